From an optimization exercise on the open Yosys and OpenROAD flow, aimed at small area; shortcuts taken in it are not production practice.
Where RTL was checked, it was by simulation tests only, not by an equivalence proof against the original.
Order is by start time. A run may have started before the one above it ended, and the first run may already hold edits.
The series may have gaps, and a smaller design here may also do less where the tests do not look.
Function not checked in run 2: the RTL went through the layout flow alone.
Power is estimated from default activity; no workload was simulated.

[design/flow/constraint.sdc]
create_clock -name core_clock -period 4.0 [get_ports {user_clk}]
set_input_delay 0.8000 -clock core_clock [delete_from_list [all_inputs] [get_ports {user_clk}]]
set_output_delay 0.8000 -clock core_clock [all_outputs]
set_load 0.01 [all_outputs]
[design/flow/config.mk]
export PLATFORM = sky130hd
export DESIGN_NAME = aurora_lane_mapper
export DESIGN_NICKNAME = aurora_lane_mapper
export VERILOG_FILES = /design/flow/design.v
export SDC_FILE = /design/flow/constraint.sdc
export NUM_CORES = 4
export LEC_CHECK = 0
export CAP_MARGIN = 20
export CORE_AREA = 5 5 395 395
export DIE_AREA = 0 0 400 400
export SLEW_MARGIN = 20
[design/flow/design.v]
package aurora_lane_pkg;
   localparam int unsigned MAX_LANES = 8;
   localparam int unsigned IDX_W     = 4;
   typedef enum logic [1:0] {
      ST_ACTIVE = 2'd0,
      ST_CHECK  = 2'd1,
      ST_BLANK  = 2'd2
   } lane_state_e;
   typedef logic [MAX_LANES-1:0][IDX_W-1:0] lane_vec_t;
   function automatic lane_vec_t identity_map(input int unsigned num_lanes);
      identity_map = '0;
      for (int unsigned i = 0; i < MAX_LANES; i++) begin
         if (i < num_lanes) identity_map[i] = IDX_W'(i);
      end
   endfunction
   function automatic logic map_is_perm(input lane_vec_t m, input int unsigned num_lanes);
      logic [MAX_LANES*IDX_W-1:0] f;
      f = m;
      map_is_perm = 1'b1;
      for (int i = 0; i < MAX_LANES; i++) begin
         if (i < num_lanes) begin
            if (32'(f[i*IDX_W +: IDX_W]) >= num_lanes) map_is_perm = 1'b0;
            for (int j = 0; j < MAX_LANES; j++) begin
               if ((j < i) && (f[j*IDX_W +: IDX_W] == f[i*IDX_W +: IDX_W])) map_is_perm = 1'b0;
            end
         end
      end
   endfunction
endpackage
module aurora_lane_xbar #(
   parameter int unsigned NUM_LANES = 4,
   parameter int unsigned DATA_W    = 64,
   parameter int unsigned SEL_W     = 2,
   parameter bit          INVERSE   = 1'b0
) (
   input  logic [NUM_LANES*SEL_W-1:0]  lane_map,
   input  logic [NUM_LANES-1:0]        invert,
   input  logic [NUM_LANES*DATA_W-1:0] in_data,
   input  logic [NUM_LANES-1:0]        in_valid,
   output logic [NUM_LANES*DATA_W-1:0] out_data,
   output logic [NUM_LANES-1:0]        out_valid
);
   logic [NUM_LANES-1:0][SEL_W-1:0]  sel;
   logic [NUM_LANES-1:0][DATA_W-1:0] din;
   logic [NUM_LANES-1:0][DATA_W-1:0] dout;
   assign sel      = lane_map;
   assign din      = in_data;
   assign out_data = dout;
   always_comb begin
      dout      = '0;
      out_valid = '0;
      for (int unsigned i = 0; i < NUM_LANES; i++) begin
         for (int unsigned j = 0; j < NUM_LANES; j++) begin
            if (sel[i] == SEL_W'(j)) begin
               if (!INVERSE) begin
                  dout[i]      = din[j] ^ {DATA_W{invert[i]}};
                  out_valid[i] = in_valid[j];
               end else begin
                  dout[j]      = din[i] ^ {DATA_W{invert[i]}};
                  out_valid[j] = in_valid[i];
               end
            end
         end
      end
   end
endmodule
module aurora_lane_mapper #(
   parameter int unsigned NUM_LANES    = 4,
   parameter int unsigned DATA_W       = 64,
   parameter int unsigned SEL_W        = $clog2(NUM_LANES),
   parameter int unsigned BLANK_CYCLES = 16
) (
   input  logic                        user_clk,
   input  logic                        reset,
   input  logic [NUM_LANES*SEL_W-1:0]  cfg_map,
   input  logic [NUM_LANES-1:0]        cfg_invert,
   input  logic                        cfg_valid,
   output logic                        cfg_ready,
   output logic                        cfg_err,
   output logic                        map_busy,
   output logic [NUM_LANES*SEL_W-1:0]  cur_map,
   input  logic [NUM_LANES*DATA_W-1:0] gt_rx_data,
   input  logic [NUM_LANES-1:0]        gt_rx_valid,
   output logic [NUM_LANES*DATA_W-1:0] au_rx_data,
   output logic [NUM_LANES-1:0]        au_rx_valid,
   input  logic [NUM_LANES*DATA_W-1:0] au_tx_data,
   input  logic [NUM_LANES-1:0]        au_tx_valid,
   output logic [NUM_LANES*DATA_W-1:0] gt_tx_data,
   output logic [NUM_LANES-1:0]        gt_tx_valid
);
   localparam int unsigned CNT_W = (BLANK_CYCLES > 1) ? $clog2(BLANK_CYCLES) : 1;
   localparam logic [CNT_W-1:0] CNT_LAST = CNT_W'(BLANK_CYCLES - 1);
   aurora_lane_pkg::lane_state_e state_q, state_d;
   logic [CNT_W-1:0] cnt_q;
   logic [NUM_LANES-1:0][SEL_W-1:0] ident_map;
   logic [NUM_LANES-1:0][SEL_W-1:0] shadow_map_q;
   logic [NUM_LANES-1:0][SEL_W-1:0] active_map_q;
   logic [NUM_LANES-1:0]            shadow_inv_q;
   logic [NUM_LANES-1:0]            active_inv_q;
   logic                            cfg_err_q;
   logic [aurora_lane_pkg::MAX_LANES*aurora_lane_pkg::IDX_W-1:0] shadow_vec;
   logic      map_ok;
   logic      accept;
   logic      blank_done;
   logic [NUM_LANES*DATA_W-1:0] rx_mapped_data, tx_mapped_data;
   logic [NUM_LANES-1:0]        rx_mapped_valid, tx_mapped_valid;
   for (genvar g = 0; g < NUM_LANES; g++) begin : g_ident
      assign ident_map[g] = SEL_W'(g);
   end
   assign accept     = (state_q == aurora_lane_pkg::ST_ACTIVE) && cfg_valid;
   assign blank_done = (state_q == aurora_lane_pkg::ST_BLANK) && (cnt_q == CNT_LAST);
   assign cur_map    = active_map_q;
   assign cfg_err    = cfg_err_q;
   always_comb begin
      shadow_vec = '0;
      for (int unsigned i = 0; i < NUM_LANES; i++) begin
         shadow_vec[i*aurora_lane_pkg::IDX_W +: aurora_lane_pkg::IDX_W] =
            {{(aurora_lane_pkg::IDX_W-SEL_W){1'b0}}, shadow_map_q[i]};
      end
      map_ok = aurora_lane_pkg::map_is_perm(shadow_vec, NUM_LANES);
   end
   always_ff @(posedge user_clk or posedge reset) begin
      if (reset) state_q <= aurora_lane_pkg::ST_ACTIVE;
      else       state_q <= state_d;
   end
   always_comb begin
      state_d   = state_q;
      cfg_ready = 1'b0;
      map_busy  = 1'b0;
      case (state_q)
         aurora_lane_pkg::ST_ACTIVE: begin
            cfg_ready = 1'b1;
            if (cfg_valid) state_d = aurora_lane_pkg::ST_CHECK;
         end
         aurora_lane_pkg::ST_CHECK: begin
            map_busy = 1'b1;
            state_d  = map_ok ? aurora_lane_pkg::ST_BLANK : aurora_lane_pkg::ST_ACTIVE;
         end
         aurora_lane_pkg::ST_BLANK: begin
            map_busy = 1'b1;
            if (cnt_q == CNT_LAST) state_d = aurora_lane_pkg::ST_ACTIVE;
         end
         default: state_d = aurora_lane_pkg::ST_ACTIVE;
      endcase
   end
   always_ff @(posedge user_clk or posedge reset) begin
      if (reset) begin
         cnt_q        <= '0;
         shadow_map_q <= ident_map;
         shadow_inv_q <= '0;
         active_map_q <= ident_map;
         active_inv_q <= '0;
         cfg_err_q    <= 1'b0;
      end else begin
         cfg_err_q <= (state_q == aurora_lane_pkg::ST_CHECK) && !map_ok;
         cnt_q     <= ((state_q == aurora_lane_pkg::ST_BLANK) && !blank_done) ? cnt_q + 1'b1 : '0;
         if (accept) begin
            shadow_map_q <= cfg_map;
            shadow_inv_q <= cfg_invert;
         end
         if (blank_done) begin
            active_map_q <= shadow_map_q;
            active_inv_q <= shadow_inv_q;
         end
      end
   end
   aurora_lane_xbar #(
      .NUM_LANES (NUM_LANES),
      .DATA_W    (DATA_W),
      .SEL_W     (SEL_W),
      .INVERSE   (1'b0)
   ) u_rx_xbar (
      .lane_map  (active_map_q),
      .invert    (active_inv_q),
      .in_data   (gt_rx_data),
      .in_valid  (gt_rx_valid),
      .out_data  (rx_mapped_data),
      .out_valid (rx_mapped_valid)
   );
   aurora_lane_xbar #(
      .NUM_LANES (NUM_LANES),
      .DATA_W    (DATA_W),
      .SEL_W     (SEL_W),
      .INVERSE   (1'b1)
   ) u_tx_xbar (
      .lane_map  (active_map_q),
      .invert    (active_inv_q),
      .in_data   (au_tx_data),
      .in_valid  (au_tx_valid),
      .out_data  (tx_mapped_data),
      .out_valid (tx_mapped_valid)
   );
   always_ff @(posedge user_clk or posedge reset) begin
      if (reset) begin
         au_rx_data  <= '0;
         au_rx_valid <= '0;
         gt_tx_data  <= '0;
         gt_tx_valid <= '0;
      end else if (state_q == aurora_lane_pkg::ST_BLANK) begin
         au_rx_data  <= '0;
         au_rx_valid <= '0;
         gt_tx_data  <= '0;
         gt_tx_valid <= '0;
      end else begin
         au_rx_data  <= rx_mapped_data;
         au_rx_valid <= rx_mapped_valid;
         gt_tx_data  <= tx_mapped_data;
         gt_tx_valid <= tx_mapped_valid;
      end
   end
endmodule
[design/flow/run.sh]
#!/bin/bash
# synth_recipe.tcl (not shown) runs the flow's synth.tcl, then flattens the netlist and writes it again
# the make line also repeats each setting of config.mk as NAME=value (left out here)
make -C /OpenROAD-flow-scripts/flow DESIGN_CONFIG=/design/flow/config.mk WORK_HOME=/design/flow/orfs CLKGATE_MAP_FILE= SYNTH_SCRIPT=/design/flow/synth_recipe.tcl finish
==> run notes, run 1 <==
status timing/DRC/antenna clean; Die ar. 160000 um2; Reg-to-Reg Start active_map_q[5]$_DFFE_PP1P_; Post-synth ARST share 1.00; largest net degree at the start of global routing 145; gr ovfl total 0; Worst Tran Pin Value 1.15 ns; Detailed Place HPWL 143000 um; P per Cell Area 371 nW/um2; simple-gate share of the synthesized area 0.0787; Final Instance Area ~48000 um2; Post-CTS Resized 0; Min Hold Slack 0.474 ns; Finished Layout Cells just under 6000; first-pass GRT wire length ~260000 um; CTS Sinks 551; NumNets Final 4246; core box area 152000 um2; startpoint types flop; Period minus WS final between 3 and 4 ns; Post-Place Cell Area between 40000 and 50000 um2; DIE WIDTH around 400 um; Peak VDD IR 0.000253 V; Setup CP Type reg2out; Total Neg Setup Slack 0 ns; Adder-Cell Fraction of Synth Area 0.00153; Design Power 17.9 mW; pre-CTS setup slack 0.953 ns; Layout area overhead 47.1%; final wirelength 191000 um; DR WL/cell 32.8 um; xor-xnor portion of the synthesized cell area 0.140; most common flop cell mapped by yosys dfrtp_1; Syn Area/Cell about 12 um2; power share of the clock group 0.383; Synth top area share 0.414; compound-gate portion of the synthesized area 0.122; Post-CTS Hold Buffers 0; register area share after synthesis 0.421; max_cap viols 0; total number of vias 30700; combinational family with the most area after synthesis multiplexers; initial antenna violation count 86; Core Rows 143; antenna-violating nets left 0; syn nets roughly 3300; CP Max Fanout 67; crit path cell chain buf_12 -> clkdlybuf4s50_1; Post-synth EDFFs 0; Starting Density 0.216; origin of the worst setup path active_map_q[7]$_DFFE_PP1P_; RSZ-0062 raised after global routing no; Critical R2R Capture gt_tx_data[121]$_DFF_PP0_; Inserted Clock Buffers 72; routability congestion estimate about 0.93; Seq pwr share 0.381; vias in the first global route approximately 30000; Hold Crit Class reg2reg; Max stage delay on crit path between 0.7 and 0.8 ns; multiplexer share of the synthesized area 0.187; Psw 5.35 mW; Logic pwr share 0.235; period utilization 0.824; Req. time, crit path roughly 3.2 ns; Max Fclk about 300 MHz; Post-Syn Area ~33000 um2; most frequent cells after synthesis dfrtp_1, xor2_1, nor2_1, mux4_2, o22ai_1; crit path capture cur_map[7]; placed insts 5663; Final Skew 0.0488 ns; insertion delay to the later sink of the worst-skew pair ~0.68 ns; post-CTS setup-driven buffer insertion count 0; R2R setup slack around 1.0 ns; Slowest-stage cell, CP dfstp_4; Mapped Cells 2781; hold_sp cnt_q[0]$_DFF_PP0_; Final Max Slew Viols 0; clock-pin transition on the worst setup and hold timing paths 0.06 ns; #FFs+latches synth approximately 550; Post-Route Utilization 0.318; most frequent cell after synthesis dfrtp_1; Syn. warnings 3; Clk Tree Root Cell clkbuf_16; setup ws final 0.703 ns; first-pass iteration count of the detailed router 6; final setup fails 0; Vert. Die Dim 400 um; Top Ports approximately 1100; max_slew headroom 0.235; H-tree Lvls 3; switch share 0.299; Pint approximately 13 mW; DR iter-0 viols 3648; Port Buf Inserts around 1100; Tot GR Track Use 0.228; area leader, netlist dfrtp_1; CP arrival 2.50 ns; crit end category output port; Hold Fails Final Rpt 0; share of cells above drive strength 1 0.143; post-synth cell types 42; Reg2Reg Depth 5; dominant cells by area after synthesis dfrtp_1, mux4_2, xor2_1, a221oi_1, xnor2_1; Lkg Pwr 18.4 nW; Vias/cell 5.26; number of remaining DRC errors 0; worst-case clock buffer depth 3; CTS tree built
==> cell type report <==
cell class | instances | area [um2]
clock inverter | 32 | 463
antenna | 41 | 103
timing repair buffer | 1167 | 11800
clock buffer | 98 | 2010
sequential | 551 | 13800
tap | 2030 | 2540
inverter | 3 | 15.0
multi-input combinational | 1912 | 17500
fill | 15400 | 103000
==> per-layer routing <==
metal | wire length (um) | GRT usage | vias to the layer above
met2 | 92700 | 0.378 | 2194
met5 | 180 | 0 | -
met3 | 18900 | 0.0644 | 434
met4 | 9890 | 0.105 | 26
met1 | 69600 | 0.275 | 15600
li1 | - | - | 12500
==> kinds of logic (layout without fill, tap and decap cells) <==
logic type                 after synthesis  count (layout)
muxes                                  284             284
AOI/OAI and AO/OA                      533             533
other                                    0              41
DFF                                    551             551
adders and majority gates                4               4
xor gates and xnor gates               526             526
buffers and inverters                  318            1300
and+or+nand+nor                        565             565
==> registers in the layout, summed over array words and instances (netlist names) <==
name / cells
active_inv_q: 4
active_map_q: 8
gt_tx_valid: 4
au_rx_data: 256
au_rx_valid: 4
cfg_err_q: 1
cnt_q: 4
shadow_inv_q: 4
gt_tx_data: 256
state_q: 2
shadow_map_q: 8
==> power groups by stage <==
| stage | Clock, mW | Combinational, mW | Sequential (mW) |
|---|---|---|---|
| after global routing | 7.24 | 4.45 | 6.88 |
| final | 6.86 | 4.21 | 6.83 |
| after CTS | 7.02 | 4.25 | 6.82 |
| after floorplan | 0 | 1.12 | 7.09 |
| after detailed placement | 0 | 4.23 | 6.92 |
| after global placement | 0 | 4.19 | 6.93 |
==> cells in the final DEF, fill, tap and decap left out, types with 72 or more instances in the layout <==
cell / netlist / routed
nor3_1: 258 / 258
a221oi_1: 256 / 256
o22ai_1: 259 / 259
xnor2_1: 256 / 256
clkbuf_16: 0 / 73
mux4_2: 260 / 260
nor2_1: 262 / 262
dfrtp_1: 543 / 535
clkdlybuf4s50_1: 0 / 1065
buf_4: 61 / 72
xor2_1: 270 / 269
==> worst max-delay path: cells and delay by family (launching register included) <==
family	cells	cell delay [ns]
buffers and inverters	2	0.99
DFF	1	0.71
==> how the worst min path moves through the flow <==
stage | end | slack [ns] | cells past startpoint
floorplan | cnt_q[0]$_DFF_PP0_ | 0.43 | 1
global placement | cnt_q[0]$_DFF_PP0_ | 0.45 | 1
detailed placement | cnt_q[0]$_DFF_PP0_ | 0.46 | 1
CTS | cnt_q[0]$_DFF_PP0_ | 0.47 | 1
global route | cnt_q[0]$_DFF_PP0_ | 0.51 | 1
finish | cnt_q[0]$_DFF_PP0_ | 0.47 | 1
==> run 2, diff against run 1 <==
==> design/flow/design.v (replaced) <==
package aurora_lane_pkg;
   localparam int unsigned MAX_LANES = 8;
   localparam int unsigned IDX_W     = 4;
   typedef enum logic [1:0] {
      ST_ACTIVE = 2'd0,
      ST_CHECK  = 2'd1,
      ST_BLANK  = 2'd2
   } lane_state_e;
   typedef logic [MAX_LANES-1:0][IDX_W-1:0] lane_vec_t;
   function automatic lane_vec_t identity_map(input int unsigned num_lanes);
      identity_map = '0;
      for (int unsigned i = 0; i < MAX_LANES; i++) begin
         if (i < num_lanes) identity_map[i] = IDX_W'(i);
      end
   endfunction
   function automatic logic map_is_perm(input lane_vec_t m, input int unsigned num_lanes);
      logic [MAX_LANES*IDX_W-1:0] f;
      f = m;
      map_is_perm = 1'b1;
      for (int i = 0; i < MAX_LANES; i++) begin
         if (i < num_lanes) begin
            if (32'(f[i*IDX_W +: IDX_W]) >= num_lanes) map_is_perm = 1'b0;
            for (int j = 0; j < MAX_LANES; j++) begin
               if ((j < i) && (f[j*IDX_W +: IDX_W] == f[i*IDX_W +: IDX_W])) map_is_perm = 1'b0;
            end
         end
      end
   endfunction
endpackage
module aurora_lane_sel4 (
   input  logic [3:0] d,
   input  logic [3:0] s,
   output logic       y
);
   assign y = |(d & s);
endmodule
module aurora_lane_obit (
   input  logic q,
   input  logic n1,
   input  logic n0,
   output logic y
);
   assign y = ~(q ? n1 : n0);
endmodule
module aurora_lane_xbar #(
   parameter int unsigned NUM_LANES = 4,
   parameter int unsigned DATA_W    = 64
) (
   input  logic [NUM_LANES*NUM_LANES-1:0] sel,
   input  logic [NUM_LANES*DATA_W-1:0]    in_data,
   input  logic [NUM_LANES-1:0]           in_valid,
   output logic [NUM_LANES*DATA_W-1:0]    out_data,
   output logic [NUM_LANES-1:0]           out_valid
);
   for (genvar i = 0; i < NUM_LANES; i++) begin : g_lane
      for (genvar b = 0; b <= DATA_W; b++) begin : g_bit
         logic [3:0] d;
         for (genvar j = 0; j < NUM_LANES; j++) begin : g_in
            if (b < DATA_W) begin : g_d
               assign d[j] = in_data[j*DATA_W + b];
            end else begin : g_v
               assign d[j] = in_valid[j];
            end
         end
         if (b < DATA_W) begin : g_data
            aurora_lane_sel4 u_sel (.d(d), .s(sel[i*NUM_LANES +: NUM_LANES]), .y(out_data[i*DATA_W + b]));
         end else begin : g_valid
            aurora_lane_sel4 u_sel (.d(d), .s(sel[i*NUM_LANES +: NUM_LANES]), .y(out_valid[i]));
         end
      end
   end
endmodule
module aurora_lane_mapper #(
   parameter int unsigned NUM_LANES    = 4,
   parameter int unsigned DATA_W       = 64,
   parameter int unsigned SEL_W        = $clog2(NUM_LANES),
   parameter int unsigned BLANK_CYCLES = 16
) (
   input  logic                        user_clk,
   input  logic                        reset,
   input  logic [NUM_LANES*SEL_W-1:0]  cfg_map,
   input  logic [NUM_LANES-1:0]        cfg_invert,
   input  logic                        cfg_valid,
   output logic                        cfg_ready,
   output logic                        cfg_err,
   output logic                        map_busy,
   output logic [NUM_LANES*SEL_W-1:0]  cur_map,
   input  logic [NUM_LANES*DATA_W-1:0] gt_rx_data,
   input  logic [NUM_LANES-1:0]        gt_rx_valid,
   output logic [NUM_LANES*DATA_W-1:0] au_rx_data,
   output logic [NUM_LANES-1:0]        au_rx_valid,
   input  logic [NUM_LANES*DATA_W-1:0] au_tx_data,
   input  logic [NUM_LANES-1:0]        au_tx_valid,
   output logic [NUM_LANES*DATA_W-1:0] gt_tx_data,
   output logic [NUM_LANES-1:0]        gt_tx_valid
);
   localparam int unsigned CNT_W = (BLANK_CYCLES > 1) ? $clog2(BLANK_CYCLES) : 1;
   localparam logic [CNT_W-1:0] CNT_LAST = CNT_W'(BLANK_CYCLES - 1);
   aurora_lane_pkg::lane_state_e state_q, state_d;
   logic [CNT_W-1:0] cnt_q;
   logic [NUM_LANES*SEL_W-1:0] ident_map;
   logic [NUM_LANES*SEL_W-1:0] shadow_map_q;
   logic [NUM_LANES*SEL_W-1:0] active_map_q;
   logic [NUM_LANES-1:0]       shadow_inv_q;
   logic [NUM_LANES-1:0]       active_inv_q;
   logic                       cfg_err_q;
   logic                       en_q;
   logic      map_ok;
   logic      accept;
   logic      blank_done;
   logic [NUM_LANES*NUM_LANES-1:0] sel_rx, sel_tx;
   logic [NUM_LANES-1:0]           tx_inv;
   logic [NUM_LANES*DATA_W-1:0] rx_sel_data, tx_sel_data;
   logic [NUM_LANES-1:0]        rx_sel_valid, tx_sel_valid;
   logic [NUM_LANES*DATA_W-1:0] rx_q, tx_q;
   logic [NUM_LANES-1:0]        rx_valid_q, tx_valid_q;
   for (genvar g = 0; g < NUM_LANES; g++) begin : g_ident
      assign ident_map[g*SEL_W +: SEL_W] = SEL_W'(g);
   end
   assign accept     = (state_q == aurora_lane_pkg::ST_ACTIVE) && cfg_valid;
   assign blank_done = (state_q == aurora_lane_pkg::ST_BLANK) && (cnt_q == CNT_LAST);
   assign cur_map    = active_map_q;
   assign cfg_err    = cfg_err_q;
   always_comb begin
      map_ok = 1'b1;
      for (int i = 0; i < NUM_LANES; i++) begin
         if (32'(shadow_map_q[i*SEL_W +: SEL_W]) >= NUM_LANES) map_ok = 1'b0;
         for (int j = 0; j < i; j++) begin
            if (shadow_map_q[j*SEL_W +: SEL_W] == shadow_map_q[i*SEL_W +: SEL_W]) map_ok = 1'b0;
         end
      end
   end
   always_ff @(posedge user_clk or posedge reset) begin
      if (reset) state_q <= aurora_lane_pkg::ST_ACTIVE;
      else       state_q <= state_d;
   end
   always_comb begin
      state_d   = state_q;
      cfg_ready = 1'b0;
      map_busy  = 1'b0;
      case (state_q)
         aurora_lane_pkg::ST_ACTIVE: begin
            cfg_ready = 1'b1;
            if (cfg_valid) state_d = aurora_lane_pkg::ST_CHECK;
         end
         aurora_lane_pkg::ST_CHECK: begin
            map_busy = 1'b1;
            state_d  = map_ok ? aurora_lane_pkg::ST_BLANK : aurora_lane_pkg::ST_ACTIVE;
         end
         aurora_lane_pkg::ST_BLANK: begin
            map_busy = 1'b1;
            if (cnt_q == CNT_LAST) state_d = aurora_lane_pkg::ST_ACTIVE;
         end
         default: state_d = aurora_lane_pkg::ST_ACTIVE;
      endcase
   end
   always_ff @(posedge user_clk or posedge reset) begin
      if (reset) begin
         cnt_q        <= '0;
         shadow_map_q <= ident_map;
         shadow_inv_q <= '0;
         active_map_q <= ident_map;
         active_inv_q <= '0;
         cfg_err_q    <= 1'b0;
         en_q         <= 1'b0;
      end else begin
         cfg_err_q <= (state_q == aurora_lane_pkg::ST_CHECK) && !map_ok;
         cnt_q     <= ((state_q == aurora_lane_pkg::ST_BLANK) && !blank_done) ? cnt_q + 1'b1 : '0;
         en_q      <= (state_q != aurora_lane_pkg::ST_BLANK);
         if (accept) begin
            shadow_map_q <= cfg_map;
            shadow_inv_q <= cfg_invert;
         end
         if (blank_done) begin
            active_map_q <= shadow_map_q;
            active_inv_q <= shadow_inv_q;
         end
      end
   end
   always_comb begin
      tx_inv = '0;
      for (int unsigned i = 0; i < NUM_LANES; i++) begin
         for (int unsigned j = 0; j < NUM_LANES; j++) begin
            sel_rx[i*NUM_LANES+j] = (active_map_q[i*SEL_W +: SEL_W] == SEL_W'(j));
            sel_tx[j*NUM_LANES+i] = sel_rx[i*NUM_LANES+j];
            tx_inv[j] = tx_inv[j] | (sel_rx[i*NUM_LANES+j] & active_inv_q[i]);
         end
      end
   end
   aurora_lane_xbar #(
      .NUM_LANES (NUM_LANES),
      .DATA_W    (DATA_W)
   ) u_rx_xbar (
      .sel       (sel_rx),
      .in_data   (gt_rx_data),
      .in_valid  (gt_rx_valid),
      .out_data  (rx_sel_data),
      .out_valid (rx_sel_valid)
   );
   aurora_lane_xbar #(
      .NUM_LANES (NUM_LANES),
      .DATA_W    (DATA_W)
   ) u_tx_xbar (
      .sel       (sel_tx),
      .in_data   (au_tx_data),
      .in_valid  (au_tx_valid),
      .out_data  (tx_sel_data),
      .out_valid (tx_sel_valid)
   );
   always_ff @(posedge user_clk) begin
      rx_q       <= rx_sel_data;
      rx_valid_q <= rx_sel_valid;
      tx_q       <= tx_sel_data;
      tx_valid_q <= tx_sel_valid;
   end
   logic [NUM_LANES-1:0] rx_n1, rx_n0, tx_n1, tx_n0;
   assign rx_n1 = ~({NUM_LANES{en_q}} & ~active_inv_q);
   assign rx_n0 = ~({NUM_LANES{en_q}} &  active_inv_q);
   assign tx_n1 = ~({NUM_LANES{en_q}} & ~tx_inv);
   assign tx_n0 = ~({NUM_LANES{en_q}} &  tx_inv);
   for (genvar g = 0; g < NUM_LANES; g++) begin : g_out
      for (genvar b = 0; b < DATA_W; b++) begin : g_bit
         aurora_lane_obit u_rx (.q(rx_q[g*DATA_W + b]), .n1(rx_n1[g]), .n0(rx_n0[g]),
                                .y(au_rx_data[g*DATA_W + b]));
         aurora_lane_obit u_tx (.q(tx_q[g*DATA_W + b]), .n1(tx_n1[g]), .n0(tx_n0[g]),
                                .y(gt_tx_data[g*DATA_W + b]));
      end
      assign au_rx_valid[g] = en_q & rx_valid_q[g];
      assign gt_tx_valid[g] = en_q & tx_valid_q[g];
   end
endmodule
==> design/flow/flow/run.sh (new file) <==
#!/bin/bash
# Standard ORFS flow, with plain buf_1 cells as the port buffers.
export BUFFER_PORTS_ARGS="-buffer_cell sky130_fd_sc_hd__buf_1"
bash standard.sh > standard.log 2>&1
==> design/flow/standard.sh (new file) <==
#!/bin/bash
# synth_recipe.tcl (not shown) runs the flow's synth.tcl, then flattens the netlist and writes it again
# the make line also repeats each setting of config.mk as NAME=value (left out here)
make -C /OpenROAD-flow-scripts/flow DESIGN_CONFIG=/design/flow/config.mk WORK_HOME=/design/flow/orfs CLKGATE_MAP_FILE= SYNTH_SCRIPT=/design/flow/synth_recipe.tcl "${@:-finish}"
--- a/design/flow/config.mk
+++ b/design/flow/config.mk
@@ -9,3 +9,4 @@
 export CORE_AREA = 5 5 395 395
 export DIE_AREA = 0 0 400 400
 export SLEW_MARGIN = 20
+export SYNTH_HIERARCHICAL = 1
removed: design/flow/run.sh
==> run notes, run 2 <==
period utilization 0.976 (+0.152); DR WL/cell 32.5 um (-0.80%); most frequent cell after synthesis a22oi_1; FF/Latch Area 11200 um2 (-19%); Mapped Cells 2751 (-1.1%); Detailed Place HPWL 141000 um (-1.3%); Req. time, crit path 3.20 ns (about the same); Period minus WS final 3.90 ns (+0.607 ns); #FFs+latches synth 552 (+0.18%); Reg-to-Reg Start active_map_q[0]$_DFFE_PP0P_; register area share after synthesis 0.415 (-0.00544); fill count 16700 (+8.4%); startpoint types flop; clock-pin transition on the worst setup and hold timing paths 0.06 ns (about the same); Vias/cell 5.40 (+2.6%); Reg2Reg Depth 5 (unchanged); Inserted Clock Buffers 74 (+2.8%); insertion delay to the later sink of the worst-skew pair 0.66 ns (-0.02 ns); CTS Sinks 552 (+0.18%); Top Ports 1066 (unchanged); Peak VDD IR 0.000307 V (+22%); Post-Place Cell Area 34900 um2 (-23%); Syn. warnings 7 (+4); Setup CP Type reg2out; Tot GR Track Use 0.230 (+0.00183); NumNets Final 4525 (+6.6%); max_slew headroom 0.334 (+0.0990); Hold Fails Final Rpt 0 (unchanged); total number of vias 33000 (+7.4%); vias in the first global route 31200 (+3.2%); R2R setup slack 1.05 ns (about the same); Syn Area/Cell 9.82 um2 (-17%); dominant cells by area after synthesis dfxtp_1, a22oi_1, mux2i_1, nand2_1, dfrtp_1; Post-synth EDFFs 0 (unchanged); Die ar. 160000 um2 (unchanged); share of cells above drive strength 1 0.0797 (-0.0636); Clk Tree Root Cell clkbuf_16; placed insts 5929 (+4.7%); Max stage delay on crit path 0.61 ns (-0.10 ns); final wirelength 199000 um (+3.9%); Port Buf Inserts 1065 (unchanged); Critical R2R Capture tx_q[95]$_DFF_P_; first-pass iteration count of the detailed router 9 (+3); syn nets 3290 (-0.90%); Lkg Pwr 15.1 nW (-18%); Worst Tran Pin Value 0.999 ns (-0.148 ns); RSZ-0062 raised after global routing yes; most frequent cells after synthesis a22oi_1, nand2_1, dfxtp_1, mux2i_1; DIE WIDTH 400 um (unchanged); Min Hold Slack 0.234 ns (-0.240 ns); H-tree Lvls 3 (unchanged); Hold Crit Class in2async; Post-CTS Hold Buffers 0 (unchanged); worst-case clock buffer depth 3 (unchanged); Post-Syn Area 27000 um2 (-18%); most common flop cell mapped by yosys dfxtp_1; Post-Route Utilization 0.249 (-0.0696); Synth top area share 0.385 (-0.0290); commonest cells after routing, fill and taps aside a22oi_1, buf_1, nand2_1, dfxtp_1, mux2i_1; Final Instance Area 37700 um2 (-22%); gr ovfl total 0 (unchanged); antenna-violating nets left 0 (unchanged); routability congestion estimate 0.944 (+1.2%); CP arrival 3.10 ns (+0.60 ns); CP Max Fanout 39 (-42%); Max Fclk 256 MHz (-16%); area leader, netlist dfxtp_1; number of remaining DRC errors 0 (unchanged); status timing/DRC/antenna clean; P per Cell Area 456 nW/um2 (+23%); core box area 152000 um2 (unchanged); Final Max Slew Viols 0 (unchanged); largest net degree at the start of global routing 79 (-46%); most common cell after layout, fill and taps aside a22oi_1; crit path cell chain inv_2 -> a32o_1 -> a221o_2 -> or2_4 -> buf_6 -> mux2i_2 -> buf_12; Layout area overhead 39.6%; final setup fails 0 (unchanged); area of the multi-input gates 16100 um2 (-8.1%); initial antenna violation count 92 (+7.0%); Final Skew 0.0221 ns (-0.0267 ns); CTS tree built; crit end category output port; Vert. Die Dim 400 um (unchanged); Core Rows 143 (unchanged); Starting Density 0.178 (-0.0381); Post-synth ARST share 0.0580 (-0.942); first-pass GRT wire length 262000 um (+1.5%); DR iter-0 viols 4822 (+32%); Slowest-stage cell, CP dfstp_2; max_cap viols 0 (unchanged); Total Neg Setup Slack 0 ns (unchanged); Finished Layout Cells 6111 (+4.7%); post-synth cell types 35 (-17%); biggest regs rx_q: 256 flops, tx_q: 256 flops
[run 2: cell types whose count changed after synthesis, moves of 255 or more]
cell / change
xnor2_1: -255
dfxtp_1: +520
mux4_2: -260
mux2i_1: +512
a22oi_1: +1040
o22ai_1: -256
a221oi_1: -255
nand2_1: +524
dfrtp_1: -519
xor2_1: -257
nor3_1: -258
[run 2: repair_timing]
item                                    in CTS  in global routing
endpoints found under the setup margin     146                 37
gates resized for setup                     10                 11
cloned                                       3                  2
setup buffers                                5                  1
endpoints found under the hold margin        0                  0
pin swaps                                    3                  0
[run 2: worst max-delay path, delay by kind of cell (launching register included)]
family / cells / cell delay [ns]
buffers and inverters: 3 / 0.45
multiplexers: 1 / 0.30
flip-flops: 1 / 0.61
AO/OA/AOI/OAI: 2 / 0.66
AND/OR/NAND/NOR: 1 / 0.37
[run 2: area by class of cell]
type                       instances  area share
antenna                           39     0.00259
sequential                       552       0.298
timing repair buffer            1160       0.140
tap                             2030      0.0674
clock inverter                    32      0.0109
inverter                           7    0.000697
multi-input combinational       2191       0.426
clock buffer                     100      0.0546
[run 2: cells by family (layout without fill, tap and decap cells)]
family | after synthesis | count (layout) | synth area share
AO/OA/AOI/OAI | 1055 | 1055 | 0.293
XOR/XNOR | 14 | 14 | 0.00454
adder cells (fa/ha/maj) | 4 | 4 | 0.00185
buffers and inverters | 13 | 1299 | 0.00190
flip-flops | 552 | 552 | 0.415
multiplexers | 536 | 536 | 0.200
other | 0 | 39 | 0
AND/OR/NAND/NOR | 577 | 582 | 0.0835
[run 2: metal layers]
metal,up-vias,global-route usage,share of wire
li1,13500,-,-
met1,16000,0.279,0.36
met2,2805,0.363,0.45
met3,613,0.0767,0.12
met4,46,0.117,0.060
met5,-,0,0.0014
[run 2: worst max path at each step]
stage                     cells past startpoint                        start              end
after detailed placement                      6  active_inv_q[3]$_DFFE_PP0P_   gt_tx_data[53]
after floorplan                               4  active_map_q[2]$_DFFE_PP1P_  gt_tx_data[192]
after CTS                                     7  active_map_q[6]$_DFFE_PP1P_  gt_tx_data[103]
after global routing                          7  active_map_q[2]$_DFFE_PP1P_  gt_tx_data[170]
final                                         7  active_map_q[2]$_DFFE_PP1P_  gt_tx_data[170]
after global placement                        6  active_inv_q[3]$_DFFE_PP0P_   gt_tx_data[53]
[run 2: report_power, final]
| part | total (mW) | internal [mW] | switching, mW | leakage, nW |
|---|---|---|---|---|
| Clock | 6.97 | 4.09 | 2.88 | 1.21 |
| Sequential | 5.98 | 5.76 | 0.216 | 4.69 |
| Combinational | 4.26 | 1.35 | 2.91 | 9.19 |
[run 2: modules after synthesis (local to each module, per instance), a selection]
module              cells inside  flip-flops and latches  area (um2)  times used
aurora_lane_obit               1                       0        10.0         512
aurora_lane_mapper           679                     552       12100           1
aurora_lane_sel4               3                       0        18.8         520
[run 2: stage by stage]
| stage | setup WS, ns | power, mW |
|---|---|---|
| 3_3_place_gp | 0.636 | 10.1 |
| 2_1_floorplan | -0.310 | 7.84 |
| 5_1_grt | -0.00379 | 17.8 |
| 6_report | 0.0962 | 17.2 |
| 3_5_place_dp | 0.456 | 10.1 |
| 4_1_cts | -0.00178 | 17.2 |
==> run 3, diff against run 2 <==
--- a/design/flow/design.v
+++ b/design/flow/design.v
@@ -27,47 +27,54 @@
       end
    endfunction
 endpackage
+module aurora_lane_oai2 (
+   input  logic [1:0] dn,
+   input  logic [1:0] sn,
+   output logic       p
+);
+   assign p = ~(&(dn | sn));
+endmodule
+module aurora_lane_ao2 (
+   input  logic [1:0] d,
+   input  logic [1:0] s,
+   input  logic       p,
+   output logic       y
+);
+   assign y = (|(d & s)) | p;
+endmodule
 module aurora_lane_sel4 (
-   input  logic [3:0] d,
-   input  logic [3:0] s,
+   input  logic [1:0] dn,
+   input  logic [1:0] sn,
+   input  logic [3:2] d,
+   input  logic [3:2] s,
    output logic       y
 );
-   assign y = |(d & s);
-endmodule
-module aurora_lane_obit (
-   input  logic q,
-   input  logic n1,
-   input  logic n0,
-   output logic y
-);
-   assign y = ~(q ? n1 : n0);
+   logic p;
+   aurora_lane_oai2 u_a (.dn(dn), .sn(sn), .p(p));
+   aurora_lane_ao2  u_b (.d(d), .s(s), .p(p), .y(y));
 endmodule
 module aurora_lane_xbar #(
    parameter int unsigned NUM_LANES = 4,
    parameter int unsigned DATA_W    = 64
 ) (
    input  logic [NUM_LANES*NUM_LANES-1:0] sel,
+   input  logic [NUM_LANES*NUM_LANES-1:0] sel_n,
    input  logic [NUM_LANES*DATA_W-1:0]    in_data,
    input  logic [NUM_LANES-1:0]           in_valid,
    output logic [NUM_LANES*DATA_W-1:0]    out_data,
    output logic [NUM_LANES-1:0]           out_valid
 );
    for (genvar i = 0; i < NUM_LANES; i++) begin : g_lane
-      for (genvar b = 0; b <= DATA_W; b++) begin : g_bit
+      for (genvar b = 0; b < DATA_W; b++) begin : g_bit
          logic [3:0] d;
          for (genvar j = 0; j < NUM_LANES; j++) begin : g_in
-            if (b < DATA_W) begin : g_d
-               assign d[j] = in_data[j*DATA_W + b];
-            end else begin : g_v
-               assign d[j] = in_valid[j];
-            end
-         end
-         if (b < DATA_W) begin : g_data
-            aurora_lane_sel4 u_sel (.d(d), .s(sel[i*NUM_LANES +: NUM_LANES]), .y(out_data[i*DATA_W + b]));
-         end else begin : g_valid
-            aurora_lane_sel4 u_sel (.d(d), .s(sel[i*NUM_LANES +: NUM_LANES]), .y(out_valid[i]));
-         end
-      end
+            assign d[j] = in_data[j*DATA_W + b];
+         end
+         aurora_lane_sel4 u_sel (.dn(d[1:0]), .sn(sel_n[i*NUM_LANES +: 2]),
+                                 .d(d[3:2]), .s(sel[i*NUM_LANES+2 +: 2]),
+                                 .y(out_data[i*DATA_W + b]));
+      end
+      assign out_valid[i] = |(in_valid & sel[i*NUM_LANES +: NUM_LANES]);
    end
 endmodule
 module aurora_lane_mapper #(
@@ -109,11 +116,9 @@
    logic      accept;
    logic      blank_done;
    logic [NUM_LANES*NUM_LANES-1:0] sel_rx, sel_tx;
-   logic [NUM_LANES-1:0]           tx_inv;
-   logic [NUM_LANES*DATA_W-1:0] rx_sel_data, tx_sel_data;
-   logic [NUM_LANES-1:0]        rx_sel_valid, tx_sel_valid;
-   logic [NUM_LANES*DATA_W-1:0] rx_q, tx_q;
-   logic [NUM_LANES-1:0]        rx_valid_q, tx_valid_q;
+   logic [NUM_LANES-1:0]           rx_vin;
+   logic [NUM_LANES*DATA_W-1:0] gt_rx_data_q, au_tx_data_q;
+   logic [NUM_LANES-1:0]        gt_rx_valid_q, au_tx_valid_q;
    for (genvar g = 0; g < NUM_LANES; g++) begin : g_ident
       assign ident_map[g*SEL_W +: SEL_W] = SEL_W'(g);
    end
@@ -157,8 +162,6 @@
    always_ff @(posedge user_clk or posedge reset) begin
       if (reset) begin
          cnt_q        <= '0;
-         shadow_map_q <= ident_map;
-         shadow_inv_q <= '0;
          active_map_q <= ident_map;
          active_inv_q <= '0;
          cfg_err_q    <= 1'b0;
@@ -167,10 +170,6 @@
          cfg_err_q <= (state_q == aurora_lane_pkg::ST_CHECK) && !map_ok;
          cnt_q     <= ((state_q == aurora_lane_pkg::ST_BLANK) && !blank_done) ? cnt_q + 1'b1 : '0;
          en_q      <= (state_q != aurora_lane_pkg::ST_BLANK);
-         if (accept) begin
-            shadow_map_q <= cfg_map;
-            shadow_inv_q <= cfg_invert;
-         end
          if (blank_done) begin
             active_map_q <= shadow_map_q;
             active_inv_q <= shadow_inv_q;
@@ -178,54 +177,53 @@
       end
    end
    always_comb begin
-      tx_inv = '0;
+      rx_vin = '0;
       for (int unsigned i = 0; i < NUM_LANES; i++) begin
          for (int unsigned j = 0; j < NUM_LANES; j++) begin
-            sel_rx[i*NUM_LANES+j] = (active_map_q[i*SEL_W +: SEL_W] == SEL_W'(j));
+            sel_rx[i*NUM_LANES+j] = en_q && (active_map_q[i*SEL_W +: SEL_W] == SEL_W'(j));
             sel_tx[j*NUM_LANES+i] = sel_rx[i*NUM_LANES+j];
-            tx_inv[j] = tx_inv[j] | (sel_rx[i*NUM_LANES+j] & active_inv_q[i]);
-         end
-      end
+            rx_vin[j] = rx_vin[j] | ((active_map_q[i*SEL_W +: SEL_W] == SEL_W'(j)) & active_inv_q[i]);
+         end
+      end
+   end
+   always_ff @(posedge user_clk) begin
+      if (accept) begin
+         shadow_map_q <= cfg_map;
+         shadow_inv_q <= cfg_invert;
+      end
+   end
+   localparam logic [NUM_LANES*DATA_W-1:0] STORE_INV = {{(NUM_LANES-2)*DATA_W{1'b0}}, {2*DATA_W{1'b1}}};
+   logic [NUM_LANES*DATA_W-1:0] rx_flip, tx_flip;
+   for (genvar g = 0; g < NUM_LANES; g++) begin : g_flip
+      assign rx_flip[g*DATA_W +: DATA_W] = {DATA_W{rx_vin[g]}};
+      assign tx_flip[g*DATA_W +: DATA_W] = {DATA_W{active_inv_q[g]}};
+   end
+   always_ff @(posedge user_clk) begin
+      gt_rx_data_q  <= gt_rx_data ^ rx_flip ^ STORE_INV;
+      gt_rx_valid_q <= gt_rx_valid;
+      au_tx_data_q  <= au_tx_data ^ tx_flip ^ STORE_INV;
+      au_tx_valid_q <= au_tx_valid;
    end
    aurora_lane_xbar #(
       .NUM_LANES (NUM_LANES),
       .DATA_W    (DATA_W)
    ) u_rx_xbar (
       .sel       (sel_rx),
-      .in_data   (gt_rx_data),
-      .in_valid  (gt_rx_valid),
-      .out_data  (rx_sel_data),
-      .out_valid (rx_sel_valid)
+      .sel_n     (~sel_rx),
+      .in_data   (gt_rx_data_q),
+      .in_valid  (gt_rx_valid_q),
+      .out_data  (au_rx_data),
+      .out_valid (au_rx_valid)
    );
    aurora_lane_xbar #(
       .NUM_LANES (NUM_LANES),
       .DATA_W    (DATA_W)
    ) u_tx_xbar (
       .sel       (sel_tx),
-      .in_data   (au_tx_data),
-      .in_valid  (au_tx_valid),
-      .out_data  (tx_sel_data),
-      .out_valid (tx_sel_valid)
+      .sel_n     (~sel_tx),
+      .in_data   (au_tx_data_q),
+      .in_valid  (au_tx_valid_q),
+      .out_data  (gt_tx_data),
+      .out_valid (gt_tx_valid)
    );
-   always_ff @(posedge user_clk) begin
-      rx_q       <= rx_sel_data;
-      rx_valid_q <= rx_sel_valid;
-      tx_q       <= tx_sel_data;
-      tx_valid_q <= tx_sel_valid;
-   end
-   logic [NUM_LANES-1:0] rx_n1, rx_n0, tx_n1, tx_n0;
-   assign rx_n1 = ~({NUM_LANES{en_q}} & ~active_inv_q);
-   assign rx_n0 = ~({NUM_LANES{en_q}} &  active_inv_q);
-   assign tx_n1 = ~({NUM_LANES{en_q}} & ~tx_inv);
-   assign tx_n0 = ~({NUM_LANES{en_q}} &  tx_inv);
-   for (genvar g = 0; g < NUM_LANES; g++) begin : g_out
-      for (genvar b = 0; b < DATA_W; b++) begin : g_bit
-         aurora_lane_obit u_rx (.q(rx_q[g*DATA_W + b]), .n1(rx_n1[g]), .n0(rx_n0[g]),
-                                .y(au_rx_data[g*DATA_W + b]));
-         aurora_lane_obit u_tx (.q(tx_q[g*DATA_W + b]), .n1(tx_n1[g]), .n0(tx_n0[g]),
-                                .y(gt_tx_data[g*DATA_W + b]));
-      end
-      assign au_rx_valid[g] = en_q & rx_valid_q[g];
-      assign gt_tx_valid[g] = en_q & tx_valid_q[g];
-   end
-endmodule
+endmodule
==> design/flow/flow/run.sh (replaced) <==
#!/bin/bash
# Standard ORFS flow (standard.sh) with these changes:
#  - plain buf_1 cells as the port buffers, kept (dont_touch) from placement to the end;
#  - the synthesized combinational cells swapped to their smallest size after floorplan;
#  - pins placed one track apart, so the die can be smaller;
#  - clock tree from clkbuf_8 in clusters of up to 16 sinks, without dummy loads.
HERE=$(cd "$(dirname "$0")" && pwd)
export BUFFER_PORTS_ARGS="-buffer_cell sky130_fd_sc_hd__buf_1"
export POST_FLOORPLAN_TCL="$HERE/downsize.tcl"
export POST_GLOBAL_PLACE_TCL="$HERE/keep_port_buffers.tcl"
export PRE_FINAL_REPORT_TCL="$HERE/release_port_buffers.tcl"
export PLACE_PINS_ARGS="-min_distance 1 -min_distance_in_tracks"
export CTS_ARGS="-sink_clustering_enable -repair_clock_nets -dont_use_dummy_load -sink_clustering_size 16 -sink_clustering_max_diameter 60 -buf_list {sky130_fd_sc_hd__clkbuf_8}"
bash standard.sh > standard.log 2>&1
==> design/flow/flow/downsize.tcl (new file) <==
# Swap each combinational cell for the smallest-area cell of the same function
# (same base name, same pins), e.g. a221oi_2 -> a221oi_1. Timing repair later
# upsizes cells again where a path needs it. Registers are left as they are.
set db [ord::get_db]
set block [ord::get_db_block]
set dont_use [expr {[info exists ::env(DONT_USE_CELLS)] ? $::env(DONT_USE_CELLS) : ""}]
proc pin_sig {m} {
  set names {}
  foreach t [$m getMTerms] { lappend names [$t getName] }
  return [lsort $names]
}
array set best {}
foreach lib [$db getLibs] {
  foreach m [$lib getMasters] {
    set n [$m getName]
    if {[lsearch -exact $dont_use $n] >= 0} { continue }
    if {![regexp {^(sky130_fd_sc_hd__[a-z0-9]+)_[0-9]+$} $n -> base]} { continue }
    set area [expr {[$m getWidth] * [$m getHeight]}]
    set key "$base|[pin_sig $m]"
    if {![info exists best($key)] || $area < [lindex $best($key) 1]} {
      set best($key) [list $m $area]
    }
  }
}
set swapped 0
foreach inst [$block getInsts] {
  set m [$inst getMaster]
  set n [$m getName]
  if {![regexp {^(sky130_fd_sc_hd__[a-z0-9]+)_[0-9]+$} $n -> base]} { continue }
  if {[regexp {^sky130_fd_sc_hd__(s?df|s?edf|dl|clk|conb|tap|fill|decap|diode)} $n]} { continue }
  set key "$base|[pin_sig $m]"
  if {![info exists best($key)]} { continue }
  lassign $best($key) bm barea
  if {$barea < [$m getWidth] * [$m getHeight]} {
    $inst swapMaster $bm
    incr swapped
  }
}
puts "downsize.tcl: swapped $swapped instances to smaller cells"
==> design/flow/flow/keep_port_buffers.tcl (new file) <==
# Keep the port buffers that buffer_ports inserted: timing repair may not
# remove or resize them, so every input and output port keeps its own buffer.
# Connect their supply pins first; release_port_buffers.tcl clears the flag
# again before the final report.
global_connect
set n 0
foreach inst [[ord::get_db_block] getInsts] {
  if {[regexp {^(input|output)[0-9]+$} [$inst getName]]} {
    $inst setDoNotTouch 1
    incr n
  }
}
puts "keep_port_buffers.tcl: marked $n port buffers dont_touch"
==> design/flow/flow/release_port_buffers.tcl (new file) <==
# Clear the dont_touch flag set by keep_port_buffers.tcl before the final
# global_connect and the final netlist and DEF are written.
set n 0
foreach inst [[ord::get_db_block] getInsts] {
  if {[$inst isDoNotTouch]} {
    $inst setDoNotTouch 0
    incr n
  }
}
puts "release_port_buffers.tcl: cleared dont_touch on $n instances"
--- a/design/flow/config.mk
+++ b/design/flow/config.mk
@@ -6,7 +6,8 @@
 export NUM_CORES = 4
 export LEC_CHECK = 0
 export CAP_MARGIN = 20
-export CORE_AREA = 5 5 395 395
-export DIE_AREA = 0 0 400 400
+export CORE_AREA = 5 5 245 245
+export DIE_AREA = 0 0 250 250
+export SETUP_SLACK_MARGIN = 0.1
 export SLEW_MARGIN = 20
 export SYNTH_HIERARCHICAL = 1
==> run notes, run 3 <==
most common flop cell mapped by yosys dfxtp_1; core box area 57400 um2 (-62%); Peak VDD IR 0.000280 V (-9.0%); insertion delay to the later sink of the worst-skew pair 0.67 ns (about the same); placed insts 4122 (-30%); CTS Sinks 552 (unchanged); Seq pwr share 0.479 (+0.132); NumNets Final 3958 (-13%); period utilization 0.986 (+0.00976); post-synth cell types 41 (+17%); Post-synth EDFFs 12 (+12); switch share 0.357 (+0.00820); Detailed Place HPWL 86200 um (-39%); vias in the first global route 27500 (-12%); initial antenna violation count 86 (-6.5%); Final Instance Area 31800 um2 (-16%); CTS tree built; Core Rows 88 (-38%); Period minus WS final 3.94 ns (+0.0391 ns); share of cells above drive strength 1 0.0512 (-0.0284); Max Fclk 254 MHz (-0.99%); Post-Syn Area 25600 um2 (-5.4%); Vert. Die Dim 250 um (-38%); startpoint types flop; Reg2Reg Depth 5 (unchanged); R2R setup slack 1.46 ns (+0.41 ns); Tot GR Track Use 0.410 (+0.180); clock-pin transition on the worst setup and hold timing paths 0.09 ns (+0.03 ns); final setup fails 0 (unchanged); most frequent cells after synthesis dfxtp_1, o22ai_1, a221o_1, xnor2_1, xor2_1; Hold Fails Final Rpt 0 (unchanged); Vias/cell 6.83 (+26%); Final Skew 0.0443 ns (+0.0222 ns); crit path capture au_rx_data[189]; DIE WIDTH 250 um (-38%); Clk Tree Root Cell clkbuf_8; first-pass iteration count of the detailed router 8 (-1); setup ws final 0.0572 ns (-0.0391 ns); Finished Layout Cells 4248 (-30%); pre-CTS setup slack 0.704 ns (+0.249 ns); register area share after synthesis 0.441 (+0.0259); area leader, netlist dfxtp_1; Design Power 13.0 mW (-25%); #FFs+latches synth 552 (unchanged); Port Buf Inserts 1065 (unchanged); Total Neg Setup Slack 0 ns (unchanged); Layout area overhead 24.5%; power share of the clock group 0.228 (-0.177); Die ar. 62500 um2 (-61%); Req. time, crit path 3.20 ns (about the same); total number of vias 29000 (-12%); Starting Density 0.446 (+0.267); commonest cells after routing, fill and taps aside buf_1, dfxtp_1, o22ai_1, a221o_1, xnor2_1; Synth top area share 0.407 (+0.0220); DR WL/cell 32.6 um (+0.34%); RSZ-0062 raised after global routing yes; Syn. warnings 7 (unchanged); largest net degree at the start of global routing 107 (+35%); status timing/DRC/antenna clean; Hold Crit Class in2async; CP Max Fanout 45 (+15%); biggest regs au_tx_data_q: 256 flops, gt_rx_data_q: 256 flops; Worst Tran Pin Value 1.10 ns (+0.0960 ns); Pint 8.33 mW (-26%); P per Cell Area 407 nW/um2 (-11%); Logic pwr share 0.292 (+0.044); gr ovfl total 0 (unchanged); first-pass GRT wire length 194000 um (-26%); max_slew headroom 0.270 (-0.0640); Psw 4.63 mW (-23%); Critical R2R Capture gt_rx_data_q[151]$_DFF_P_; dominant cells by area after synthesis dfxtp_1, a221o_1, o22ai_1, xnor2_1, xor2_1; Syn Area/Cell 11.2 um2 (+14%); Reg-to-Reg Start active_inv_q[2]$_DFFE_PP0P_; syn nets 2831 (-14%); most common cell after layout, fill and taps aside buf_1; Post-synth ARST share 0.0362 (-0.0217); Top Ports 1066 (unchanged); CP arrival 3.14 ns (+0.04 ns); Lkg Pwr 11.2 nW (-26%); antenna-violating nets left 0 (unchanged); Min Hold Slack 0.223 ns (-0.0106 ns); origin of the worst setup path en_q$_DFF_PP0_; H-tree Lvls 2 (-1); final wirelength 139000 um (-30%); number of remaining DRC errors 0 (unchanged); Inserted Clock Buffers 48 (-35%); worst-case clock buffer depth 3 (unchanged); most frequent cell after synthesis dfxtp_1; Post-Route Utilization 0.555 (+0.306); max_cap viols 0 (unchanged); crit end category output port; Mapped Cells 2292 (-17%); Final Max Slew Viols 0 (unchanged); Post-Place Cell Area 30900 um2 (-12%); Setup CP Type reg2out; DR iter-0 viols 3796 (-21%)
[run 3: changes by cell type in the layout (fill, tap and decap cells not counted), sizes merged, moves of 19 or more]
cell	previous run	this run
xnor2	1	321
xor2	13	205
nand2	534	20
clkbuf	100	48
clkinv	19	0
mux2i	512	0
diode	39	66
a22oi	1040	16
a221o	2	512
o22ai	3	517
buf	1160	1136
[run 3: critical path: stages (launching register included)]
cell and delay (ns):
dfrtp_4 0.57, or3b_2 0.51, buf_6 0.28, buf_4 0.30, o22ai_1 0.19, a221o_1 0.13
buf_1 0.44
[run 3: routing by layer]
layer / vias up / wire length [um] / GRT usage
met1: 13800 / 48600 / 0.489
met2: 2653 / 57300 / 0.577
met4: 44 / 12700 / 0.317
met5: - / 309 / 0.0116
li1: 11900 / - / -
met3: 690 / 19700 / 0.178
[run 3: cells by family (layout without fill, tap and decap cells)]
| kind of cell | count (synthesis) | after routing | share of synthesized area |
|---|---|---|---|
| AO/OA/AOI/OAI | 1053 | 1053 | 0.334 |
| other | 0 | 66 | 0 |
| flip-flops | 552 | 552 | 0.441 |
| adder cells (fa/ha/maj) | 4 | 4 | 0.00196 |
| AND/OR/NAND/NOR | 59 | 63 | 0.0128 |
| XOR/XNOR | 526 | 526 | 0.180 |
| multiplexers | 12 | 12 | 0.00529 |
| buffers and inverters | 86 | 1207 | 0.0246 |
[run 3: cell type report]
cell class / instances / area, um2
sequential: 552 / 11300
fill: 5439 / 25500
tap: 765 / 957
antenna: 66 / 165
timing repair buffer: 1136 / 4890
inverter: 21 / 97.6
timing repair inverter: 2 / 12.5
clock buffer: 48 / 661
multi-input combinational: 1658 / 13700
[run 3: Yosys stat by module, one instance, submodules excluded, excerpt]
module,flip-flops and latches,copies in the design
aurora_lane_ao2,0,512
aurora_lane_mapper,552,1
aurora_lane_oai2,0,512
[run 3: worst min path at each step]
stage | to | slack, ns | cells past startpoint
2_1_floorplan | cnt_q[0]$_DFF_PP0_ | 0.43 | 1
5_1_grt | gt_rx_valid_q[1]$_DFF_P_ | 0.22 | 1
3_5_place_dp | cnt_q[0]$_DFF_PP0_ | 0.47 | 1
4_1_cts | au_tx_valid_q[2]$_DFF_P_ | 0.18 | 1
3_3_place_gp | cnt_q[0]$_DFF_PP0_ | 0.45 | 1
6_report | active_inv_q[0]$_DFFE_PP0P_ | 0.22 | 2
[run 3: repair_timing]
action	CTS	global route
endpoints found under the setup margin	236	87
pin swaps	1	0
resized for setup	5	11
setup buffers	3	3
hold buffers	0	0
gates cloned	4	2
hold endpoints to repair	0	0
[run 3: power groups by stage]
stage	clock network [mW]	logic, mW	registers, mW
finish	2.96	3.79	6.21
floorplan	0	1.98	6.23
global route	3.17	3.89	6.26
detailed placement	0	3.55	6.32
CTS	2.99	3.59	6.20
global placement	0	3.53	6.30
==> run 4, diff against run 3 <==
--- a/design/flow/design.v
+++ b/design/flow/design.v
@@ -111,11 +111,12 @@
    logic [NUM_LANES-1:0]       shadow_inv_q;
    logic [NUM_LANES-1:0]       active_inv_q;
    logic                       cfg_err_q;
-   logic                       en_q;
    logic      map_ok;
    logic      accept;
    logic      blank_done;
+   logic [NUM_LANES*NUM_LANES-1:0] sel_q, sel_d;
    logic [NUM_LANES*NUM_LANES-1:0] sel_rx, sel_tx;
+   logic [NUM_LANES*SEL_W-1:0]     map_d;
    logic [NUM_LANES-1:0]           rx_vin;
    logic [NUM_LANES*DATA_W-1:0] gt_rx_data_q, au_tx_data_q;
    logic [NUM_LANES-1:0]        gt_rx_valid_q, au_tx_valid_q;
@@ -165,23 +166,26 @@
          active_map_q <= ident_map;
          active_inv_q <= '0;
          cfg_err_q    <= 1'b0;
-         en_q         <= 1'b0;
+         sel_q        <= '0;
       end else begin
          cfg_err_q <= (state_q == aurora_lane_pkg::ST_CHECK) && !map_ok;
          cnt_q     <= ((state_q == aurora_lane_pkg::ST_BLANK) && !blank_done) ? cnt_q + 1'b1 : '0;
-         en_q      <= (state_q != aurora_lane_pkg::ST_BLANK);
+         sel_q     <= sel_d;
          if (blank_done) begin
             active_map_q <= shadow_map_q;
             active_inv_q <= shadow_inv_q;
          end
       end
    end
+   assign map_d = blank_done ? shadow_map_q : active_map_q;
    always_comb begin
       rx_vin = '0;
       for (int unsigned i = 0; i < NUM_LANES; i++) begin
          for (int unsigned j = 0; j < NUM_LANES; j++) begin
-            sel_rx[i*NUM_LANES+j] = en_q && (active_map_q[i*SEL_W +: SEL_W] == SEL_W'(j));
-            sel_tx[j*NUM_LANES+i] = sel_rx[i*NUM_LANES+j];
+            sel_d[i*NUM_LANES+j] = (state_q != aurora_lane_pkg::ST_BLANK) &&
+                                   (map_d[i*SEL_W +: SEL_W] == SEL_W'(j));
+            sel_rx[i*NUM_LANES+j] = sel_q[i*NUM_LANES+j];
+            sel_tx[j*NUM_LANES+i] = sel_q[i*NUM_LANES+j];
             rx_vin[j] = rx_vin[j] | ((active_map_q[i*SEL_W +: SEL_W] == SEL_W'(j)) & active_inv_q[i]);
          end
       end
==> run notes, run 4 <==
Worst Tran Pin Value 1.16 ns (+0.0681 ns); most common cell after layout, fill and taps aside buf_1; crit end category output port; placed insts 4120 (-0.049%); DIE WIDTH 250 um (unchanged); DR WL/cell 32.5 um (-0.30%); RSZ-0062 raised after global routing no; Design Power 13.2 mW (+1.7%); CTS tree built; Port Buf Inserts 1065 (unchanged); antenna-violating nets left 0 (unchanged); clock-pin transition on the worst setup and hold timing paths 0.11 ns (+0.02 ns); Max stage delay on crit path 0.99 ns (+0.42 ns); max_slew headroom 0.224 (-0.0454); Core Rows 88 (unchanged); gr ovfl total 0 (unchanged); Reg2Reg Depth 4 (-1); biggest regs au_tx_data_q: 256 flops, gt_rx_data_q: 256 flops, sel_q: 16 flops; max_cap viols 0 (unchanged); CTS Sinks 567 (+2.7%); Die ar. 62500 um2 (unchanged); core box area 57400 um2 (unchanged); Inserted Clock Buffers 49 (+2.1%); insertion delay to the later sink of the worst-skew pair 0.69 ns (+0.02 ns); Final Skew 0.0356 ns (-0.00871 ns); Req. time, crit path 3.20 ns (about the same); commonest cells after routing, fill and taps aside buf_1, dfxtp_1, o22ai_1, a221o_1, xor2_1; worst-case clock buffer depth 3 (unchanged); Slowest-stage cell, CP dfrtp_4; H-tree Lvls 2 (unchanged); DR iter-0 viols 4139 (+9.0%); final wirelength 138000 um (-0.53%); Setup CP Type reg2out; total number of vias 29000 (-0.16%); post-CTS setup-driven buffer insertion count 0 (-3); period utilization 0.901 (-0.0848); Syn Area/Cell 11.4 um2 (+2.5%); Final Instance Area 31900 um2 (+0.36%); Total Neg Setup Slack 0 ns (unchanged); Critical R2R Capture active_inv_q[1]$_DFFE_PP0N_; FF/Latch Area 11700 um2 (+3.4%); Crit path depth 3 (-3); crit path cell chain buf_4 -> a221o_1 -> buf_1; Syn. warnings 7 (unchanged); Post-Place Cell Area 31100 um2 (+0.79%); Post-CTS Resized 0 (-5); Reg-to-Reg Start state_q[0]$_DFFE_PP0P_; Max Fclk 277 MHz (+9.4%); fill count 5317 (-2.2%); P per Cell Area 413 nW/um2 (+1.3%); Vert. Die Dim 250 um (unchanged); CP bufs+invs 2 (-1); Vias/cell 6.83 (about the same); Lkg Pwr 11.5 nW (+2.9%); Detailed Place HPWL 90200 um (+4.6%); share of cells above drive strength 1 0.0461 (-0.00509); Peak VDD IR 0.000337 V (+21%); Tot GR Track Use 0.404 (-0.00648); number of remaining DRC errors 0 (unchanged); R2R setup slack 1.53 ns (+0.07 ns); Hold Crit Class in2async; Hold Fails Final Rpt 0 (unchanged); Clk Tree Root Cell clkbuf_8; final setup fails 0 (unchanged); syn nets 2839 (+0.28%); Finished Layout Cells 4238 (-0.24%); startpoint types flop; Mapped Cells 2300 (+0.35%); area of the multi-input gates 13700 um2 (-0.67%); CP Max Fanout 48 (+6.7%); Post-CTS Hold Buffers 0 (unchanged); Post-Syn Area 26300 um2 (+2.8%); Final Max Slew Viols 0 (unchanged); initial antenna violation count 95 (+10%); vias in the first global route 27300 (-0.69%); first-pass GRT wire length 192000 um (-1.1%); CP arrival 2.80 ns (-0.34 ns); Layout area overhead 21.5%; Period minus WS final 3.60 ns (-0.339 ns); Starting Density 0.458 (+0.0127); first-pass iteration count of the detailed router 8 (unchanged); status timing/DRC/antenna clean; Top Ports 1066 (unchanged); CP delay by family, top flip-flops; NumNets Final 3945 (-0.33%); largest net degree at the start of global routing 67 (-37%)
==> run 4: report_power, final <==
group / internal, mW / total [mW] / switching (mW)
clock network: 1.09 / 3.06 / 1.97
registers: 6.02 / 6.44 / 0.415
logic: 1.36 / 3.69 / 2.33
total: 8.47 / 13.2 / 4.71
==> run 4: final cells by class <==
type	count	share of cell area
Antenna cell	69	0.00541
Clock buffer	49	0.0211
Inverter	15	0.00208
Multi-Input combinational cell	1647	0.427
Sequential cell	567	0.366
Tap cell	765	0.0300
Timing Repair Buffer	1126	0.148
==> run 4: worst max-delay path by stage <==
stage,start,endpoint
floorplan,sel_q[12]$_DFF_PP0_,au_rx_data[192]
CTS,sel_q[10]$_DFF_PP0_,au_rx_data[190]
detailed placement,sel_q[10]$_DFF_PP0_,au_rx_data[190]
global route,sel_q[10]$_DFF_PP0_,au_rx_data[190]
finish,sel_q[10]$_DFF_PP0_,au_rx_data[183]
global placement,sel_q[10]$_DFF_PP0_,au_rx_data[190]
==> run 4: through the flow <==
stage          hold slack, ns   util  setup slack (ns)
2_1_floorplan           0.433      -             0.338
3_3_place_gp            0.450  0.542              1.21
3_5_place_dp            0.466  0.542              1.22
4_1_cts                 0.161  0.554             0.448
5_1_grt                 0.182  0.556             0.377
6_report                0.152  0.557             0.396
==> run 4: per-layer routing <==
metal / part of all wire / global-route usage / vias up
met3: 0.16 / 0.217 / 553
met2: 0.42 / 0.589 / 2634
met4: 0.060 / 0.206 / 72
met1: 0.35 / 0.483 / 13800
li1: - / - / 11900
met5: 0.0037 / 0.0124 / -
==> run 5, diff against run 4 <==
--- a/design/flow/design.v
+++ b/design/flow/design.v
@@ -111,12 +111,11 @@
    logic [NUM_LANES-1:0]       shadow_inv_q;
    logic [NUM_LANES-1:0]       active_inv_q;
    logic                       cfg_err_q;
+   logic                       en_q;
    logic      map_ok;
    logic      accept;
    logic      blank_done;
-   logic [NUM_LANES*NUM_LANES-1:0] sel_q, sel_d;
    logic [NUM_LANES*NUM_LANES-1:0] sel_rx, sel_tx;
-   logic [NUM_LANES*SEL_W-1:0]     map_d;
    logic [NUM_LANES-1:0]           rx_vin;
    logic [NUM_LANES*DATA_W-1:0] gt_rx_data_q, au_tx_data_q;
    logic [NUM_LANES-1:0]        gt_rx_valid_q, au_tx_valid_q;
@@ -166,26 +165,23 @@
          active_map_q <= ident_map;
          active_inv_q <= '0;
          cfg_err_q    <= 1'b0;
-         sel_q        <= '0;
+         en_q         <= 1'b0;
       end else begin
          cfg_err_q <= (state_q == aurora_lane_pkg::ST_CHECK) && !map_ok;
          cnt_q     <= ((state_q == aurora_lane_pkg::ST_BLANK) && !blank_done) ? cnt_q + 1'b1 : '0;
-         sel_q     <= sel_d;
+         en_q      <= (state_q != aurora_lane_pkg::ST_BLANK);
          if (blank_done) begin
             active_map_q <= shadow_map_q;
             active_inv_q <= shadow_inv_q;
          end
       end
    end
-   assign map_d = blank_done ? shadow_map_q : active_map_q;
    always_comb begin
       rx_vin = '0;
       for (int unsigned i = 0; i < NUM_LANES; i++) begin
          for (int unsigned j = 0; j < NUM_LANES; j++) begin
-            sel_d[i*NUM_LANES+j] = (state_q != aurora_lane_pkg::ST_BLANK) &&
-                                   (map_d[i*SEL_W +: SEL_W] == SEL_W'(j));
-            sel_rx[i*NUM_LANES+j] = sel_q[i*NUM_LANES+j];
-            sel_tx[j*NUM_LANES+i] = sel_q[i*NUM_LANES+j];
+            sel_rx[i*NUM_LANES+j] = en_q && (active_map_q[i*SEL_W +: SEL_W] == SEL_W'(j));
+            sel_tx[j*NUM_LANES+i] = sel_rx[i*NUM_LANES+j];
             rx_vin[j] = rx_vin[j] | ((active_map_q[i*SEL_W +: SEL_W] == SEL_W'(j)) & active_inv_q[i]);
          end
       end
==> design/flow/config.mk (replaced) <==
export PLATFORM = sky130hd
export DESIGN_NAME = aurora_lane_mapper
export DESIGN_NICKNAME = aurora_lane_mapper
export VERILOG_FILES = /design/flow/design.v
export SDC_FILE = /design/flow/constraint.sdc
export NUM_CORES = 4
export LEC_CHECK = 0
export CAP_MARGIN = 5
export CORE_AREA = 5 5 230 230
export DIE_AREA = 0 0 235 235
export SETUP_SLACK_MARGIN = 0.1
export SLEW_MARGIN = 5
export SYNTH_HIERARCHICAL = 1
==> run notes, run 5 <==
biggest regs au_tx_data_q: 256 flops, gt_rx_data_q: 256 flops; P per Cell Area 407 nW/um2 (-1.4%); xor-xnor portion of the synthesized cell area 0.180; Post-synth ARST share 0.0362; dominant cells by area after synthesis dfxtp_1, a221o_1, o22ai_1, xnor2_1, xor2_1; CTS tree built; commonest cells after routing, fill and taps aside buf_1, dfxtp_1, o22ai_1, a221o_1, xnor2_1; NumNets Final 3948 (+0.076%); share of cells above drive strength 1 0.0484 (+0.00231); DR WL/cell 33.4 um (+2.8%); CP arrival 3.13 ns (+0.33 ns); Adder-Cell Fraction of Synth Area 0.00196; status timing/DRC/antenna clean; clock-pin transition on the worst setup and hold timing paths 0.10 ns (about the same); Vert. Die Dim 235 um (-6.0%); multiplexer share of the synthesized area 0.00529; most frequent cell after synthesis dfxtp_1; Period minus WS final 3.93 ns (+0.324 ns); Syn. warnings 7 (unchanged); Clk Tree Root Cell clkbuf_8; Post-CTS Hold Buffers 0 (unchanged); Synth top area share 0.407; Layout area overhead 23.7%; Final Max Slew Viols 0 (unchanged); Syn Area/Cell 11.2 um2 (-2.4%); Post-synth EDFFs 12; worst-case clock buffer depth 3 (unchanged); Min Hold Slack 0.217 ns (+0.0657 ns); insertion delay to the later sink of the worst-skew pair 0.69 ns (about the same); Starting Density 0.509 (+0.0512); Lkg Pwr 11.1 nW (-3.3%); CTS Sinks 552 (-2.6%); antenna-violating nets left 0 (unchanged); startpoint types flop; max_cap viols 0 (unchanged); DR iter-0 viols 4495 (+8.6%); simple-gate share of the synthesized area 0.0128; Setup CP Type reg2out; DIE WIDTH 235 um (-6.0%); Final Skew 0.0828 ns (+0.0471 ns); crit path cell chain or3b_4 -> buf_4 -> o22ai_1 -> a221o_1 -> buf_1; Slowest-stage cell, CP or3b_4; post-synth cell types slightly above 40; core box area 50200 um2 (-13%); #FFs+latches synth 552; Max stage delay on crit path 0.59 ns (-0.40 ns); initial antenna violation count 91 (-4.2%); Port Buf Inserts 1065 (unchanged); Peak VDD IR 0.000299 V (-11%); Hold Fails Final Rpt 0 (unchanged); compound-gate portion of the synthesized area 0.334; Total Neg Setup Slack 0 ns (unchanged); Inserted Clock Buffers 46 (-6.1%); area leader, netlist dfxtp_1; crit end category output port; final setup fails 0 (unchanged); vias in the first global route 27600 (+0.85%); RSZ-0062 raised after global routing no; first-pass GRT wire length 197000 um (+2.7%); period utilization 0.982 (+0.0809); final wirelength 138000 um (+0.41%); Tot GR Track Use 0.471 (+0.0668); most common cell after layout, fill and taps aside buf_1; setup ws final 0.0725 ns (-0.324 ns); Detailed Place HPWL 87900 um (-2.5%); gr ovfl total 0 (unchanged); first-pass iteration count of the detailed router 7 (-1); most common flop cell mapped by yosys dfxtp_1; register area share after synthesis 0.441; Hold Crit Class in2reg; H-tree Lvls 2 (unchanged); Vias/cell 7.12 (+4.1%); Mapped Cells 2292 (-0.35%); pre-CTS setup slack 0.695 ns (-0.528 ns); total number of vias 29500 (+1.7%); Worst Tran Pin Value 1.25 ns (+0.0838 ns); Core Rows 82 (-6.8%); Die ar. 55200 um2 (-12%); max_slew headroom 0.169 (-0.0558); combinational family with the most area after synthesis compound AO/OA/AOI/OAI gates; Top Ports 1066 (unchanged); Req. time, crit path 3.20 ns (about the same); largest net degree at the start of global routing 100 (+49%); Max Fclk 255 MHz (-8.2%); CP Max Fanout 43 (-10%); number of remaining DRC errors 0 (unchanged); syn nets 2831 (-0.28%); most frequent cells after synthesis dfxtp_1, o22ai_1, a221o_1, xnor2_1, xor2_1; Post-Syn Area 25600 um2 (-2.8%)
## run 5: cells by family (layout without fill, tap and decap cells)
| logic type | after synthesis | count (layout) |
|---|---|---|
| AO/OA/AOI/OAI | 1053 | 1053 |
| XOR/XNOR | 526 | 526 |
| adder cells (fa/ha/maj) | 4 | 4 |
| buffers and inverters | 86 | 1199 |
| flip-flops | 552 | 552 |
| multiplexers | 12 | 12 |
| other | 0 | 62 |
| AND/OR/NAND/NOR | 59 | 61 |
## run 5: final cells by class
type                    instances  area, um2
diodes                         62        155
clock buffers                  46        633
fillers                      4545      18600
inverters                      21       96.3
multi-input cells            1656      13700
flip-flops and latches        552      11300
well taps                     672        841
repair buffers               1131       4840
repair inverters                1       5.00
## run 5: repair_timing
action                                  in CTS  in global routing
endpoints found under the hold margin        0                  0
resized for setup                            3                  8
setup buffers                                3                  4
cloned                                       1                  2
endpoints found under the setup margin     119                147
pin swaps                                    0                  1
## run 5: worst paths after layout
check                                             from                     endpoint  slack [ns]  cells past startpoint
max                                     en_q$_DFF_PP0_              au_rx_data[144]        0.07                      5
min reg2reg                  shadow_inv_q[0]$_DFFE_PP_  active_inv_q[0]$_DFFE_PP0P_        0.47                      1
min in group asynchronous                        reset  active_inv_q[0]$_DFFE_PP0P_        0.24                      2
max in group asynchronous                        reset  active_inv_q[2]$_DFFE_PP0P_        3.14                      2
min                                     gt_rx_valid[0]     gt_rx_valid_q[0]$_DFF_P_        0.22                      1
max reg2reg                active_inv_q[2]$_DFFE_PP0P_    gt_rx_data_q[181]$_DFF_P_        1.50                      5
## run 5: worst max-delay path: cells and delay by family, from the launching register on
kind,cells,cell delay [ns]
flip-flops,1,0.57
AND/OR/NAND/NOR,1,0.59
AO/OA/AOI/OAI,2,0.56
buffers and inverters,2,0.70
## run 5: metrics by stage
| stage | cell area, um2 | std cells | total power, mW | utilization |
|---|---|---|---|---|
| 3_3_place_gp | 30700 | 4023 | 9.78 | 0.612 |
| 5_1_grt | 31600 | 4118 | 13.2 | 0.629 |
| 2_1_floorplan | 25600 | 2292 | 8.21 | - |
| 6_report | 31600 | 4141 | 12.9 | 0.630 |
| 4_1_cts | 31400 | 4073 | 12.6 | 0.625 |
| 3_5_place_dp | 30700 | 4023 | 9.82 | 0.612 |
## run 5: layer usage
metal / track usage / vias up / wire length [um]
met5: 0.0338 / - / 412
met4: 0.358 / 62 / 13700
met3: 0.271 / 857 / 22800
met2: 0.650 / 2943 / 56200
met1: 0.530 / 13800 / 45300
li1: - / 11800 / -
## run 5: where the power goes
| group | leakage [nW] | internal [mW] | total [mW] | switching, mW |
|---|---|---|---|---|
| registers | 4.73 | 5.86 | 6.26 | 0.398 |
| clock network | 0.331 | 1.03 | 2.89 | 1.86 |
| logic | 6.07 | 1.40 | 3.71 | 2.32 |
| total | 11.1 | 8.28 | 12.9 | 4.58 |
## run 5: modules after synthesis (local to each module, per instance), a selection
| module | flops+latches | cells | cell area (um2) |
|---|---|---|---|
| aurora_lane_mapper | 552 | 1244 | 17100 |
| aurora_lane_ao2 | 0 | 1 | 10.0 |
| aurora_lane_oai2 | 0 | 1 | 6.26 |
==> run 6, diff against run 5 <==
--- a/design/flow/design.v
+++ b/design/flow/design.v
@@ -111,11 +111,12 @@
    logic [NUM_LANES-1:0]       shadow_inv_q;
    logic [NUM_LANES-1:0]       active_inv_q;
    logic                       cfg_err_q;
-   logic                       en_q;
    logic      map_ok;
    logic      accept;
    logic      blank_done;
+   logic [NUM_LANES*NUM_LANES-1:0] sel_q, sel_d;
    logic [NUM_LANES*NUM_LANES-1:0] sel_rx, sel_tx;
+   logic [NUM_LANES*SEL_W-1:0]     map_d;
    logic [NUM_LANES-1:0]           rx_vin;
    logic [NUM_LANES*DATA_W-1:0] gt_rx_data_q, au_tx_data_q;
    logic [NUM_LANES-1:0]        gt_rx_valid_q, au_tx_valid_q;
@@ -165,23 +166,26 @@
          active_map_q <= ident_map;
          active_inv_q <= '0;
          cfg_err_q    <= 1'b0;
-         en_q         <= 1'b0;
+         sel_q        <= '0;
       end else begin
          cfg_err_q <= (state_q == aurora_lane_pkg::ST_CHECK) && !map_ok;
          cnt_q     <= ((state_q == aurora_lane_pkg::ST_BLANK) && !blank_done) ? cnt_q + 1'b1 : '0;
-         en_q      <= (state_q != aurora_lane_pkg::ST_BLANK);
+         sel_q     <= sel_d;
          if (blank_done) begin
             active_map_q <= shadow_map_q;
             active_inv_q <= shadow_inv_q;
          end
       end
    end
+   assign map_d = blank_done ? shadow_map_q : active_map_q;
    always_comb begin
       rx_vin = '0;
       for (int unsigned i = 0; i < NUM_LANES; i++) begin
          for (int unsigned j = 0; j < NUM_LANES; j++) begin
-            sel_rx[i*NUM_LANES+j] = en_q && (active_map_q[i*SEL_W +: SEL_W] == SEL_W'(j));
-            sel_tx[j*NUM_LANES+i] = sel_rx[i*NUM_LANES+j];
+            sel_d[i*NUM_LANES+j] = (state_q != aurora_lane_pkg::ST_BLANK) &&
+                                   (map_d[i*SEL_W +: SEL_W] == SEL_W'(j));
+            sel_rx[i*NUM_LANES+j] = sel_q[i*NUM_LANES+j];
+            sel_tx[j*NUM_LANES+i] = sel_q[i*NUM_LANES+j];
             rx_vin[j] = rx_vin[j] | ((active_map_q[i*SEL_W +: SEL_W] == SEL_W'(j)) & active_inv_q[i]);
          end
       end
==> run notes, run 6 <==
Max stage delay on crit path 0.55 ns (-0.04 ns); M3 GR Usage 0.224 (-0.0474); Seq pwr share 0.491 (+0.004); number of remaining DRC errors 0 (unchanged); DR iter-0 viols 4243 (-5.6%); post-CTS setup-driven buffer insertion count 0 (-3); grt peak-use layer met2; share of cells above drive strength 1 0.0441 (-0.00429); first-pass iteration count of the detailed router 7 (unchanged); H-tree Lvls 2 (unchanged); Syn Area/Cell 11.4 um2 (+2.5%); placed insts 4023 (unchanged); CP arrival 2.86 ns (-0.27 ns); CP Max Fanout 42 (-2.3%); status timing/DRC/antenna clean; core box area 50200 um2 (unchanged); Hold Crit Class in2async; Port Buf Inserts 1065 (unchanged); power share of the clock group 0.227 (+0.002); largest net degree at the start of global routing 67 (-33%); Total Neg Setup Slack 0 ns (unchanged); Inserted Clock Buffers 47 (+2.2%); syn nets 2839 (+0.28%); Clk Tree Root Cell clkbuf_8; period utilization 0.915 (-0.0668); insertion delay to the later sink of the worst-skew pair 0.68 ns (about the same); Vias/cell 7.08 (-0.44%); most common cell after layout, fill and taps aside buf_1; Min Hold Slack 0.219 ns (+0.00208 ns); max_cap viols 0 (unchanged); Hold Fails Final Rpt 0 (unchanged); Die ar. 55200 um2 (unchanged); Worst Tran Pin Value 1.28 ns (+0.0369 ns); biggest regs au_tx_data_q: 256 flops, gt_rx_data_q: 256 flops, sel_q: 16 flops; Psw 4.67 mW (+2.0%); Starting Density 0.524 (+0.0145); Design Power 13.1 mW (+1.8%); total number of vias 29200 (-0.78%); Setup CP Type reg2out; Mapped Cells 2300 (+0.35%); Reg2Reg Depth 4 (-1); initial antenna violation count 75 (-18%); Final Instance Area 31700 um2 (+0.17%); Final Skew 0.0307 ns (-0.0520 ns); Detailed Place HPWL 86500 um (-1.6%); CTS Sinks 567 (+2.7%); commonest cells after routing, fill and taps aside buf_1, dfxtp_1, o22ai_1, a221o_1, xor2_1; DR WL/cell 32.5 um (-2.9%); Critical R2R Capture gt_rx_data_q[186]$_DFF_P_; Peak VDD IR 0.000287 V (-3.7%); Syn. warnings 7 (unchanged); Final Max Slew Viols 0 (unchanged); Max Fclk 273 MHz (+7.3%); gr ovfl total 0 (unchanged); Req. time, crit path 3.20 ns (about the same); Reg-to-Reg Start active_inv_q[2]$_DFFE_PP0N_; Layout area overhead 20.5%; Post-Syn Area 26300 um2 (+2.8%); crit path cell chain inv_4 -> buf_4 -> o22ai_1 -> a221o_1 -> buf_1; Lkg Pwr 11.5 nW (+2.8%); grt met2 use 0.656 (+0.00553); Finished Layout Cells 4127 (-0.34%); RSZ-0062 raised after global routing no; final wirelength 134000 um (-3.2%); Vert. Die Dim 235 um (unchanged); worst-case clock buffer depth 3 (unchanged); Logic pwr share 0.282 (-0.007); P per Cell Area 413 nW/um2 (+1.6%); max_slew headroom 0.144 (-0.0246); Post-CTS Hold Buffers 0 (unchanged); DIE WIDTH 235 um (unchanged); Post-Place Cell Area 30900 um2 (+0.58%); antenna-violating nets left 0 (unchanged); Top Ports 1066 (unchanged); Tot GR Track Use 0.449 (-0.0215); Pint 8.42 mW (+1.7%); R2R setup slack 1.08 ns (-0.42 ns); clock-pin transition on the worst setup and hold timing paths 0.10 ns (about the same); Core Rows 82 (unchanged); Post-CTS Resized 0 (-3); CTS tree built; NumNets Final 3939 (-0.23%); Period minus WS final 3.66 ns (-0.267 ns); final setup fails 0 (unchanged); first-pass GRT wire length 191000 um (-3.3%); vias in the first global route 27600 (+0.16%); switch share 0.357 (+0.000729); startpoint types flop; Slowest-stage cell, CP buf_4; met1 GRT Util 0.531 (+0.00102); crit end category output port
==> run 6: power by group through the flow <==
stage | sequential [mW] | clock, mW | combinational (mW)
after global routing | 6.47 | 3.16 | 3.76
final | 6.43 | 2.97 | 3.69
after floorplan | 6.53 | 0 | 1.84
after global placement | 6.52 | 0 | 3.45
after CTS | 6.41 | 2.97 | 3.50
after detailed placement | 6.54 | 0 | 3.48
==> run 6: worst max path at each step <==
stage                                start                        end  slack (ns)  cells past startpoint
6_report                sel_q[4]$_DFF_PP0_             gt_tx_data[55]        0.34                      5
5_1_grt                 sel_q[4]$_DFF_PP0_             gt_tx_data[55]        0.32                      5
4_1_cts                 sel_q[9]$_DFF_PP0_            au_rx_data[131]        0.43                      5
3_5_place_dp            sel_q[9]$_DFF_PP0_            au_rx_data[131]        1.18                      5
3_3_place_gp   active_inv_q[2]$_DFFE_PP0N_  gt_rx_data_q[186]$_DFF_P_        1.12                      4
2_1_floorplan          sel_q[12]$_DFF_PP0_            au_rx_data[192]        0.34                      3
==> run 6: layout make-up <==
| cell class | count | area (um2) |
|---|---|---|
| clock buffers | 47 | 647 |
| fillers | 4304 | 18500 |
| inverters | 15 | 66.3 |
| well taps | 672 | 841 |
| repair buffers | 1122 | 4630 |
| multi-input cells | 1647 | 13700 |
| flip-flops and latches | 567 | 11700 |
| diodes | 57 | 143 |
==> run 6: per-stage QoR <==
stage / worst slack (ns) / util
after CTS: 0.429 / 0.628
after global placement: 1.12 / 0.615
after floorplan: 0.338 / -
after detailed placement: 1.18 / 0.615
final: 0.340 / 0.631
after global routing: 0.317 / 0.630
==> run 6: per-layer routing <==
metal	routed length [um]	up-vias
li1	-	11800
met1	45000	13800
met2	56100	2974
met3	22600	652
met4	9870	46
met5	421	-
==> run 6: worst max-delay path, delay by kind of cell, from the launching register on <==
kind	cells	cell delay [ns]
compound gates	2	0.52
buf+inv	3	1.20
flops	1	0.43
==> run 7, diff against run 6 <==
--- a/design/flow/design.v
+++ b/design/flow/design.v
@@ -111,12 +111,11 @@
    logic [NUM_LANES-1:0]       shadow_inv_q;
    logic [NUM_LANES-1:0]       active_inv_q;
    logic                       cfg_err_q;
+   logic                       en_q;
    logic      map_ok;
    logic      accept;
    logic      blank_done;
-   logic [NUM_LANES*NUM_LANES-1:0] sel_q, sel_d;
    logic [NUM_LANES*NUM_LANES-1:0] sel_rx, sel_tx;
-   logic [NUM_LANES*SEL_W-1:0]     map_d;
    logic [NUM_LANES-1:0]           rx_vin;
    logic [NUM_LANES*DATA_W-1:0] gt_rx_data_q, au_tx_data_q;
    logic [NUM_LANES-1:0]        gt_rx_valid_q, au_tx_valid_q;
@@ -166,26 +165,23 @@
          active_map_q <= ident_map;
          active_inv_q <= '0;
          cfg_err_q    <= 1'b0;
-         sel_q        <= '0;
+         en_q         <= 1'b0;
       end else begin
          cfg_err_q <= (state_q == aurora_lane_pkg::ST_CHECK) && !map_ok;
          cnt_q     <= ((state_q == aurora_lane_pkg::ST_BLANK) && !blank_done) ? cnt_q + 1'b1 : '0;
-         sel_q     <= sel_d;
+         en_q      <= (state_q != aurora_lane_pkg::ST_BLANK);
          if (blank_done) begin
             active_map_q <= shadow_map_q;
             active_inv_q <= shadow_inv_q;
          end
       end
    end
-   assign map_d = blank_done ? shadow_map_q : active_map_q;
    always_comb begin
       rx_vin = '0;
       for (int unsigned i = 0; i < NUM_LANES; i++) begin
          for (int unsigned j = 0; j < NUM_LANES; j++) begin
-            sel_d[i*NUM_LANES+j] = (state_q != aurora_lane_pkg::ST_BLANK) &&
-                                   (map_d[i*SEL_W +: SEL_W] == SEL_W'(j));
-            sel_rx[i*NUM_LANES+j] = sel_q[i*NUM_LANES+j];
-            sel_tx[j*NUM_LANES+i] = sel_q[i*NUM_LANES+j];
+            sel_rx[i*NUM_LANES+j] = en_q && (active_map_q[i*SEL_W +: SEL_W] == SEL_W'(j));
+            sel_tx[j*NUM_LANES+i] = sel_rx[i*NUM_LANES+j];
             rx_vin[j] = rx_vin[j] | ((active_map_q[i*SEL_W +: SEL_W] == SEL_W'(j)) & active_inv_q[i]);
          end
       end
--- a/design/flow/config.mk
+++ b/design/flow/config.mk
@@ -6,8 +6,8 @@
 export NUM_CORES = 4
 export LEC_CHECK = 0
 export CAP_MARGIN = 5
-export CORE_AREA = 5 5 230 230
-export DIE_AREA = 0 0 235 235
+export CORE_AREA = 5 5 215 215
+export DIE_AREA = 0 0 220 220
 export SETUP_SLACK_MARGIN = 0.1
 export SLEW_MARGIN = 5
 export SYNTH_HIERARCHICAL = 1
==> run notes, run 7 <==
Exit stage 5_1_grt; Syn. warnings 7 (unchanged); worst-case clock buffer depth 3 (unchanged); Inserted Clock Buffers 46 (-2.1%); DIE WIDTH 220 um (-6.4%); Starting Density 0.582 (+0.0579); area leader, netlist dfxtp_1; vias in the first global route just under 30000; Post-synth EDFFs 12; Top Ports 1066 (unchanged); Vert. Die Dim 220 um (-6.4%); Tot GR Track Use 0.524; #FFs+latches synth 552; Syn Area/Cell 11.2 um2 (-2.4%); Mapped Cells 2292 (-0.35%); Core Rows 77 (-6.1%); H-tree Lvls 2 (unchanged); register area share after synthesis 0.441; Err [ERROR GRT-0116] Global routing finished with congestion. Check the congestion regions in the DRC Viewer.; first-pass GRT wire length 189000 um; most frequent cells after synthesis dfxtp_1, o22ai_1, a221o_1, xnor2_1, xor2_1; most frequent cell after synthesis dfxtp_1; Clk Tree Root Cell clkbuf_8; largest net degree at the start of global routing 79; Post-Syn Area 25600 um2 (-2.8%); status aborted with a tool error; Synth top area share 0.407; syn nets 2831 (-0.28%); post-CTS setup-driven buffer insertion count 0 (unchanged); gr ovfl total 2; most common flop cell mapped by yosys dfxtp_1; placed insts 3942 (-2.0%); Post-CTS Resized 0 (unchanged); Post-CTS Hold Buffers 0 (unchanged); Post-synth ARST share 0.0362; Port Buf Inserts 1065 (unchanged); dominant cells by area after synthesis dfxtp_1, a221o_1, o22ai_1, xnor2_1, xor2_1; post-synth cell types 41; Detailed Place HPWL 79800 um (-7.8%); CTS Sinks 552 (-2.6%)
==> run 7: power groups by stage <==
stage | clock (mW) | sequential [mW] | combinational (mW)
2_1_floorplan | 0 | 6.23 | 1.98
3_3_place_gp | 0 | 6.29 | 3.42
3_5_place_dp | 0 | 6.32 | 3.45
4_1_cts | 2.85 | 6.19 | 3.46
==> run 7: cell families after synthesis <==
family                     Yosys count  share of synthesized area
AOI/OAI and AO/OA                 1053                      0.334
muxes                               12                    0.00529
DFF                                552                      0.441
xor gates and xnor gates           526                      0.180
buffers and inverters               86                     0.0246
adders and majority gates            4                    0.00196
and+or+nand+nor                     59                     0.0128
==> run 7: worst max-delay path by stage <==
stage / end / slack, ns / start / cells past startpoint
2_1_floorplan: au_rx_valid[1] / -0.46 / active_map_q[2]$_DFFE_PP1P_ / 5
3_3_place_gp: au_rx_data[47] / 0.87 / en_q$_DFF_PP0_ / 5
3_5_place_dp: au_rx_data[47] / 0.82 / en_q$_DFF_PP0_ / 5
4_1_cts: au_rx_data[47] / 0.12 / en_q$_DFF_PP0_ / 5
==> run 7: metal layers <==
layer,overflow,GRT usage
met5,0,0.0677
met4,1,0.444
met3,0,0.278
met2,1,0.733
met1,0,0.575
==> run 7: stage by stage <==
| step | hold slack, ns | setup slack (ns) | area, um2 | util | setup TNS [ns] |
|---|---|---|---|---|---|
| 4_1_cts | 0.205 | 0.116 | 31100 | 0.709 | 0 |
| 3_5_place_dp | 0.459 | 0.817 | 30500 | 0.694 | 0 |
| 3_3_place_gp | 0.449 | 0.866 | 30500 | 0.694 | 0 |
| 2_1_floorplan | 0.433 | -0.459 | 25600 | - | -75.47 |
==> run 7: per-module statistics from Yosys, one instance, submodules excluded, excerpt <==
| module | flops+latches | cells inside | area (um2) | times used |
|---|---|---|---|---|
| aurora_lane_mapper | 552 | 1244 | 17100 | 1 |
| aurora_lane_oai2 | 0 | 1 | 6.26 | 512 |
| aurora_lane_ao2 | 0 | 1 | 10.0 | 512 |
==> run 8, diff against run 7 <==
--- a/design/flow/design.v
+++ b/design/flow/design.v
@@ -111,11 +111,12 @@
    logic [NUM_LANES-1:0]       shadow_inv_q;
    logic [NUM_LANES-1:0]       active_inv_q;
    logic                       cfg_err_q;
-   logic                       en_q;
    logic      map_ok;
    logic      accept;
    logic      blank_done;
+   logic [NUM_LANES*NUM_LANES-1:0] sel_q, sel_d;
    logic [NUM_LANES*NUM_LANES-1:0] sel_rx, sel_tx;
+   logic [NUM_LANES*SEL_W-1:0]     map_d;
    logic [NUM_LANES-1:0]           rx_vin;
    logic [NUM_LANES*DATA_W-1:0] gt_rx_data_q, au_tx_data_q;
    logic [NUM_LANES-1:0]        gt_rx_valid_q, au_tx_valid_q;
@@ -165,23 +166,26 @@
          active_map_q <= ident_map;
          active_inv_q <= '0;
          cfg_err_q    <= 1'b0;
-         en_q         <= 1'b0;
+         sel_q        <= '0;
       end else begin
          cfg_err_q <= (state_q == aurora_lane_pkg::ST_CHECK) && !map_ok;
          cnt_q     <= ((state_q == aurora_lane_pkg::ST_BLANK) && !blank_done) ? cnt_q + 1'b1 : '0;
-         en_q      <= (state_q != aurora_lane_pkg::ST_BLANK);
+         sel_q     <= sel_d;
          if (blank_done) begin
             active_map_q <= shadow_map_q;
             active_inv_q <= shadow_inv_q;
          end
       end
    end
+   assign map_d = blank_done ? shadow_map_q : active_map_q;
    always_comb begin
       rx_vin = '0;
       for (int unsigned i = 0; i < NUM_LANES; i++) begin
          for (int unsigned j = 0; j < NUM_LANES; j++) begin
-            sel_rx[i*NUM_LANES+j] = en_q && (active_map_q[i*SEL_W +: SEL_W] == SEL_W'(j));
-            sel_tx[j*NUM_LANES+i] = sel_rx[i*NUM_LANES+j];
+            sel_d[i*NUM_LANES+j] = (state_q != aurora_lane_pkg::ST_BLANK) &&
+                                   (map_d[i*SEL_W +: SEL_W] == SEL_W'(j));
+            sel_rx[i*NUM_LANES+j] = sel_q[i*NUM_LANES+j];
+            sel_tx[j*NUM_LANES+i] = sel_q[i*NUM_LANES+j];
             rx_vin[j] = rx_vin[j] | ((active_map_q[i*SEL_W +: SEL_W] == SEL_W'(j)) & active_inv_q[i]);
          end
       end
==> run notes, run 8 <==
status timing/DRC/antenna clean; Finished Layout Cells 4040; CTS Sinks 567 (+2.7%); syn nets 2839 (+0.28%); final setup fails 0; Post-Route Utilization 0.718; first-pass GRT wire length 186000 um; Max Fclk 274 MHz; H-tree Lvls 2 (unchanged); Top Ports 1066 (unchanged); Port Buf Inserts 1065 (unchanged); Worst Tran Pin Value 1.18 ns; Detailed Place HPWL 80200 um (+0.50%); crit end category output port; final wirelength 131000 um; initial antenna violation count 60; Total Neg Setup Slack 0 ns; Layout area overhead 19.9%; Tot GR Track Use 0.514; max_cap viols 0; Final Max Slew Viols 0; Hold Crit Class in2reg; number of remaining DRC errors 0; Hold Fails Final Rpt 0; Post-Syn Area 26300 um2 (+2.8%); Min Hold Slack 0.230 ns; DIE WIDTH 220 um (unchanged); Period minus WS final ~3.7 ns; pre-CTS setup slack 1.17 ns (+0.348 ns); period utilization 0.914; Post-CTS Resized 0 (unchanged); DR iter-0 viols 5312; Syn Area/Cell 11.4 um2 (+2.5%); Clk Tree Root Cell clkbuf_8; core box area 43900 um2; RSZ-0062 raised after global routing no; Vias/cell 7.40; CP arrival about 2.9 ns; antenna-violating nets left 0; total number of vias 29900; biggest regs au_tx_data_q: 256 flops, gt_rx_data_q: 256 flops, sel_q: 16 flops; DR WL/cell 32.5 um; Mapped Cells 2300 (+0.35%); gr ovfl total 0; Lkg Pwr 11.4 nW; Final Skew 0.0738 ns; share of cells above drive strength 1 0.0441; Peak VDD IR approximately 0.00039 V; Vert. Die Dim 220 um (unchanged); Post-CTS Hold Buffers 0 (unchanged); Final Instance Area 31500 um2; P per Cell Area 412 nW/um2; worst-case clock buffer depth 3 (unchanged); setup ws final 0.345 ns; largest net degree at the start of global routing 67; clock-pin transition on the worst setup and hold timing paths 0.10 ns; most common cell after layout, fill and taps aside buf_1; Core Rows 77 (unchanged); commonest cells after routing, fill and taps aside buf_1, dfxtp_1, o22ai_1, a221o_1, xor2_1; Inserted Clock Buffers 45 (-2.2%); post-CTS setup-driven buffer insertion count 0 (unchanged); CP Max Fanout 37; first-pass iteration count of the detailed router 8; Setup CP Type reg2out; startpoint types flop; Die ar. 48400 um2; Req. time, crit path between 3 and 4 ns; insertion delay to the later sink of the worst-skew pair 0.69 ns; Syn. warnings 7 (unchanged); placed insts 3945 (+0.076%); Starting Density 0.598 (+0.0165); CTS tree built; max_slew headroom 0.214; NumNets Final just under 4000; vias in the first global route 27600; Post-Place Cell Area 30800 um2 (+0.91%); Design Power 13.0 mW
run 8: path summary, 6_finish.rpt:
check                                  startpoint                          end  slack (ns)  cells after the start
max                            sel_q[8]$_DFF_PP0_              au_rx_data[171]        0.35                      5
min                                gt_rx_valid[0]     gt_rx_valid_q[0]$_DFF_P_        0.23                      1
max reg2reg                state_q[0]$_DFFE_PP0P_  active_inv_q[2]$_DFFE_PP0N_        1.55                      4
min reg2reg                    cnt_q[0]$_DFF_PP0_           cnt_q[0]$_DFF_PP0_        0.48                      1
max in group asynchronous                   reset  active_inv_q[0]$_DFFE_PP0N_        2.89                      2
min in group asynchronous                   reset           cnt_q[2]$_DFF_PP0_        0.32                      2
run 8: routing by layer:
metal / up-vias / track usage / part of all wire
met3: 958 / 0.281 / 0.17
met4: 42 / 0.398 / 0.10
met1: 13900 / 0.564 / 0.31
met5: - / 0.0594 / 0.0031
met2: 3186 / 0.732 / 0.42
li1: 11800 / - / -
run 8: power by group:
part           switching, mW  internal, mW
Combinational           2.35          1.35
Clock                   1.87          1.01
Sequential             0.395          6.02
run 8: layout make-up:
class                           count  area [um2]
Inverter                           15        66.3
Fill cell                        3411       12400
Multi-Input combinational cell   1647       13700
Timing Repair Buffer             1124        4630
Clock buffer                       45         619
Tap cell                          592         741
Antenna cell                       50         125
Sequential cell                   567       11700
run 8: critical path: stages, from the launching register on:
cell and delay [ns]:
dfrtp_2 0.42, inv_2 0.68, buf_4 0.41, o22ai_1 0.13, a221o_1 0.36, buf_1 0.17
==> run 9, diff against run 8 <==
--- a/design/flow/flow/run.sh
+++ b/design/flow/flow/run.sh
@@ -3,6 +3,7 @@
 #  - plain buf_1 cells as the port buffers, kept (dont_touch) from placement to the end;
 #  - the synthesized combinational cells swapped to their smallest size after floorplan;
 #  - pins placed one track apart, so the die can be smaller;
+#  - no buffers larger than the ones kept below for fanout repair;
 #  - clock tree from clkbuf_8 in clusters of up to 16 sinks, without dummy loads.
 HERE=$(cd "$(dirname "$0")" && pwd)
 export BUFFER_PORTS_ARGS="-buffer_cell sky130_fd_sc_hd__buf_1"
@@ -11,4 +12,6 @@
 export PRE_FINAL_REPORT_TCL="$HERE/release_port_buffers.tcl"
 export PLACE_PINS_ARGS="-min_distance 1 -min_distance_in_tracks"
 export CTS_ARGS="-sink_clustering_enable -repair_clock_nets -dont_use_dummy_load -sink_clustering_size 16 -sink_clustering_max_diameter 60 -buf_list {sky130_fd_sc_hd__clkbuf_8}"
+# The platform appends its own dont-use list to this one.
+export DONT_USE_CELLS="sky130_fd_sc_hd__buf_4 sky130_fd_sc_hd__buf_6 sky130_fd_sc_hd__buf_8 sky130_fd_sc_hd__buf_12 sky130_fd_sc_hd__buf_16"
 bash standard.sh > standard.log 2>&1
==> run notes, run 9 <==
status timing/DRC/antenna clean; Vert. Die Dim 220 um (unchanged); CP Max Fanout 37 (unchanged); Layout area overhead 19.9% (unchanged); CTS Sinks 567 (unchanged); core box area 43900 um2 (unchanged); Max Fclk 274 MHz (unchanged); Critical R2R Capture active_inv_q[2]$_DFFE_PP0N_; clock-pin transition on the worst setup and hold timing paths 0.10 ns (about the same); Reg-to-Reg Start state_q[0]$_DFFE_PP0P_; CP bufs+invs 3 (unchanged); first-pass iteration count of the detailed router 8 (unchanged); Worst Tran Pin Value 1.18 ns (unchanged); largest net degree at the start of global routing 67 (unchanged); DR iter-0 viols 5312 (unchanged); CP delay by family, top buffers and inverters; Die ar. 48400 um2 (unchanged); biggest regs au_tx_data_q: 256 flops, gt_rx_data_q: 256 flops, sel_q: 16 flops; Post-CTS Resized 0 (unchanged); Port Buf Inserts 1065 (unchanged); DR WL/cell 32.5 um (unchanged); hold_sp gt_rx_valid[0]; final wirelength 131000 um (unchanged); RSZ-0062 raised after global routing no; max_slew headroom 0.214 (unchanged); gr ovfl total 0 (unchanged); Hold Fails Final Rpt 0 (unchanged); Setup CP Type reg2out; Lkg Pwr 11.4 nW (unchanged); worst-case clock buffer depth 3 (unchanged); startpoint types flop; Syn Area/Cell 11.4 um2 (unchanged); Top Ports 1066 (unchanged); H-tree Lvls 2 (unchanged); Post-CTS Hold Buffers 0 (unchanged); Hold Path End gt_rx_valid_q[0]$_DFF_P_; number of remaining DRC errors 0 (unchanged); final setup fails 0 (unchanged); Final Instance Area 31500 um2 (unchanged); vias in the first global route 27600 (unchanged); total number of vias 29900 (unchanged); Post-Place Cell Area 30800 um2 (unchanged); CTS tree built; Mapped Cells 2300 (unchanged); Vias/cell 7.40 (unchanged); crit path cell chain inv_2 -> buf_4 -> o22ai_1 -> a221o_1 -> buf_1; Detailed Place HPWL 80200 um (unchanged); antenna-violating nets left 0 (unchanged); Tot GR Track Use 0.514 (unchanged); Req. time, crit path 3.20 ns (about the same); Peak VDD IR 0.000394 V (unchanged); commonest cells after routing, fill and taps aside buf_1, dfxtp_1, o22ai_1, a221o_1, xor2_1; DIE WIDTH 220 um (unchanged); CP arrival 2.85 ns (about the same); Syn. warnings 7 (unchanged); R2R setup slack 1.55 ns (about the same); Max stage delay on crit path 0.68 ns (about the same); first-pass GRT wire length 186000 um (unchanged); max_cap viols 0 (unchanged); Post-Syn Area 26300 um2 (unchanged); initial antenna violation count 60 (unchanged); Hold Crit Class in2reg; Starting Density 0.598 (unchanged); insertion delay to the later sink of the worst-skew pair 0.69 ns (about the same); Slowest-stage cell, CP inv_2; period utilization 0.914 (unchanged); NumNets Final 3939 (unchanged); most common cell after layout, fill and taps aside buf_1; P per Cell Area 412 nW/um2 (unchanged); fill count 3411 (unchanged); Core Rows 77 (unchanged); Hold Path Cell Cnt 1 (unchanged); syn nets 2839 (unchanged); Inserted Clock Buffers 45 (unchanged); Period minus WS final 3.65 ns (unchanged); Reg2Reg Depth 4 (unchanged); Total Neg Setup Slack 0 ns (unchanged); Final Max Slew Viols 0 (unchanged); Final Skew 0.0738 ns (unchanged); Clk Tree Root Cell clkbuf_8; crit end category output port; share of cells above drive strength 1 0.0441 (unchanged); post-CTS setup-driven buffer insertion count 0 (unchanged)
## run 9: worst max path at each step
| stage | slack, ns | cells after the start | from | to |
|---|---|---|---|---|
| 3_3_place_gp | 1.16 | 5 | sel_q[8]$_DFF_PP0_ | au_rx_data[171] |
| 4_1_cts | 0.47 | 5 | sel_q[8]$_DFF_PP0_ | au_rx_data[171] |
| 6_report | 0.35 | 5 | sel_q[8]$_DFF_PP0_ | au_rx_data[171] |
| 2_1_floorplan | 0.34 | 3 | sel_q[12]$_DFF_PP0_ | au_rx_data[192] |
| 3_5_place_dp | 1.17 | 5 | sel_q[8]$_DFF_PP0_ | au_rx_data[171] |
| 5_1_grt | 0.34 | 5 | sel_q[1]$_DFF_PP0_ | gt_tx_data[91] |
## run 9: metrics by stage
step | util | instances | worst slack, ns | hold WS, ns | power [mW]
after floorplan | - | 2300 | 0.338 | 0.433 | 8.37
after global placement | 0.701 | 3945 | 1.16 | 0.454 | 9.87
after detailed placement | 0.701 | 3945 | 1.17 | 0.465 | 9.94
after CTS | 0.715 | 3990 | 0.467 | 0.195 | 12.7
after global routing | 0.717 | 4027 | 0.339 | 0.217 | 13.3
final | 0.718 | 4040 | 0.345 | 0.230 | 13.0
## run 9: layer usage
metal | GRT usage | share of wire
met1 | 0.564 | 0.31
met2 | 0.732 | 0.42
met3 | 0.281 | 0.17
met4 | 0.398 | 0.10
met5 | 0.0594 | 0.0031
## run 9: layout make-up
cell class,count,area (um2),area share
Multi-Input combinational cell,1647,13700,0.433
Sequential cell,567,11700,0.371
Timing Repair Buffer,1124,4630,0.147
Tap cell,592,741,0.0235
Clock buffer,45,619,0.0196
Antenna cell,50,125,0.00397
Inverter,15,66.3,0.00210
## run 9: report_power, final
group	internal, mW	total [mW]	switching, mW
clock network	1.01	2.88	1.87
logic	1.35	3.70	2.35
registers	6.02	6.42	0.395
==> run 10, diff against run 9 <==
--- a/design/flow/flow/run.sh
+++ b/design/flow/flow/run.sh
@@ -13,5 +13,5 @@
 export PLACE_PINS_ARGS="-min_distance 1 -min_distance_in_tracks"
 export CTS_ARGS="-sink_clustering_enable -repair_clock_nets -dont_use_dummy_load -sink_clustering_size 16 -sink_clustering_max_diameter 60 -buf_list {sky130_fd_sc_hd__clkbuf_8}"
 # The platform appends its own dont-use list to this one.
-export DONT_USE_CELLS="sky130_fd_sc_hd__buf_4 sky130_fd_sc_hd__buf_6 sky130_fd_sc_hd__buf_8 sky130_fd_sc_hd__buf_12 sky130_fd_sc_hd__buf_16"
+export DONT_USE_CELLS="sky130_fd_sc_hd__buf_6 sky130_fd_sc_hd__buf_8 sky130_fd_sc_hd__buf_12 sky130_fd_sc_hd__buf_16"
 bash standard.sh > standard.log 2>&1
==> run notes, run 10 <==
status timing/DRC/antenna clean; Total Neg Setup Slack 0 ns (unchanged); Setup CP Type reg2out; largest net degree at the start of global routing 67 (unchanged); Final Instance Area 31500 um2 (unchanged); fill count 3411 (unchanged); post-CTS setup-driven buffer insertion count 0 (unchanged); Post-Syn Area 26300 um2 (unchanged); most common cell after layout, fill and taps aside buf_1; Hold Fails Final Rpt 0 (unchanged); Lkg Pwr 11.4 nW (unchanged); area of the multi-input gates 13700 um2 (unchanged); DR iter-0 viols 5312 (unchanged); worst-case clock buffer depth 3 (unchanged); DIE WIDTH 220 um (unchanged); antenna-violating nets left 0 (unchanged); max_cap viols 0 (unchanged); total number of vias 29900 (unchanged); CP bufs+invs 3 (unchanged); Final Max Slew Viols 0 (unchanged); Final Skew 0.0738 ns (unchanged); Starting Density 0.598 (unchanged); Vias/cell 7.40 (unchanged); insertion delay to the later sink of the worst-skew pair 0.69 ns (about the same); Post-CTS Hold Buffers 0 (unchanged); P per Cell Area 412 nW/um2 (unchanged); RSZ-0062 raised after global routing no; Detailed Place HPWL 80200 um (unchanged); Finished Layout Cells 4040 (unchanged); CP delay by family, top buffers and inverters; Clk Tree Root Cell clkbuf_8; Peak VDD IR 0.000394 V (unchanged); Min Hold Slack 0.230 ns (unchanged); Period minus WS final 3.65 ns (unchanged); Syn. warnings 7 (unchanged); Hold Crit Class in2reg; Max stage delay on crit path 0.68 ns (about the same); Max Fclk 274 MHz (unchanged); setup ws final 0.345 ns (unchanged); commonest cells after routing, fill and taps aside buf_1, dfxtp_1, o22ai_1, a221o_1, xor2_1; syn nets 2839 (unchanged); crit path cell chain inv_2 -> buf_4 -> o22ai_1 -> a221o_1 -> buf_1; DR WL/cell 32.5 um (unchanged); clock-pin transition on the worst setup and hold timing paths 0.10 ns (about the same); Design Power 13.0 mW (unchanged); startpoint types flop; Layout area overhead 19.9% (unchanged); Syn Area/Cell 11.4 um2 (unchanged); period utilization 0.914 (unchanged); NumNets Final 3939 (unchanged); number of remaining DRC errors 0 (unchanged); pre-CTS setup slack 1.17 ns (unchanged); Slowest-stage cell, CP inv_2; H-tree Lvls 2 (unchanged); Worst Tran Pin Value 1.18 ns (unchanged); Die ar. 48400 um2 (unchanged); first-pass GRT wire length 186000 um (unchanged); CTS tree built; Core Rows 77 (unchanged); Post-CTS Resized 0 (unchanged); Post-Route Utilization 0.718 (unchanged); share of cells above drive strength 1 0.0441 (unchanged); crit end category output port; first-pass iteration count of the detailed router 8 (unchanged); Top Ports 1066 (unchanged); FF/Latch Area 11700 um2 (unchanged); biggest regs au_tx_data_q: 256 flops, gt_rx_data_q: 256 flops, sel_q: 16 flops; CP Max Fanout 37 (unchanged); Post-Place Cell Area 30800 um2 (unchanged); final wirelength 131000 um (unchanged); max_slew headroom 0.214 (unchanged); placed insts 3945 (unchanged); CP arrival 2.85 ns (about the same); core box area 43900 um2 (unchanged); Vert. Die Dim 220 um (unchanged); initial antenna violation count 60 (unchanged); Port Buf Inserts 1065 (unchanged); CTS Sinks 567 (unchanged); Req. time, crit path 3.20 ns (about the same); Inserted Clock Buffers 45 (unchanged); gr ovfl total 0 (unchanged); Tot GR Track Use 0.514 (unchanged); vias in the first global route 27600 (unchanged); final setup fails 0 (unchanged); Mapped Cells 2300 (unchanged)
-- run 10: layer usage --
metal | GRT usage | vias to the layer above | share of wire
met1 | 0.564 | 13900 | 0.31
met2 | 0.732 | 3186 | 0.42
met3 | 0.281 | 958 | 0.17
li1 | - | 11800 | -
met5 | 0.0594 | - | 0.0031
met4 | 0.398 | 42 | 0.10
-- run 10: worst register-to-register path: cells and delay by family, from the launching register on --
family	cells	cell delay [ns]
simple gates	1	0.71
buf+inv	1	0.08
fa+ha+maj	1	0.63
flops	1	0.40
mux	1	0.52
-- run 10: path summary, 6_finish.rpt --
check / cells past startpoint / to / slack, ns / startpoint
worst max-delay path: 5 / au_rx_data[171] / 0.35 / sel_q[8]$_DFF_PP0_
worst min-delay path: 1 / gt_rx_valid_q[0]$_DFF_P_ / 0.23 / gt_rx_valid[0]
worst max register to register: 4 / active_inv_q[2]$_DFFE_PP0N_ / 1.55 / state_q[0]$_DFFE_PP0P_
worst min register to register: 1 / cnt_q[0]$_DFF_PP0_ / 0.48 / cnt_q[0]$_DFF_PP0_
max in group asynchronous: 2 / active_inv_q[0]$_DFFE_PP0N_ / 2.89 / reset
min in group asynchronous: 2 / cnt_q[2]$_DFF_PP0_ / 0.32 / reset
-- run 10: cell type report --
cell class,instances,area share
antenna,50,0.00397
clock buffer,45,0.0196
inverter,15,0.00210
multi-input combinational,1647,0.433
sequential,567,0.371
tap,592,0.0235
timing repair buffer,1124,0.147
-- run 10: power by group --
part / total [mW] / internal, mW / leakage, nW / switching (mW)
sequential: 6.42 / 6.02 / 4.92 / 0.395
clock: 2.88 / 1.01 / 0.324 / 1.87
combinational: 3.70 / 1.35 / 6.20 / 2.35
total: 13.0 / 8.38 / 11.4 / 4.62
==> run 11, diff against run 10 <==
==> design/flow/flow/run.sh (replaced) <==
#!/bin/bash
# Standard ORFS flow (standard.sh) with these changes:
#  - plain buf_1 cells as the port buffers, kept (dont_touch) from placement to the end;
#  - the synthesized combinational cells swapped to their smallest size after floorplan;
#  - pins placed one track apart, so the die can be smaller;
#  - fanout and timing repair limited to small buffers (small_buffers.tcl);
#  - clock tree from clkbuf_8 in clusters of up to 16 sinks, without dummy loads.
HERE=$(cd "$(dirname "$0")" && pwd)
export BUFFER_PORTS_ARGS="-buffer_cell sky130_fd_sc_hd__buf_1"
export POST_FLOORPLAN_TCL="$HERE/downsize.tcl"
export POST_GLOBAL_PLACE_TCL="$HERE/keep_port_buffers.tcl"
export PRE_FINAL_REPORT_TCL="$HERE/release_port_buffers.tcl"
export PLACE_PINS_ARGS="-min_distance 1 -min_distance_in_tracks"
export CTS_ARGS="-sink_clustering_enable -repair_clock_nets -dont_use_dummy_load -sink_clustering_size 16 -sink_clustering_max_diameter 60 -buf_list {sky130_fd_sc_hd__clkbuf_8}"
for s in GLOBAL_PLACE RESIZE REPAIR_TIMING_POST_PLACE CTS GLOBAL_ROUTE DETAIL_PLACE; do
  export PRE_${s}_TCL="$HERE/small_buffers.tcl"
done
bash standard.sh > standard.log 2>&1
==> design/flow/flow/small_buffers.tcl (new file) <==
# Keep the resizer's fanout and timing repair to small buffers.
set_dont_use {sky130_fd_sc_hd__buf_4 sky130_fd_sc_hd__buf_6 sky130_fd_sc_hd__buf_8 sky130_fd_sc_hd__buf_12 sky130_fd_sc_hd__buf_16}
puts "small_buffers.tcl: dont_use {sky130_fd_sc_hd__buf_4 sky130_fd_sc_hd__buf_6 sky130_fd_sc_hd__buf_8 sky130_fd_sc_hd__buf_12 sky130_fd_sc_hd__buf_16}"
==> run notes, run 11 <==
status timing/DRC/antenna clean; Final Max Slew Viols 0 (unchanged); Critical R2R Capture gt_rx_data_q[76]$_DFF_P_; final setup fails 0 (unchanged); vias in the first global route 27700 (+0.28%); Clk Tree Root Cell clkbuf_8; largest net degree at the start of global routing 67 (unchanged); core box area 43900 um2 (unchanged); FF/Latch Area 11700 um2 (unchanged); final wirelength 130000 um (-1.4%); area of the multi-input gates 13700 um2 (unchanged); initial antenna violation count 58 (-3.3%); share of cells above drive strength 1 0.0410 (-0.00318); Starting Density 0.598 (unchanged); CP Max Fanout 41 (+11%); clock-pin transition on the worst setup and hold timing paths 0.10 ns (about the same); Hold Crit Class in2reg; Slowest-stage cell, CP bufbuf_8; Vert. Die Dim 220 um (unchanged); NumNets Final 3934 (-0.13%); gr ovfl total 0 (unchanged); Max Fclk 271 MHz (-1.1%); worst-case clock buffer depth 3 (unchanged); DIE WIDTH 220 um (unchanged); Post-CTS Resized 0 (unchanged); RSZ-0062 raised after global routing no; Post-Syn Area 26300 um2 (unchanged); most common cell after layout, fill and taps aside buf_1; Peak VDD IR 0.000342 V (-13%); post-CTS setup-driven buffer insertion count 0 (unchanged); DR iter-0 viols 5942 (+12%); origin of the worst setup path sel_q[0]$_DFF_PP0_; H-tree Lvls 2 (unchanged); Syn Area/Cell 11.4 um2 (unchanged); crit path capture au_rx_data[63]; Period minus WS final 3.69 ns (+0.0401 ns); Min Hold Slack 0.213 ns (-0.0162 ns); Core Rows 77 (unchanged); Mapped Cells 2300 (unchanged); crit end category output port; CP arrival 2.89 ns (+0.04 ns); CTS Sinks 567 (unchanged); Detailed Place HPWL 79200 um (-1.3%); Hold Fails Final Rpt 0 (unchanged); period utilization 0.924 (+0.0100); first-pass GRT wire length 186000 um (-0.26%); Reg-to-Reg Start active_inv_q[2]$_DFFE_PP0N_; Layout area overhead 21.4%; Tot GR Track Use 0.509 (-0.00485); antenna-violating nets left 0 (unchanged); insertion delay to the later sink of the worst-skew pair 0.68 ns (about the same); Lkg Pwr 11.7 nW (+2.3%); first-pass iteration count of the detailed router 22 (+14); syn nets 2839 (unchanged); R2R setup slack 1.23 ns (-0.32 ns); commonest cells after routing, fill and taps aside buf_1, dfxtp_1, o22ai_1, a221o_1, xor2_1; Port Buf Inserts 1065 (unchanged); Reg2Reg Depth 4 (unchanged); DR WL/cell 32.1 um (-1.2%); Req. time, crit path 3.20 ns (about the same); Total Neg Setup Slack 0 ns (unchanged); Syn. warnings 7 (unchanged); crit path cell chain inv_4 -> bufbuf_8 -> o22ai_1 -> a221o_1 -> buf_1; Top Ports 1066 (unchanged); Design Power 13.1 mW (+0.61%); pre-CTS setup slack 1.22 ns (+0.0586 ns); Max stage delay on crit path 0.53 ns (-0.15 ns); number of remaining DRC errors 0 (unchanged); Die ar. 48400 um2 (unchanged); setup ws final 0.305 ns (-0.0401 ns); Worst Tran Pin Value 1.17 ns (-0.00877 ns); Post-CTS Hold Buffers 0 (unchanged); P per Cell Area 410 nW/um2 (-0.58%); Setup CP Type reg2out; biggest regs au_tx_data_q: 256 flops, gt_rx_data_q: 256 flops, sel_q: 16 flops; max_slew headroom 0.220 (+0.00585); total number of vias 29900 (+0.087%); fill count 3328 (-2.4%); Inserted Clock Buffers 46 (+2.2%); CTS tree built; max_cap viols 0 (unchanged); Vias/cell 7.42 (+0.24%); Final Skew 0.0491 ns (-0.0247 ns); startpoint types flop
[run 11: worst min-delay path by stage]
| stage | startpoint | depth (start not counted) | slack (ns) | end |
|---|---|---|---|---|
| 6_report | au_tx_valid[0] | 1 | 0.21 | au_tx_valid_q[0]$_DFF_P_ |
| 5_1_grt | au_tx_valid[0] | 1 | 0.20 | au_tx_valid_q[0]$_DFF_P_ |
| 4_1_cts | gt_rx_valid[0] | 1 | 0.17 | gt_rx_valid_q[0]$_DFF_P_ |
| 3_5_place_dp | shadow_inv_q[1]$_DFFE_PP_ | 1 | 0.47 | active_inv_q[1]$_DFFE_PP0N_ |
| 3_3_place_gp | cnt_q[0]$_DFF_PP0_ | 1 | 0.44 | cnt_q[0]$_DFF_PP0_ |
| 2_1_floorplan | cnt_q[0]$_DFF_PP0_ | 1 | 0.43 | cnt_q[0]$_DFF_PP0_ |
[run 11: report_power, final]
part           internal [mW]  switching, mW  total [mW]
combinational           1.40           2.30        3.70
sequential              6.02          0.431        6.45
clock                   1.03           1.89        2.92
total                   8.45           4.62        13.1
[run 11: layout make-up]
| type | instances | area share |
|---|---|---|
| multi-input combinational | 1647 | 0.428 |
| tap | 592 | 0.0232 |
| inverter | 15 | 0.00208 |
| timing repair buffer | 1118 | 0.157 |
| sequential | 567 | 0.367 |
| antenna | 49 | 0.00384 |
| clock buffer | 46 | 0.0198 |
[run 11: metal layers]
| layer | GRT usage | part of all wire | vias to the layer above |
|---|---|---|---|
| li1 | - | - | 11800 |
| met1 | 0.569 | 0.31 | 13800 |
| met2 | 0.728 | 0.42 | 3226 |
| met3 | 0.267 | 0.16 | 1009 |
| met4 | 0.375 | 0.10 | 40 |
| met5 | 0.0771 | 0.0023 | - |
[run 11: through the flow]
stage | instances | utilization | cell area, um2
after floorplan | 2300 | - | 26300
after global placement | 3939 | 0.709 | 31100
after detailed placement | 3939 | 0.709 | 31100
after CTS | 3985 | 0.723 | 31800
after global routing | 4022 | 0.725 | 31900
final | 4034 | 0.726 | 31900
[run 11: worst max-delay path: cells and delay by family (launching register included)]
family          cells  cell delay [ns]
buf+inv             3             1.19
compound gates      2             0.55
flops               1             0.43
==> run 12, diff against run 11 <==
==> design/flow/flow/small_buffers.tcl (replaced) <==
# Keep the resizer's fanout and timing repair to small buffers.
set_dont_use {sky130_fd_sc_hd__buf_6 sky130_fd_sc_hd__buf_8 sky130_fd_sc_hd__buf_12 sky130_fd_sc_hd__buf_16}
puts "small_buffers.tcl: dont_use {sky130_fd_sc_hd__buf_6 sky130_fd_sc_hd__buf_8 sky130_fd_sc_hd__buf_12 sky130_fd_sc_hd__buf_16}"
==> run notes, run 12 <==
CTS tree built; total number of vias 29900 (unchanged); Hold Crit Class in2reg; Hold Fails Final Rpt 0 (unchanged); Detailed Place HPWL 79200 um (unchanged); Period minus WS final 3.69 ns (unchanged); origin of the worst setup path sel_q[0]$_DFF_PP0_; crit end category output port; Layout area overhead 21.4% (unchanged); area of the multi-input gates 13700 um2 (unchanged); biggest regs au_tx_data_q: 256 flops, gt_rx_data_q: 256 flops, sel_q: 16 flops; number of remaining DRC errors 0 (unchanged); Clk Tree Root Cell clkbuf_8; hold_sp au_tx_valid[0]; Reg-to-Reg Start active_inv_q[2]$_DFFE_PP0N_; status timing/DRC/antenna clean; H-tree Lvls 2 (unchanged); first-pass iteration count of the detailed router 22 (unchanged); syn nets 2839 (unchanged); Die ar. 48400 um2 (unchanged); Top Ports 1066 (unchanged); NumNets Final 3934 (unchanged); Syn Area/Cell 11.4 um2 (unchanged); max_slew headroom 0.220 (unchanged); commonest cells after routing, fill and taps aside buf_1, dfxtp_1, o22ai_1, a221o_1, xor2_1; insertion delay to the later sink of the worst-skew pair 0.68 ns (about the same); Port Buf Inserts 1065 (unchanged); Worst Tran Pin Value 1.17 ns (unchanged); Post-CTS Resized 0 (unchanged); initial antenna violation count 58 (unchanged); largest net degree at the start of global routing 67 (unchanged); Post-Route Utilization 0.726 (unchanged); worst-case clock buffer depth 3 (unchanged); CP Max Fanout 41 (unchanged); setup ws final 0.305 ns (unchanged); antenna-violating nets left 0 (unchanged); Final Max Slew Viols 0 (unchanged); Final Skew 0.0491 ns (unchanged); core box area 43900 um2 (unchanged); DIE WIDTH 220 um (unchanged); most common cell after layout, fill and taps aside buf_1; startpoint types flop; Tot GR Track Use 0.509 (unchanged); CTS Sinks 567 (unchanged); first-pass GRT wire length 186000 um (unchanged); Vert. Die Dim 220 um (unchanged); FF/Latch Area 11700 um2 (unchanged); pre-CTS setup slack 1.22 ns (unchanged); Syn. warnings 7 (unchanged); P per Cell Area 410 nW/um2 (unchanged); RSZ-0062 raised after global routing no; period utilization 0.924 (unchanged); Total Neg Setup Slack 0 ns (unchanged); share of cells above drive strength 1 0.0410 (unchanged); DR iter-0 viols 5942 (unchanged); final wirelength 130000 um (unchanged); Req. time, crit path 3.20 ns (about the same); Lkg Pwr 11.7 nW (unchanged); Mapped Cells 2300 (unchanged); CP arrival 2.89 ns (about the same); Inserted Clock Buffers 46 (unchanged); Post-Syn Area 26300 um2 (unchanged); Max Fclk 271 MHz (unchanged); gr ovfl total 0 (unchanged); Min Hold Slack 0.213 ns (unchanged); max_cap viols 0 (unchanged); Starting Density 0.598 (unchanged); Setup CP Type reg2out; clock-pin transition on the worst setup and hold timing paths 0.10 ns (about the same); Vias/cell 7.42 (unchanged); final setup fails 0 (unchanged); Post-CTS Hold Buffers 0 (unchanged); fill count 3328 (unchanged); vias in the first global route 27700 (unchanged); post-CTS setup-driven buffer insertion count 0 (unchanged); DR WL/cell 32.1 um (unchanged); Peak VDD IR 0.000342 V (unchanged); Core Rows 77 (unchanged)
==> run 12: metal layers <==
layer,wire [um],GRT usage,vias up
met5,299,0.0771,-
met4,13000,0.375,40
met3,21100,0.267,1009
met2,54700,0.728,3226
met1,40500,0.569,13800
li1,-,-,11800
==> run 12: critical path, stage by stage (launching register included) <==
cell and delay [ns]:
dfrtp_1 0.43, inv_4 0.48, bufbuf_8 0.53, o22ai_1 0.15, a221o_1 0.40, buf_1 0.18
==> run 12: power breakdown <==
part | total [mW] | switching, mW | leakage [nW] | internal (mW)
sequential | 6.45 | 0.431 | 4.92 | 6.02
combinational | 3.70 | 2.30 | 6.46 | 1.40
clock | 2.92 | 1.89 | 0.331 | 1.03
==> run 12: final cells by class <==
| type | count | share of cell area |
|---|---|---|
| repair buffers | 1118 | 0.157 |
| flip-flops and latches | 567 | 0.367 |
| multi-input cells | 1647 | 0.428 |
| clock buffers | 46 | 0.0198 |
| well taps | 592 | 0.0232 |
| inverters | 15 | 0.00208 |
| diodes | 49 | 0.00384 |
==> run 12: through the flow <==
stage	power, mW	cells	area, um2
after global placement	9.90	3939	31100
final	13.1	4034	31900
after floorplan	8.37	2300	26300
after global routing	13.4	4022	31900
after CTS	12.8	3985	31800
after detailed placement	9.97	3939	31100
==> run 12: path summary, 6_finish.rpt <==
kind,end,slack (ns),cells past startpoint
max,au_rx_data[63],0.31,5
min,au_tx_valid_q[0]$_DFF_P_,0.21,1
max reg2reg,gt_rx_data_q[76]$_DFF_P_,1.23,4
min reg2reg,active_inv_q[3]$_DFFE_PP0N_,0.49,1
max in group asynchronous,sel_q[11]$_DFF_PP0_,2.90,3
min in group asynchronous,active_map_q[1]$_DFF_PP0_,0.43,3
==> run 13, diff against run 12 <==
==> design/flow/flow/run.sh (replaced) <==
#!/bin/bash
# Standard ORFS flow (standard.sh) with these changes:
#  - plain buf_1 cells as the port buffers, kept (dont_touch) from placement to the end;
#  - the synthesized combinational cells swapped to their smallest size after floorplan;
#  - pins placed one track apart, so the die can be smaller;
#  - clock tree from clkbuf_8 in clusters of up to 16 sinks, without dummy loads.
HERE=$(cd "$(dirname "$0")" && pwd)
export BUFFER_PORTS_ARGS="-buffer_cell sky130_fd_sc_hd__buf_1"
export POST_FLOORPLAN_TCL="$HERE/downsize.tcl"
export POST_GLOBAL_PLACE_TCL="$HERE/keep_port_buffers.tcl"
export PRE_FINAL_REPORT_TCL="$HERE/release_port_buffers.tcl"
export PLACE_PINS_ARGS="-min_distance 1 -min_distance_in_tracks"
export CTS_ARGS="-sink_clustering_enable -repair_clock_nets -dont_use_dummy_load -sink_clustering_size 16 -sink_clustering_max_diameter 60 -buf_list {sky130_fd_sc_hd__clkbuf_8}"
bash standard.sh > standard.log 2>&1
--- a/design/flow/config.mk
+++ b/design/flow/config.mk
@@ -8,6 +8,7 @@
 export CAP_MARGIN = 5
 export CORE_AREA = 5 5 215 215
 export DIE_AREA = 0 0 220 220
+export PLACE_DENSITY = 0.8
 export SETUP_SLACK_MARGIN = 0.1
 export SLEW_MARGIN = 5
 export SYNTH_HIERARCHICAL = 1
removed: design/flow/flow/small_buffers.tcl
==> run notes, run 13 <==
Max Fclk 273 MHz (+0.69%); fill count 3432 (+3.1%); CP Max Fanout 37 (-9.8%); Tot GR Track Use 0.498 (-0.0113); Lkg Pwr 11.4 nW (-2.4%); Final Instance Area 31500 um2 (-1.3%); core box area 43900 um2 (unchanged); max_slew headroom 0.204 (-0.0158); CP delay by family, top buffers and inverters; H-tree Lvls 2 (unchanged); clock-pin transition on the worst setup and hold timing paths 0.11 ns (about the same); syn nets 2839 (unchanged); Post-Place Cell Area 30700 um2 (-1.3%); Port Buf Inserts 1065 (unchanged); Slowest-stage cell, CP inv_2; vias in the first global route 27600 (-0.25%); DR iter-0 viols 5957 (+0.25%); startpoint types flop; Mapped Cells 2300 (unchanged); DIE WIDTH 220 um (unchanged); Peak VDD IR 0.000289 V (-16%); number of remaining DRC errors 0 (unchanged); Worst Tran Pin Value 1.19 ns (+0.0237 ns); RSZ-0062 raised after global routing no; Hold Fails Final Rpt 0 (unchanged); Vias/cell 7.40 (-0.30%); initial antenna violation count 65 (+12%); Post-CTS Hold Buffers 0 (unchanged); Min Hold Slack 0.213 ns (-0.000165 ns); Inserted Clock Buffers 45 (-2.2%); Hold Crit Class in2reg; CP bufs+invs 3 (unchanged); NumNets Final 3931 (-0.076%); final setup fails 0 (unchanged); R2R setup slack 1.84 ns (+0.61 ns); Syn Area/Cell 11.4 um2 (unchanged); post-CTS setup-driven buffer insertion count 0 (unchanged); DR WL/cell 31.7 um (-1.4%); Vert. Die Dim 220 um (unchanged); Final Max Slew Viols 0 (unchanged); CP arrival 2.87 ns (-0.02 ns); worst-case clock buffer depth 3 (unchanged); Critical R2R Capture gt_rx_data_q[52]$_DFF_P_; CTS tree built; CTS Sinks 567 (unchanged); commonest cells after routing, fill and taps aside buf_1, dfxtp_1, o22ai_1, a221o_1, xor2_1; total number of vias 29900 (-0.25%); Starting Density 0.598 (unchanged); Top Ports 1066 (unchanged); Core Rows 77 (unchanged); hold_sp au_tx_valid[3]; first-pass GRT wire length 183000 um (-1.7%); Post-Syn Area 26300 um2 (unchanged); final wirelength 128000 um (-1.4%); Reg-to-Reg Start active_inv_q[0]$_DFFE_PP0N_; Clk Tree Root Cell clkbuf_8; largest net degree at the start of global routing 80 (+19%); antenna-violating nets left 0 (unchanged); status timing/DRC/antenna clean; Max stage delay on crit path 0.68 ns (+0.15 ns); insertion delay to the later sink of the worst-skew pair 0.68 ns (about the same); period utilization 0.917 (-0.00631); first-pass iteration count of the detailed router 10 (-55%); Hold Path Cell Cnt 1 (unchanged); max_cap viols 0 (unchanged); P per Cell Area 411 nW/um2 (+0.32%); share of cells above drive strength 1 0.0419 (+0.000921); Setup CP Type reg2out; Period minus WS final 3.67 ns (-0.0252 ns); crit end category output port; Detailed Place HPWL 79400 um (+0.24%); Syn. warnings 7 (unchanged); most common cell after layout, fill and taps aside buf_1; Req. time, crit path 3.20 ns (about the same); Reg2Reg Depth 4 (unchanged); Final Skew 0.0367 ns (-0.0124 ns); Layout area overhead 19.8%; Hold Path End au_tx_valid_q[3]$_DFF_P_; biggest regs au_tx_data_q: 256 flops, gt_rx_data_q: 256 flops, sel_q: 16 flops; crit path cell chain inv_2 -> buf_4 -> o22ai_1 -> a221o_1 -> buf_1; Die ar. 48400 um2 (unchanged); Post-CTS Resized 0 (unchanged); Total Neg Setup Slack 0 ns (unchanged); gr ovfl total 0 (unchanged)
-- run 13: metal layers --
layer,vias to the layer above,wire [um],track usage
met3,956,21400,0.250
li1,11800,-,-
met1,13700,40200,0.564
met4,38,12600,0.352
met5,-,324,0.0531
met2,3376,53400,0.721
-- run 13: through the flow --
step           setup slack (ns)   util  std cells  total power, mW
3_3_place_gp               1.19  0.700       3937             9.85
6_report                  0.331  0.717       4036             13.0
4_1_cts                   0.459  0.714       3982             12.7
2_1_floorplan             0.338      -       2300             8.37
3_5_place_dp               1.20  0.700       3937             9.91
5_1_grt                   0.379  0.716       4020             13.2
-- run 13: worst max-delay path by stage --
stage                                    from              end  slack [ns]  cells after the start
final                     sel_q[12]$_DFF_PP0_  au_rx_data[236]        0.33                      5
after global routing      sel_q[12]$_DFF_PP0_  au_rx_data[238]        0.38                      5
after CTS                 sel_q[12]$_DFF_PP0_  au_rx_data[243]        0.46                      5
after detailed placement  sel_q[12]$_DFF_PP0_  au_rx_data[243]        1.20                      5
after global placement    sel_q[12]$_DFF_PP0_  au_rx_data[252]        1.19                      5
after floorplan           sel_q[12]$_DFF_PP0_  au_rx_data[192]        0.34                      3
-- run 13: report_power, final --
group          total, mW  switching, mW  internal [mW]
registers           6.43          0.406           6.02
clock network       2.90           1.89           1.01
logic               3.63           2.28           1.35
-- run 13: final cells by class --
class	count	area, um2	area share
diodes	54	135	0.00429
clock buffers	45	619	0.0197
inverters	15	66.3	0.00211
multi-input cells	1647	13700	0.433
flip-flops and latches	567	11700	0.371
well taps	592	741	0.0235
repair buffers	1116	4590	0.146
==> run 14, diff against run 13 <==
--- a/design/flow/config.mk
+++ b/design/flow/config.mk
@@ -8,7 +8,7 @@
 export CAP_MARGIN = 5
 export CORE_AREA = 5 5 215 215
 export DIE_AREA = 0 0 220 220
-export PLACE_DENSITY = 0.8
+export PLACE_DENSITY = 0.45
 export SETUP_SLACK_MARGIN = 0.1
 export SLEW_MARGIN = 5
 export SYNTH_HIERARCHICAL = 1
==> run notes, run 14 <==
CP Max Fanout 37 (unchanged); first-pass iteration count of the detailed router 8 (-2); Final Skew 0.0738 ns (+0.0371 ns); NumNets Final 3939 (+0.20%); first-pass GRT wire length 186000 um (+2.0%); syn nets 2839 (unchanged); Final Instance Area 31500 um2 (about the same); Mapped Cells 2300 (unchanged); Vert. Die Dim 220 um (unchanged); Die ar. 48400 um2 (unchanged); Period minus WS final 3.65 ns (-0.0149 ns); period utilization 0.914 (-0.00371); status timing/DRC/antenna clean; Vias/cell 7.40 (about the same); Max Fclk 274 MHz (+0.41%); Final Max Slew Viols 0 (unchanged); number of remaining DRC errors 0 (unchanged); CTS Sinks 567 (unchanged); CTS tree built; Clk Tree Root Cell clkbuf_8; most common cell after layout, fill and taps aside buf_1; Post-CTS Resized 0 (unchanged); Lkg Pwr 11.4 nW (+0.20%); CP bufs+invs 3 (unchanged); Max stage delay on crit path 0.68 ns (about the same); Syn Area/Cell 11.4 um2 (unchanged); biggest regs au_tx_data_q: 256 flops, gt_rx_data_q: 256 flops, sel_q: 16 flops; Seq pwr share 0.494 (-0.002); Hold Fails Final Rpt 0 (unchanged); Slowest-stage cell, CP inv_2; antenna-violating nets left 0 (unchanged); CP delay by family, top buffers and inverters; Logic pwr share 0.285 (+0.005); Peak VDD IR 0.000394 V (+36%); Worst Tran Pin Value 1.18 ns (-0.0149 ns); final wirelength 131000 um (+2.8%); clock-pin transition on the worst setup and hold timing paths 0.10 ns (about the same); Starting Density 0.598 (unchanged); startpoint types flop; placed insts 3945 (+0.20%); total number of vias 29900 (+0.16%); H-tree Lvls 2 (unchanged); final setup fails 0 (unchanged); Pint 8.38 mW (about the same); max_cap viols 0 (unchanged); Psw 4.62 mW (+0.96%); crit path cell chain inv_2 -> buf_4 -> o22ai_1 -> a221o_1 -> buf_1; P per Cell Area 412 nW/um2 (+0.26%); share of cells above drive strength 1 0.0441 (+0.00226); Inserted Clock Buffers 45 (unchanged); power share of the clock group 0.222 (-0.002); initial antenna violation count 60 (-7.7%); post-CTS setup-driven buffer insertion count 0 (unchanged); Post-Place Cell Area 30800 um2 (+0.11%); Hold Crit Class in2reg; Post-Syn Area 26300 um2 (unchanged); Tot GR Track Use 0.514 (+0.0162); max_slew headroom 0.214 (+0.00996); Detailed Place HPWL 80200 um (+1.0%); CP arrival 2.85 ns (-0.02 ns); Setup CP Type reg2out; Min Hold Slack 0.230 ns (+0.0164 ns); Total Neg Setup Slack 0 ns (unchanged); crit end category output port; Port Buf Inserts 1065 (unchanged); RSZ-0062 raised after global routing no; gr ovfl total 0 (unchanged); vias in the first global route 27600 (-0.033%); largest net degree at the start of global routing 67 (-16%); Layout area overhead 19.9% (about the same); core box area 43900 um2 (unchanged); DR iter-0 viols 5312 (-11%); DR WL/cell 32.5 um (+2.7%); switch share 0.355 (+0.00217); Core Rows 77 (unchanged); Post-CTS Hold Buffers 0 (unchanged); DIE WIDTH 220 um (unchanged); insertion delay to the later sink of the worst-skew pair 0.69 ns (about the same); worst-case clock buffer depth 3 (unchanged); Finished Layout Cells 4040 (+0.099%); Req. time, crit path 3.20 ns (about the same); Top Ports 1066 (unchanged); commonest cells after routing, fill and taps aside buf_1, dfxtp_1, o22ai_1, a221o_1, xor2_1; Syn. warnings 7 (unchanged)
==> run 14: worst paths after layout <==
| check | start | endpoint | slack, ns | cells past startpoint |
|---|---|---|---|---|
| hold reg to reg | cnt_q[0]$_DFF_PP0_ | cnt_q[0]$_DFF_PP0_ | 0.48 | 1 |
| setup reg to reg | state_q[0]$_DFFE_PP0P_ | active_inv_q[2]$_DFFE_PP0N_ | 1.55 | 4 |
| setup / recovery | sel_q[8]$_DFF_PP0_ | au_rx_data[171] | 0.35 | 5 |
| hold / removal | gt_rx_valid[0] | gt_rx_valid_q[0]$_DFF_P_ | 0.23 | 1 |
| max in group asynchronous | reset | active_inv_q[0]$_DFFE_PP0N_ | 2.89 | 2 |
| min in group asynchronous | reset | cnt_q[2]$_DFF_PP0_ | 0.32 | 2 |
==> run 14: area by class of cell <==
cell class / count / area [um2]
clock buffer: 45 / 619
inverter: 15 / 66.3
sequential: 567 / 11700
multi-input combinational: 1647 / 13700
fill: 3411 / 12400
timing repair buffer: 1124 / 4630
antenna: 50 / 125
tap: 592 / 741
==> run 14: power groups by stage <==
stage,sequential (mW),combinational (mW),clock [mW]
global route,6.46,3.77,3.05
finish,6.42,3.70,2.88
floorplan,6.53,1.84,0
detailed placement,6.52,3.42,0
CTS,6.39,3.43,2.85
global placement,6.49,3.38,0
==> run 14: metal layers <==
metal / wire, um / global-route usage / share of wire
met2: 55000 / 0.732 / 0.42
met3: 21700 / 0.281 / 0.17
met4: 13700 / 0.398 / 0.10
met5: 402 / 0.0594 / 0.0031
met1: 40600 / 0.564 / 0.31
==> run 14: worst reg2reg max path: stages (launching register included) <==
cell and delay [ns]:
dfrtp_1 0.40, inv_1 0.08, ha_1 0.63, nand4_1 0.71
mux2_2 0.52
==> run 14: metrics by stage <==
step / utilization / worst slack (ns) / power [mW]
finish: 0.718 / 0.345 / 13.0
global route: 0.717 / 0.339 / 13.3
CTS: 0.715 / 0.467 / 12.7
detailed placement: 0.701 / 1.17 / 9.94
global placement: 0.701 / 1.16 / 9.87
floorplan: - / 0.338 / 8.37

-- re-timing with driven ports --
The flow's constraints put no driver on any port. The routed layouts listed below were extracted and timed again, unchanged, in two steps. Step 1 (the two cells are an assumption about what drives the block):
set clk [get_ports {user_clk}]
set_driving_cell -lib_cell sky130_fd_sc_hd__clkbuf_16 $clk
set_driving_cell -lib_cell sky130_fd_sc_hd__buf_2 [delete_from_list [all_inputs] $clk]
Step 2 adds t to the input delays and takes it off the output delays; t is the mean of the earliest and latest rising clock arrival at the registers after step 1. Input paths then give back, and output paths get back, about the clock's delay inside the block. Three values: no drivers, after step 1, after step 2; two values: the first two.
run | t (ns) | slack for setup (ns) | hold slack, ns
run 1 | 0.720 | 0.703 / 0.638 / 1.012 | 0.474 / 0.474 / 0.474
run 2 | 0.715 | 0.096 / 0.028 / 0.743 | 0.234 / 0.192 / 0.472
run 3 | 0.718 | 0.057 / -0.007 / 0.711 | 0.223 / 0.200 / 0.477
run 4 | 0.742 | 0.396 / 0.334 / 1.076 | 0.152 / 0.137 / 0.485
run 5 | 0.715 | 0.073 / 0.012 / 0.726 | 0.217 / 0.196 / 0.474
run 6 | 0.726 | 0.340 / 0.282 / 1.008 | 0.219 / 0.215 / 0.488
run 8 | 0.720 | 0.345 / 0.289 / 1.009 | 0.230 / 0.239 / 0.479
run 9 | 0.720 | 0.345 / 0.289 / 1.009 | 0.230 / 0.239 / 0.479
run 10 | 0.720 | 0.345 / 0.289 / 1.009 | 0.230 / 0.239 / 0.479
run 11 | 0.718 | 0.305 / 0.248 / 0.966 | 0.213 / 0.226 / 0.488
run 12 | 0.718 | 0.305 / 0.248 / 0.966 | 0.213 / 0.226 / 0.488
run 13 | 0.720 | 0.331 / 0.270 / 0.990 | 0.213 / 0.222 / 0.480
run 14 | 0.720 | 0.345 / 0.289 / 1.009 | 0.230 / 0.239 / 0.479
After both steps every run listed still meets setup and hold.
